Background: an optimization exercise with open tools, aiming at a short achievable clock period and few clock cycles. Do not read the settings as production practice. Only simulation tests tie the RTL to the original design; equivalence was not proved. Runs are listed by start time; runs that overlapped did not see each other's results, and the first one shown may already differ from the original design. Some runs may be left out. An edit can pass the tests and still lose a function that they never use. Power figures rest on the tool's default switching activity, not on a simulated workload.

`design/flow/design.v`:
```
package cpu_pkg;
	typedef logic [31:0] word_t;
	typedef logic [4:0]  reg_addr_t;
	typedef enum logic [5:0] {
		op_special = 6'h00,
		op_j       = 6'h02,
		op_beq     = 6'h04,
		op_bne     = 6'h05,
		op_addiu   = 6'h09,
		op_slti    = 6'h0a,
		op_sltiu   = 6'h0b,
		op_andi    = 6'h0c,
		op_ori     = 6'h0d,
		op_xori    = 6'h0e,
		op_lui     = 6'h0f,
		op_lb      = 6'h20,
		op_lh      = 6'h21,
		op_lw      = 6'h23,
		op_lbu     = 6'h24,
		op_lhu     = 6'h25,
		op_sb      = 6'h28,
		op_sh      = 6'h29,
		op_sw      = 6'h2b
	} opcode_t;
	typedef enum logic [5:0] {
		fn_addu = 6'h21,
		fn_subu = 6'h23,
		fn_and  = 6'h24,
		fn_or   = 6'h25,
		fn_xor  = 6'h26,
		fn_nor  = 6'h27,
		fn_slt  = 6'h2a,
		fn_sltu = 6'h2b
	} funct_t;
	typedef enum logic [2:0] {
		alu_and  = 3'b000,
		alu_or   = 3'b001,
		alu_add  = 3'b010,
		alu_sltu = 3'b011,
		alu_xor  = 3'b100,
		alu_nor  = 3'b101,
		alu_sub  = 3'b110,
		alu_slt  = 3'b111
	} alu_op_t;
	typedef enum logic [8:0] {
		s_init = 9'b000000001,
		s_if   = 9'b000000010,
		s_iw   = 9'b000000100,
		s_id   = 9'b000001000,
		s_ex   = 9'b000010000,
		s_st   = 9'b000100000,
		s_ld   = 9'b001000000,
		s_rdw  = 9'b010000000,
		s_wb   = 9'b100000000
	} cpu_state_t;
	typedef enum logic [1:0] {size_byte, size_half, size_word} mem_size_t;
	typedef enum logic [1:0] {wb_alu, wb_load, wb_upper} wb_sel_t;
	typedef enum logic [1:0] {a_pc, a_pc4, a_opnd} alu_a_sel_t;
	typedef enum logic [1:0] {b_four, b_offset, b_opnd} alu_b_sel_t;
	typedef enum logic [1:0] {pc_seq, pc_target, pc_jump} pc_sel_t;
	typedef struct packed {
		opcode_t    opcode;
		reg_addr_t  rs;
		reg_addr_t  rt;
		reg_addr_t  rd;
		logic [4:0] shamt;
		funct_t     funct;
	} r_fields_t;
	typedef struct packed {
		opcode_t     opcode;
		reg_addr_t   rs;
		reg_addr_t   rt;
		logic [15:0] imm16;
	} i_fields_t;
	typedef struct packed {
		opcode_t     opcode;
		logic [25:0] index;
	} j_fields_t;
	typedef union packed {
		r_fields_t r;
		i_fields_t i;
		j_fields_t j;
	} cpu_instr_t;
endpackage
`timescale 1ns/1ps
module alu (
	input  cpu_pkg::word_t   a,
	input  cpu_pkg::word_t   b,
	input  cpu_pkg::alu_op_t op,
	output cpu_pkg::word_t   result,
	output logic             zero
);
	always_comb begin
		case (op)
			cpu_pkg::alu_and:  result = a & b;
			cpu_pkg::alu_or:   result = a | b;
			cpu_pkg::alu_xor:  result = a ^ b;
			cpu_pkg::alu_nor:  result = ~(a | b);
			cpu_pkg::alu_add:  result = a + b;
			cpu_pkg::alu_sub:  result = a - b;
			cpu_pkg::alu_slt:  result = {31'b0, $signed(a) < $signed(b)};
			cpu_pkg::alu_sltu: result = {31'b0, a < b};
			default:  result = '0;
		endcase
	end
	assign zero = (result == '0);
endmodule
`timescale 1ns/1ps
module reg_file (
	input  logic               clk,
	input  cpu_pkg::reg_addr_t raddr1,
	input  cpu_pkg::reg_addr_t raddr2,
	input  cpu_pkg::reg_addr_t waddr,
	input  logic               wen,
	input  cpu_pkg::word_t     wdata,
	output cpu_pkg::word_t     rdata1,
	output cpu_pkg::word_t     rdata2
);
	logic [31:0] regs [1:31];    
	always_ff @(posedge clk) begin
		if (wen && waddr != '0)
			regs[waddr] <= wdata;
	end
	assign rdata1 = (raddr1 == '0) ? '0 : regs[raddr1];
	assign rdata2 = (raddr2 == '0) ? '0 : regs[raddr2];
endmodule
`timescale 1ns/1ps
module mem_align (
	input  logic [1:0]     byte_offset,
	input  cpu_pkg::word_t store_src,
	input  cpu_pkg::word_t read_word,
	input  cpu_pkg::mem_size_t mem_size,    
	input  logic           load_unsigned,
	output cpu_pkg::word_t write_data,
	output logic [3:0]     write_strb,
	output cpu_pkg::word_t load_value
);
	logic [7:0]  load_byte;
	logic [15:0] load_half;
	always_comb begin
		case (mem_size)
			cpu_pkg::size_byte: begin
				write_data = {4{store_src[7:0]}};
				write_strb = 4'b0001 << byte_offset;
			end
			cpu_pkg::size_half: begin
				write_data = {2{store_src[15:0]}};
				write_strb = byte_offset[1] ? 4'b1100 : 4'b0011;
			end
			default: begin
				write_data = store_src;
				write_strb = 4'b1111;
			end
		endcase
	end
	assign load_byte = read_word[8*byte_offset +: 8];
	assign load_half = byte_offset[1] ? read_word[31:16] : read_word[15:0];
	always_comb begin
		case (mem_size)
			cpu_pkg::size_byte:
				load_value = load_unsigned ? {24'b0, load_byte} : {{24{load_byte[7]}}, load_byte};
			cpu_pkg::size_half:
				load_value = load_unsigned ? {16'b0, load_half} : {{16{load_half[15]}}, load_half};
			default:
				load_value = read_word;
		endcase
	end
endmodule
`timescale 1ns/1ps
module exec_datapath #(
	parameter cpu_pkg::word_t reset_pc = '0
) (
	input  logic               clk,
	input  logic               rst,
	input  cpu_pkg::word_t     instruction,
	input  cpu_pkg::word_t     read_data,
	input  cpu_pkg::word_t     load_value,
	input  cpu_pkg::word_t     rs_data,
	input  cpu_pkg::word_t     rt_data,
	input  cpu_pkg::word_t     alu_result,
	input  logic               alu_zero_in,
	output cpu_pkg::word_t     pc,
	output cpu_pkg::word_t     address,
	output cpu_pkg::word_t     alu_a,
	output cpu_pkg::word_t     alu_b,
	output cpu_pkg::word_t     rf_wdata,
	output cpu_pkg::word_t     store_data,
	output cpu_pkg::word_t     read_word,
	output cpu_pkg::reg_addr_t rf_raddr1,
	output cpu_pkg::reg_addr_t rf_raddr2,
	output cpu_pkg::reg_addr_t rf_waddr,
	output logic [1:0]         byte_offset,
	input  logic                ir_load,
	input  logic                opnd_load,
	input  cpu_pkg::alu_a_sel_t alu_a_sel,
	input  cpu_pkg::alu_b_sel_t alu_b_sel,
	input  cpu_pkg::pc_sel_t    pc_sel,
	input  logic                pc_write,
	input  logic                b_is_imm,
	input  logic                imm_zero_ext,
	input  logic                rf_wen,
	input  cpu_pkg::wb_sel_t    wb_sel,
	output cpu_pkg::cpu_instr_t instr,
	output logic                alu_zero
);
	cpu_pkg::cpu_instr_t ir;
	cpu_pkg::word_t      pc_plus4;
	cpu_pkg::word_t      opnd_a;
	cpu_pkg::word_t      opnd_b;
	cpu_pkg::word_t      target;
	cpu_pkg::word_t      store_reg;
	cpu_pkg::word_t      result;
	cpu_pkg::word_t      rdata_q;
	cpu_pkg::word_t      imm_ext;
	cpu_pkg::word_t      br_offset;
	assign imm_ext = imm_zero_ext ? {16'b0, ir.i.imm16} : {{16{ir.i.imm16[15]}}, ir.i.imm16};
	assign br_offset  = {{14{ir.i.imm16[15]}}, ir.i.imm16, 2'b00};
	always_ff @(posedge clk) begin
		if (rst) begin
			pc <= reset_pc;
		end else if (pc_write) begin
			case (pc_sel)
				cpu_pkg::pc_target: pc <= target;
				cpu_pkg::pc_jump:   pc <= {pc_plus4[31:28], ir.j.index, 2'b00};
				default:   pc <= pc_plus4;
			endcase
		end
	end
	always_ff @(posedge clk) begin
		if (ir_load) begin
			ir       <= instruction;
			pc_plus4 <= alu_result;    
		end
		if (opnd_load) begin
			opnd_a    <= rs_data;
			opnd_b    <= b_is_imm ? imm_ext : rt_data;
			target    <= alu_result;
			store_reg <= rt_data;
		end
		if (alu_a_sel == cpu_pkg::a_opnd)
			result <= alu_result;      
		if (!rf_wen)
			rdata_q <= read_data;      
	end
	always_comb begin
		case (alu_a_sel)
			cpu_pkg::a_pc4:   alu_a = pc_plus4;
			cpu_pkg::a_opnd:  alu_a = opnd_a;
			default: alu_a = pc;
		endcase
		case (alu_b_sel)
			cpu_pkg::b_offset: alu_b = br_offset;
			cpu_pkg::b_opnd:   alu_b = opnd_b;
			default:  alu_b = 32'd4;
		endcase
	end
	always_comb begin
		case (wb_sel)
			cpu_pkg::wb_load:  rf_wdata = load_value;
			cpu_pkg::wb_upper: rf_wdata = {ir.i.imm16, 16'b0};
			default:  rf_wdata = result;
		endcase
	end
	assign rf_raddr1  = ir.i.rs;
	assign rf_raddr2  = ir.i.rt;
	assign rf_waddr   = (ir.r.opcode == cpu_pkg::op_special) ? ir.r.rd : ir.i.rt;
	assign address    = {result[31:2], 2'b00};
	assign byte_offset = result[1:0];
	assign store_data = store_reg;
	assign read_word  = rdata_q;
	assign instr    = ir;
	assign alu_zero = alu_zero_in;
endmodule
`timescale 1ns/1ps
module cpu_control (
	input  logic clk,
	input  logic rst,
	input  logic inst_req_ready,
	input  logic inst_valid,
	input  logic mem_req_ready,
	input  logic read_data_valid,
	output logic inst_req_valid,
	output logic inst_ready,
	output logic mem_read,
	output logic mem_write,
	output logic read_data_ready,
	output logic                ir_load,
	output logic                opnd_load,
	output cpu_pkg::alu_op_t    alu_op,
	output cpu_pkg::alu_a_sel_t alu_a_sel,
	output cpu_pkg::alu_b_sel_t alu_b_sel,
	output cpu_pkg::pc_sel_t    pc_sel,
	output logic                pc_write,
	output logic                b_is_imm,
	output logic                imm_zero_ext,
	output logic                rf_wen,
	output cpu_pkg::wb_sel_t    wb_sel,
	output cpu_pkg::mem_size_t  mem_size,
	output logic                load_unsigned,
	output logic                mem_en,
	input  cpu_pkg::cpu_instr_t instr,
	input  logic                alu_zero
);
	cpu_pkg::cpu_state_t state;
	cpu_pkg::cpu_state_t next_state;
	cpu_pkg::opcode_t    op;
	cpu_pkg::funct_t     fn;
	cpu_pkg::alu_op_t    ex_op;
	logic       is_rtype;
	logic       is_icalc;
	logic       is_load;
	logic       is_store;
	logic       is_branch;
	logic       is_jump;
	logic       is_nop;
	logic       taken;
	assign op        = instr.i.opcode;
	assign fn        = instr.r.funct;
	assign is_rtype  = (op == cpu_pkg::op_special);
	assign is_icalc  = (op == cpu_pkg::op_addiu) || (op == cpu_pkg::op_slti) || (op == cpu_pkg::op_sltiu) || (op == cpu_pkg::op_andi) || (op == cpu_pkg::op_ori) || (op == cpu_pkg::op_xori) || (op == cpu_pkg::op_lui);
	assign is_load   = (op == cpu_pkg::op_lb) || (op == cpu_pkg::op_lh) || (op == cpu_pkg::op_lw) || (op == cpu_pkg::op_lbu) || (op == cpu_pkg::op_lhu);
	assign is_store  = (op == cpu_pkg::op_sb) || (op == cpu_pkg::op_sh) || (op == cpu_pkg::op_sw);
	assign is_branch = (op == cpu_pkg::op_beq) || (op == cpu_pkg::op_bne);
	assign is_jump   = (op == cpu_pkg::op_j);
	assign is_nop    = (instr == '0);
	assign taken     = is_branch && (alu_zero ^ (op == cpu_pkg::op_bne));
	always_ff @(posedge clk) begin
		if (rst) begin
			state <= cpu_pkg::s_init;
		end else begin
			state <= next_state;
		end
	end
	always_comb begin
		case (state)
			cpu_pkg::s_init: next_state = cpu_pkg::s_if;
			cpu_pkg::s_if:   next_state = inst_req_ready ? cpu_pkg::s_iw : cpu_pkg::s_if;
			cpu_pkg::s_iw:   next_state = inst_valid ? cpu_pkg::s_id : cpu_pkg::s_iw;
			cpu_pkg::s_id:   next_state = is_nop ? cpu_pkg::s_if : cpu_pkg::s_ex;
			cpu_pkg::s_ex: begin
				if (is_store)
					next_state = cpu_pkg::s_st;
				else if (is_load)
					next_state = cpu_pkg::s_ld;
				else if (is_rtype || is_icalc)
					next_state = cpu_pkg::s_wb;
				else
					next_state = cpu_pkg::s_if;
			end
			cpu_pkg::s_st:   next_state = mem_req_ready ? cpu_pkg::s_if : cpu_pkg::s_st;
			cpu_pkg::s_ld:   next_state = mem_req_ready ? cpu_pkg::s_rdw : cpu_pkg::s_ld;
			cpu_pkg::s_rdw:  next_state = read_data_valid ? cpu_pkg::s_wb : cpu_pkg::s_rdw;
			cpu_pkg::s_wb:   next_state = cpu_pkg::s_if;
			default: next_state = cpu_pkg::s_init;
		endcase
	end
	always_comb begin
		ex_op = cpu_pkg::alu_add;
		if (is_rtype) begin
			case (fn)
				cpu_pkg::fn_subu: ex_op = cpu_pkg::alu_sub;
				cpu_pkg::fn_and:  ex_op = cpu_pkg::alu_and;
				cpu_pkg::fn_or:   ex_op = cpu_pkg::alu_or;
				cpu_pkg::fn_xor:  ex_op = cpu_pkg::alu_xor;
				cpu_pkg::fn_nor:  ex_op = cpu_pkg::alu_nor;
				cpu_pkg::fn_slt:  ex_op = cpu_pkg::alu_slt;
				cpu_pkg::fn_sltu: ex_op = cpu_pkg::alu_sltu;
				default: ex_op = cpu_pkg::alu_add;
			endcase
		end else begin
			case (op)
				cpu_pkg::op_slti:        ex_op = cpu_pkg::alu_slt;
				cpu_pkg::op_sltiu:       ex_op = cpu_pkg::alu_sltu;
				cpu_pkg::op_andi:        ex_op = cpu_pkg::alu_and;
				cpu_pkg::op_ori:         ex_op = cpu_pkg::alu_or;
				cpu_pkg::op_xori:        ex_op = cpu_pkg::alu_xor;
				cpu_pkg::op_beq, cpu_pkg::op_bne: ex_op = cpu_pkg::alu_sub;    
				default:        ex_op = cpu_pkg::alu_add;
			endcase
		end
	end
	always_comb begin
		alu_a_sel = cpu_pkg::a_pc;
		alu_b_sel = cpu_pkg::b_four;
		alu_op    = cpu_pkg::alu_add;
		pc_sel    = cpu_pkg::pc_seq;
		pc_write  = 1'b0;
		case (state)
			cpu_pkg::s_id: begin
				alu_a_sel = cpu_pkg::a_pc4;
				alu_b_sel = cpu_pkg::b_offset;
				pc_write  = is_nop;
			end
			cpu_pkg::s_ex: begin
				alu_a_sel = cpu_pkg::a_opnd;
				alu_b_sel = cpu_pkg::b_opnd;
				alu_op    = ex_op;
				if (!is_store && !is_load && !is_rtype && !is_icalc) begin
					pc_write = 1'b1;
					pc_sel   = is_jump ? cpu_pkg::pc_jump : (taken ? cpu_pkg::pc_target : cpu_pkg::pc_seq);
				end
			end
			cpu_pkg::s_st: pc_write = mem_req_ready;
			cpu_pkg::s_wb: pc_write = 1'b1;
			default: begin
			end
		endcase
	end
	always_comb begin
		case (op)
			cpu_pkg::op_lb, cpu_pkg::op_lbu, cpu_pkg::op_sb: mem_size = cpu_pkg::size_byte;
			cpu_pkg::op_lh, cpu_pkg::op_lhu, cpu_pkg::op_sh: mem_size = cpu_pkg::size_half;
			default:              mem_size = cpu_pkg::size_word;
		endcase
	end
	assign ir_load       = (state == cpu_pkg::s_iw) && inst_valid;
	assign opnd_load     = (state == cpu_pkg::s_id);
	assign b_is_imm      = !is_rtype && !is_branch;
	assign imm_zero_ext  = (op == cpu_pkg::op_andi) || (op == cpu_pkg::op_ori) || (op == cpu_pkg::op_xori);
	assign rf_wen        = (state == cpu_pkg::s_wb);
	assign wb_sel        = (op == cpu_pkg::op_lui) ? cpu_pkg::wb_upper : (is_load ? cpu_pkg::wb_load : cpu_pkg::wb_alu);
	assign load_unsigned = (op == cpu_pkg::op_lbu) || (op == cpu_pkg::op_lhu);
	assign mem_en        = (state == cpu_pkg::s_st) || (state == cpu_pkg::s_ld);
	assign inst_req_valid  = (state == cpu_pkg::s_if);
	assign inst_ready      = (state == cpu_pkg::s_iw) || (state == cpu_pkg::s_init);
	assign mem_read        = (state == cpu_pkg::s_ld);
	assign mem_write       = (state == cpu_pkg::s_st);
	assign read_data_ready = (state == cpu_pkg::s_rdw) || (state == cpu_pkg::s_init);
endmodule
`timescale 1ns/1ps
module cpu_top #(
	parameter cpu_pkg::word_t reset_pc = '0
) (
	input  logic               clk,
	input  logic               rst,
	output logic               inst_req_valid,
	input  logic               inst_req_ready,
	output cpu_pkg::word_t     pc,
	input  cpu_pkg::word_t     instruction,
	input  logic               inst_valid,
	output logic               inst_ready,
	output cpu_pkg::word_t     address,
	output logic               mem_write,
	output cpu_pkg::word_t     write_data,
	output logic [3:0]         write_strb,
	output logic               mem_read,
	input  logic               mem_req_ready,
	input  cpu_pkg::word_t     read_data,
	input  logic               read_data_valid,
	output logic               read_data_ready,
	output logic               retire_wen,
	output cpu_pkg::reg_addr_t retire_waddr,
	output cpu_pkg::word_t     retire_wdata,
	output cpu_pkg::word_t     retire_pc
);
	cpu_pkg::word_t      alu_a;
	cpu_pkg::word_t      alu_b;
	cpu_pkg::word_t      alu_result;
	logic       alu_zero;
	cpu_pkg::word_t      rs_data;
	cpu_pkg::word_t      rt_data;
	cpu_pkg::word_t      load_value;
	cpu_pkg::word_t      store_data;
	cpu_pkg::word_t      rf_wdata;
	cpu_pkg::word_t      read_word;
	cpu_pkg::reg_addr_t  rf_raddr1;
	cpu_pkg::reg_addr_t  rf_raddr2;
	cpu_pkg::reg_addr_t  rf_waddr;
	logic [1:0] byte_offset;
	logic       ir_load;
	logic       opnd_load;
	cpu_pkg::alu_op_t    alu_op;
	cpu_pkg::alu_a_sel_t alu_a_sel;
	cpu_pkg::alu_b_sel_t alu_b_sel;
	cpu_pkg::pc_sel_t    pc_sel;
	logic       pc_write;
	logic       b_is_imm;
	logic       imm_zero_ext;
	logic       rf_wen;
	cpu_pkg::wb_sel_t    wb_sel;
	cpu_pkg::mem_size_t  mem_size;
	logic       load_unsigned;
	logic       mem_en;
	cpu_pkg::cpu_instr_t instr;
	logic       dp_alu_zero;
	cpu_control u_control (
		.clk(clk), .rst(rst),
		.inst_req_ready(inst_req_ready), .inst_valid(inst_valid),
		.mem_req_ready(mem_req_ready), .read_data_valid(read_data_valid),
		.inst_req_valid(inst_req_valid), .inst_ready(inst_ready),
		.mem_read(mem_read), .mem_write(mem_write),
		.read_data_ready(read_data_ready),
		.ir_load(ir_load), .opnd_load(opnd_load), .alu_op(alu_op), .alu_a_sel(alu_a_sel),
		.alu_b_sel(alu_b_sel), .pc_sel(pc_sel), .pc_write(pc_write), .b_is_imm(b_is_imm),
		.imm_zero_ext(imm_zero_ext), .rf_wen(rf_wen), .wb_sel(wb_sel), .mem_size(mem_size),
		.load_unsigned(load_unsigned), .mem_en(mem_en), .instr(instr), .alu_zero(dp_alu_zero)
	);
	exec_datapath #(.reset_pc(reset_pc)) u_datapath (
		.clk(clk), .rst(rst), .instruction(instruction), .read_data(read_data),
		.load_value(load_value), .rs_data(rs_data), .rt_data(rt_data),
		.alu_result(alu_result), .alu_zero_in(alu_zero), .pc(pc), .address(address),
		.alu_a(alu_a), .alu_b(alu_b), .rf_wdata(rf_wdata), .store_data(store_data),
		.read_word(read_word), .rf_raddr1(rf_raddr1), .rf_raddr2(rf_raddr2),
		.rf_waddr(rf_waddr), .byte_offset(byte_offset),
		.ir_load(ir_load), .opnd_load(opnd_load), .alu_a_sel(alu_a_sel), .alu_b_sel(alu_b_sel),
		.pc_sel(pc_sel), .pc_write(pc_write), .b_is_imm(b_is_imm), .imm_zero_ext(imm_zero_ext),
		.rf_wen(rf_wen), .wb_sel(wb_sel), .instr(instr), .alu_zero(dp_alu_zero)
	);
	alu u_alu (
		.a(alu_a), .b(alu_b), .op(alu_op), .result(alu_result), .zero(alu_zero)
	);
	reg_file u_reg_file (
		.clk(clk), .raddr1(rf_raddr1), .raddr2(rf_raddr2), .waddr(rf_waddr),
		.wen(rf_wen), .wdata(rf_wdata), .rdata1(rs_data), .rdata2(rt_data)
	);
	mem_align u_mem_align (
		.byte_offset(byte_offset), .store_src(store_data), .read_word(read_word),
		.mem_size(mem_size), .load_unsigned(load_unsigned), .write_data(write_data), .write_strb(write_strb),
		.load_value(load_value)
	);
	assign retire_wen   = rf_wen;
	assign retire_waddr = rf_waddr;
	assign retire_wdata = rf_wdata;
	assign retire_pc    = pc;
endmodule
```
`design/flow/run.sh`:
```
#!/bin/bash
# synth_recipe.tcl (not shown) runs the flow's synth.tcl, then flattens the netlist and writes it again
# the make line also repeats each setting of config.mk as NAME=value (left out here)
make -C /OpenROAD-flow-scripts/flow DESIGN_CONFIG=/design/flow/config.mk WORK_HOME=/design/flow/orfs CLKGATE_MAP_FILE= SYNTH_SCRIPT=/design/flow/synth_recipe.tcl finish
```
`design/flow/config.mk`:
```
export PLATFORM = sky130hd
export DESIGN_NAME = cpu_top
export DESIGN_NICKNAME = cpu_top
export VERILOG_FILES = /design/flow/design.v
export SDC_FILE = /design/flow/constraint.sdc
export NUM_CORES = 4
export LEC_CHECK = 0
export CAP_MARGIN = 20
export CORE_MARGIN = 2
export CORE_UTILIZATION = 40
export SLEW_MARGIN = 20
```
`design/flow/constraint.sdc`:
```
create_clock -name core_clock -period 7.5 [get_ports {clk}]
set_input_delay 1.5000 -clock core_clock [delete_from_list [all_inputs] [get_ports {clk}]]
set_output_delay 1.5000 -clock core_clock [all_outputs]
set_load 0.01 [all_outputs]
```
==> results of run 1 <==
## worst max-delay path, delay by kind of cell (launching register included)
family | cells | cell delay [ns]
AND/OR/NAND/NOR | 11 | 2.83
adder cells (fa/ha/maj) | 3 | 0.81
flip-flops | 1 | 0.37
AO/OA/AOI/OAI | 9 | 1.31
buffers and inverters | 8 | 1.35
XOR/XNOR | 2 | 0.36
## synthesized netlist by cell type (14+ instances only)
cell	instances	share of area (%)
edfxtp_1	1248	57
mux4_2	582	20
nor2_1	377	2.2
a21oi_1	247	1.9
nand2_1	207	1.2
clkbuf_1	197	1.1
mux2i_1	148	2.3
o21ai_0	144	1.1
inv_1	118	0.68
ha_1	103	2.0
a22oi_1	101	1.2
buf_1	79	0.45
buf_4	72	0.83
nand3_1	51	0.39
a21o_1	48	0.55
dfxtp_1	46	1.4
nor3_1	37	0.28
xnor2_1	24	0.32
a211oi_1	22	0.25
buf_2	22	0.17
nand4_1	19	0.18
o211ai_1	19	0.22
or2_2	19	0.18
mux2_2	17	0.29
a31oi_1	16	0.15
nor4_1	16	0.15
or3_1	16	0.15
nand2b_1	15	0.14
nor2b_1	15	0.14
a221oi_1	14	0.19
## final cells by class
| class | count | area, µm² |
|---|---|---|
| antenna | 3 | 7.51 |
| clock buffer | 180 | 3780 |
| clock inverter | 76 | 852 |
| fill | 14003 | 85800 |
| inverter | 120 | 455 |
| multi-input combinational | 2459 | 25700 |
| sequential | 1294 | 38400 |
| tap | 2175 | 2720 |
| timing repair buffer | 520 | 4820 |
## routing by layer
metal	wire length (µm)	GRT usage [%]	up-vias
met2	111000	44.4	2551
met1	89200	36.9	22472
li1	-	-	17602
met5	27	0	-
met4	11600	11.6	4
met3	23400	5.84	457
## per-stage QoR
stage | util [%] | instance area, µm² | cells | setup WS, ns
floorplan | - | 65900 | 4248 | -0.736
global placement | 44.1 | 71700 | 6550 | 0.000853
detailed placement | 44.1 | 71800 | 6552 | -0.0107
CTS | 47.0 | 76400 | 6809 | 0.00899
global route | 47.2 | 76800 | 6824 | -0.0112
finish | 47.2 | 76800 | 6827 | 0.282
## kinds of logic (layout without fill, tap and decap cells)
| group | Yosys count | count (layout) | share of synthesized area (%) |
|---|---|---|---|
| adder cells (fa/ha/maj) | 105 | 105 | 2.03 |
| AO/OA/AOI/OAI | 749 | 749 | 7.36 |
| AND/OR/NAND/NOR | 829 | 829 | 5.68 |
| other | 1 | 5 | 0.00573 |
| flip-flops | 1294 | 1294 | 58.6 |
| buffers and inverters | 495 | 896 | 3.35 |
| multiplexers | 747 | 747 | 22.6 |
| XOR/XNOR | 27 | 27 | 0.361 |
## worst max-delay path by stage
stage,startpoint,end,slack (ns),depth (start not counted)
6_report,u_control.state[5],u_datapath.pc[2],0.28,33
5_1_grt,u_control.state[5],u_datapath.pc[2],-0.01,33
4_1_cts,u_control.state[1],u_datapath.pc[26],0.009,32
3_5_place_dp,u_control.state[1],u_datapath.pc[2],-0.01,33
3_3_place_gp,u_control.state[1],u_datapath.pc[6],0.0009,33
2_1_floorplan,u_control.state[0],u_datapath.pc[25],-0.74,36
## what timing repair did
action / in CTS / in global routing
cloned: 0 / 1
endpoints found under the hold margin: 0 / 0
setup buffers: 1 / 13
gates resized for setup: 1 / 47
endpoints found under the setup margin: 26 / 32
pin swaps: 1 / 12
==> metrics.md, run 1 <==
| Metric | Value |
|---|---|
| Status | `finished clean` |
| Share of layout cells above drive strength 1 | `27.2%` |
| Most common cell on crit path | `buf_4` |
| Worst setup path category | `flop to flop` |
| Initial drt markers | `6305` |
| Gpl congestion | `0.992` |
| Slowest-stage cell, CP | `or4_1` |
| Io pins | `245` |
| Crit Path Max Fanout | `22` |
| CORE AREA | `163000 µm²` |
| Hold path start | `u_datapath.pc[25]` |
| Worst path max stage delay | `0.60 ns` |
| Seq/Total Area, Yosys | `58.6%` |
| Clock period minus final worst setup slack | `7.22 ns` |
| Peak Freq | `0.139 GHz` |
| Flop2flop setup slack | `0.28 ns` |
| Post-Route Skew | `0.0516 ns` |
| Async set or reset register ratio after synthesis | `0%` |
| Worst slew pin tran | `1.11 ns` |
| Final Hold Violating Endpoints | `0` |
| Number of enable flip-flop cells after synthesis | `1248` |
| First-pass GRT wire length | `328000 µm` |
| Unique cell type count in the Yosys netlist | `93` |
| Number of flip-flops in the largest register | `992` |
| Setup crit end kind | `flop` |
| Max H-tree Level | `4` |
| Vias/cell | `6.31` |
| Slew HR | `23.6%` |
| Worst r2r src | `u_control.state[5]` |
| Layout area overhead | `17.3%` |
| Most common cell after layout, fill and taps aside | `edfxtp_1` |
| Largest net degree at the start of global routing | `121` |
| Die area | `167000 µm²` |
| Final Max Tran Viols | `0` |
| Initial core utilization | `40.3%` |
| CTS tree | `done` |
| Clk pin slew, worst setup/hold paths | `0.06 ns` |
| Maximum buffer depth of the clock tree | `3` |
| Drt first pass iters | `6` |
| HP Class | `flop to flop` |
| Fin crit share | `96.2%` |
| Most frequent cells in the layout | `edfxtp_1 (1248), mux4_2 (582), nor2_1 (344), buf_4 (251), clkdlybuf4s50_1 (242)` |
| Worst r2r dst | `u_datapath.pc[2]` |
| Clock root buffer | `clkbuf_16` |
| Worst r2r path cells | `33` |
| Worst hold slack | `0.588 ns` |
| Final net count | `4713` |
| Hold Path Depth | `2` |
| Total grt overflow | `0` |
| Via count | `43086` |
| Worst Hold End | `u_datapath.pc[25]` |
| Synth Register Bits | `1294` |
| Num CTS Buffers | `143` |
| Wire per inst | `34.4 µm` |
| Drt drc | `0` |
| Initial antenna violation count | `6` |
| # setup viols final | `0` |
| Cells after synthesis | `4247` |
| TritonCTS Sinks | `1294` |
| Yosys warnings | `5` |
| Die height | `409 µm` |
| Max-cap check violation count | `0` |
| Mapped cell area | `65500 µm²` |
| DIE WIDTH | `409 µm` |
| Port Buffer Count | `242` |
| Worst skew pair latency | `0.79 ns` |
| Post-route setup TNS | `0 ns` |
| Syn_area_per_cell | `15.4 µm²` |
| Ys flop type | `edfxtp_1` |
| Row count | `148` |
| Startpoint Class | `flop` |
| Post-CTS Hold Buffers | `0` |
| Critical Path RT | `8.13 ns` |
| Final WL | `235000 µm` |
| Critical path arrival | `7.84 ns` |
| Dpl hpwl | `160000 µm` |
| Most flops, register | `u_reg_file.regs` |
| Vias in the first global route | `42265` |
| Remaining antenna violation count after routing | `0` |
| Total global routing track utilization | `27.8%` |
Testbench counts, summed over its fixed seeds: cycles 25,109.
Power of run 1 is not shown: the default activity estimate is doubtful for this run.
==> run 2, diff against run 1 <==
==> design/flow/design.v (replaced) <==
package cpu_pkg;
	typedef logic [31:0] word_t;
	typedef logic [4:0]  reg_addr_t;
	typedef enum logic [5:0] {
		op_special = 6'h00,
		op_j       = 6'h02,
		op_beq     = 6'h04,
		op_bne     = 6'h05,
		op_addiu   = 6'h09,
		op_slti    = 6'h0a,
		op_sltiu   = 6'h0b,
		op_andi    = 6'h0c,
		op_ori     = 6'h0d,
		op_xori    = 6'h0e,
		op_lui     = 6'h0f,
		op_lb      = 6'h20,
		op_lh      = 6'h21,
		op_lw      = 6'h23,
		op_lbu     = 6'h24,
		op_lhu     = 6'h25,
		op_sb      = 6'h28,
		op_sh      = 6'h29,
		op_sw      = 6'h2b
	} opcode_t;
	typedef enum logic [5:0] {
		fn_addu = 6'h21,
		fn_subu = 6'h23,
		fn_and  = 6'h24,
		fn_or   = 6'h25,
		fn_xor  = 6'h26,
		fn_nor  = 6'h27,
		fn_slt  = 6'h2a,
		fn_sltu = 6'h2b
	} funct_t;
	typedef enum logic [2:0] {
		alu_and  = 3'b000,
		alu_or   = 3'b001,
		alu_add  = 3'b010,
		alu_sltu = 3'b011,
		alu_xor  = 3'b100,
		alu_nor  = 3'b101,
		alu_sub  = 3'b110,
		alu_slt  = 3'b111
	} alu_op_t;
	typedef enum logic [8:0] {
		s_init = 9'b000000001,
		s_if   = 9'b000000010,
		s_iw   = 9'b000000100,
		s_id   = 9'b000001000,
		s_ex   = 9'b000010000,
		s_st   = 9'b000100000,
		s_ld   = 9'b001000000,
		s_rdw  = 9'b010000000,
		s_wb   = 9'b100000000
	} cpu_state_t;
	typedef enum logic [1:0] {size_byte, size_half, size_word} mem_size_t;
	typedef enum logic [1:0] {wb_alu, wb_load, wb_upper} wb_sel_t;
	typedef enum logic [1:0] {a_pc, a_pc4, a_opnd} alu_a_sel_t;
	typedef enum logic [1:0] {b_four, b_offset, b_opnd} alu_b_sel_t;
	typedef enum logic [1:0] {pc_seq, pc_target, pc_jump} pc_sel_t;
	typedef struct packed {
		opcode_t    opcode;
		reg_addr_t  rs;
		reg_addr_t  rt;
		reg_addr_t  rd;
		logic [4:0] shamt;
		funct_t     funct;
	} r_fields_t;
	typedef struct packed {
		opcode_t     opcode;
		reg_addr_t   rs;
		reg_addr_t   rt;
		logic [15:0] imm16;
	} i_fields_t;
	typedef struct packed {
		opcode_t     opcode;
		logic [25:0] index;
	} j_fields_t;
	typedef union packed {
		r_fields_t r;
		i_fields_t i;
		j_fields_t j;
	} cpu_instr_t;
	localparam int IQ_N  = 8;
	localparam int IQ_AW = 3;
endpackage
`timescale 1ns/1ps
module alu (
	input  logic [31:0] a,
	input  logic [31:0] b,
	input  logic        op_sub,     
	input  logic        op_arith,   
	input  logic        op_slt,
	input  logic        op_sltu,
	input  logic        op_and,
	input  logic        op_or,
	input  logic        op_xor,
	input  logic        op_nor,
	input  logic        op_passb,   
	output logic [31:0] result,
	output logic [31:0] sum
);
	logic [31:0] logic_res;
	logic        lt;
	assign sum = a + (op_sub ? ~b : b) + {31'b0, op_sub};
	assign lt = (a[31] ^ b[31]) ? (op_slt ? a[31] : b[31]) : sum[31];
	always_comb begin
		logic_res = '0;
		if (op_and)   logic_res = logic_res | (a & b);
		if (op_or)    logic_res = logic_res | (a | b);
		if (op_xor)   logic_res = logic_res | (a ^ b);
		if (op_nor)   logic_res = logic_res | ~(a | b);
		if (op_passb) logic_res = logic_res | b;
	end
	always_comb begin
		if (op_arith)
			result = sum;
		else if (op_slt || op_sltu)
			result = {31'b0, lt};
		else
			result = logic_res;
	end
endmodule
`timescale 1ns/1ps
module reg_file (
	input  logic        clk,
	input  logic [4:0]  raddr1,
	input  logic [4:0]  raddr2,
	input  logic [4:0]  waddr,
	input  logic        wen,
	input  logic [31:0] wdata,
	output logic [31:0] rdata1,
	output logic [31:0] rdata2
);
	logic [31:0] regs [1:31];    
	always_ff @(posedge clk) begin
		if (wen && waddr != '0)
			regs[waddr] <= wdata;
	end
	assign rdata1 = (raddr1 == '0) ? '0 : regs[raddr1];
	assign rdata2 = (raddr2 == '0) ? '0 : regs[raddr2];
endmodule
`timescale 1ns/1ps
module mem_align (
	input  logic [1:0]  st_off,
	input  logic [1:0]  st_size,      
	input  logic [31:0] st_src,
	output logic [31:0] st_data,
	output logic [3:0]  st_strb,
	input  logic [1:0]  ld_off,
	input  logic [1:0]  ld_size,
	input  logic        ld_unsigned,
	input  logic [31:0] ld_word,
	output logic [31:0] ld_value
);
	logic [7:0]  ld_byte;
	logic [15:0] ld_half;
	always_comb begin
		case (st_size)
			2'd0: begin
				st_data = {4{st_src[7:0]}};
				st_strb = 4'b0001 << st_off;
			end
			2'd1: begin
				st_data = {2{st_src[15:0]}};
				st_strb = st_off[1] ? 4'b1100 : 4'b0011;
			end
			default: begin
				st_data = st_src;
				st_strb = 4'b1111;
			end
		endcase
	end
	assign ld_half = ld_off[1] ? ld_word[31:16] : ld_word[15:0];
	assign ld_byte = ld_off[0] ? ld_half[15:8] : ld_half[7:0];
	always_comb begin
		case (ld_size)
			2'd0:    ld_value = {{24{ld_byte[7] & ~ld_unsigned}}, ld_byte};
			2'd1:    ld_value = {{16{ld_half[15] & ~ld_unsigned}}, ld_half};
			default: ld_value = ld_word;
		endcase
	end
endmodule
`timescale 1ns/1ps
module exec_datapath (
	input  logic        clk,
	input  logic        rst,
	input  logic        d_valid,
	input  logic [31:0] d_ins,
	input  logic [31:0] d_pc,
	input  logic [31:0] d_pc4,
	input  logic [31:0] d_tgt,
	input  logic        d_pt,
	output logic        d_pop,
	output logic        e_flush,
	output logic [31:0] e_target,
	output logic [31:0] address,
	output logic        mem_write,
	output logic [31:0] write_data,
	output logic [3:0]  write_strb,
	output logic        mem_read,
	input  logic        mem_req_ready,
	input  logic [31:0] read_data,
	input  logic        read_data_valid,
	output logic        read_data_ready,
	output logic        retire_wen,
	output logic [4:0]  retire_waddr,
	output logic [31:0] retire_wdata,
	output logic [31:0] retire_pc
);
	logic [5:0]  op, fn;
	logic [4:0]  rs, rt, rd, dst;
	logic        is_r, is_ialu, is_load, is_store, is_br, wr, use_rs, use_rt;
	logic        b_imm, zx;
	logic [31:0] imm_val;
	logic        c_sub, c_arith, c_slt, c_sltu, c_and, c_or, c_xor, c_nor, c_passb;
	logic [31:0] rf_rs, rf_rt, rs_val, rt_val;
	logic        haz, d_go, stall;
	logic [31:0] w_ld, w_value;
	logic        e_valid, e_fired, e_wr, e_load, e_store, e_br, e_bne, e_pt, e_luns;
	logic [4:0]  e_dst;
	logic [1:0]  e_size;
	logic [31:0] e_a, e_b, e_rt, e_pc, e_rdtgt;
	logic        e_fa_m, e_fa_w, e_fb_m, e_fb_w, e_fs_m, e_fs_w;
	logic        e_sub, e_arith, e_slt, e_sltu, e_and, e_or, e_xor, e_nor, e_passb;
	logic        e_rep, m_rep, w_rep;
	logic        m_pend, m_store;
	logic        m_valid, m_wr, m_load;
	logic [4:0]  m_dst;
	logic [1:0]  m_size, m_off;
	logic        m_luns;
	logic [31:0] m_res, m_pc;
	logic        o_rd, o_wr;
	logic [31:0] o_wdata;
	logic [3:0]  o_strb;
	logic        w_valid, w_wr, w_load, w_luns, w_got;
	logic [4:0]  w_dst;
	logic [1:0]  w_size, w_off;
	logic [31:0] w_res, w_pc, w_raw;
	logic        r_wen;
	logic [4:0]  r_waddr;
	logic [31:0] r_wdata, r_pc;
	assign op = d_ins[31:26];
	assign rs = d_ins[25:21];
	assign rt = d_ins[20:16];
	assign rd = d_ins[15:11];
	assign fn = d_ins[5:0];
	assign is_r     = (op == 6'h00) && (d_ins != '0);
	assign is_ialu  = (op[5:3] == 3'b001) && (op[2:0] != 3'b000);
	assign is_load  = (op == 6'h20) || (op == 6'h21) || (op == 6'h23) || (op == 6'h24) || (op == 6'h25);
	assign is_store = (op == 6'h28) || (op == 6'h29) || (op == 6'h2b);
	assign is_br    = (op[5:1] == 5'b00010);
	assign wr       = is_r || is_ialu || is_load;
	assign dst      = is_r ? rd : rt;
	assign use_rs   = is_r || (is_ialu && op != cpu_pkg::op_lui) || is_load || is_store || is_br;
	assign use_rt   = is_r || is_store || is_br;
	assign b_imm    = !is_r && !is_br;
	assign zx       = (op == 6'h0c) || (op == 6'h0d) || (op == 6'h0e);
	assign imm_val  = (op == cpu_pkg::op_lui) ? {d_ins[15:0], 16'b0} :
	                  zx ? {16'b0, d_ins[15:0]} : {{16{d_ins[15]}}, d_ins[15:0]};
	always_comb begin
		c_sub = 1'b0; c_arith = 1'b0; c_slt = 1'b0; c_sltu = 1'b0;
		c_and = 1'b0; c_or = 1'b0; c_xor = 1'b0; c_nor = 1'b0; c_passb = 1'b0;
		if (is_r) begin
			case (fn)
				6'h23: begin c_sub = 1'b1; c_arith = 1'b1; end
				6'h24: c_and = 1'b1;
				6'h25: c_or = 1'b1;
				6'h26: c_xor = 1'b1;
				6'h27: c_nor = 1'b1;
				6'h2a: begin c_sub = 1'b1; c_slt = 1'b1; end
				6'h2b: begin c_sub = 1'b1; c_sltu = 1'b1; end
				default: c_arith = 1'b1;
			endcase
		end else begin
			case (op)
				6'h0a: begin c_sub = 1'b1; c_slt = 1'b1; end
				6'h0b: begin c_sub = 1'b1; c_sltu = 1'b1; end
				6'h0c: c_and = 1'b1;
				6'h0d: c_or = 1'b1;
				6'h0e: c_xor = 1'b1;
				6'h0f: c_passb = 1'b1;
				default: c_arith = 1'b1;
			endcase
		end
	end
	reg_file u_rf (
		.clk(clk), .raddr1(rs), .raddr2(rt),
		.waddr(w_dst), .wen(w_valid && w_wr && !stall), .wdata(w_value),
		.rdata1(rf_rs), .rdata2(rf_rt)
	);
	logic w_byp;
	assign w_byp  = w_valid && w_wr && !w_load;
	assign rs_val = (w_byp && w_dst == rs && rs != '0) ? w_res : rf_rs;
	assign rt_val = (w_byp && w_dst == rt && rt != '0) ? w_res : rf_rt;
	logic fa_m, fa_w, fs_m, fs_w;
	assign fa_m = e_valid && e_wr && !e_load && e_dst == rs && rs != '0;
	assign fa_w = !fa_m && m_valid && m_wr && !m_load && m_dst == rs && rs != '0;
	assign fs_m = e_valid && e_wr && !e_load && e_dst == rt && rt != '0;
	assign fs_w = !fs_m && m_valid && m_wr && !m_load && m_dst == rt && rt != '0;
	logic haz_rs, haz_rt;
	assign haz_rs = use_rs && rs != '0 &&
		((e_valid && e_load && e_dst == rs) || (m_valid && m_load && m_dst == rs) ||
		 (w_valid && w_load && w_dst == rs));
	assign haz_rt = use_rt && rt != '0 &&
		((e_valid && e_load && e_dst == rt) || (m_valid && m_load && m_dst == rt) ||
		 (w_valid && w_load && w_dst == rt));
	assign haz = haz_rs || haz_rt;
	logic m_acc, w_data, unrep_w, unrep_m, rep_w, rep_m, rep_e;
	assign m_acc  = (o_rd || o_wr) && mem_req_ready;
	assign w_data = w_got || read_data_valid;
	assign stall  = (m_pend && !m_acc) || (w_valid && w_load && !w_data);
	assign unrep_w = w_valid && w_wr && !w_rep;
	assign unrep_m = m_valid && m_wr && !m_rep;
	assign rep_w   = unrep_w && (!w_load || w_data);
	assign rep_m   = !unrep_w && unrep_m && !m_load;
	assign rep_e   = !unrep_w && !unrep_m && !(m_pend && m_store) &&
	                 e_valid && e_wr && !e_load && !e_rep;
	assign d_go  = d_valid && !haz && !stall && !e_flush;
	assign d_pop = d_go;
	logic [31:0] ea, eb, es, e_res, e_sum, st_data;
	logic [3:0]  st_strb;
	logic        e_eq, e_taken;
	assign ea = e_fa_m ? m_res : (e_fa_w ? w_res : e_a);
	assign eb = e_fb_m ? m_res : (e_fb_w ? w_res : e_b);
	assign es = e_fs_m ? m_res : (e_fs_w ? w_res : e_rt);
	alu u_alu (
		.a(ea), .b(eb), .op_sub(e_sub), .op_arith(e_arith), .op_slt(e_slt), .op_sltu(e_sltu),
		.op_and(e_and), .op_or(e_or), .op_xor(e_xor), .op_nor(e_nor), .op_passb(e_passb),
		.result(e_res), .sum(e_sum)
	);
	assign e_eq     = (ea == eb);
	assign e_taken  = e_eq ^ e_bne;
	assign e_flush  = e_valid && e_br && (e_taken != e_pt) && !e_fired;
	assign e_target = e_rdtgt;
	mem_align u_align (
		.st_off(e_sum[1:0]), .st_size(e_size), .st_src(es), .st_data(st_data), .st_strb(st_strb),
		.ld_off(w_off), .ld_size(w_size), .ld_unsigned(w_luns),
		.ld_word(w_got ? w_raw : read_data), .ld_value(w_ld)
	);
	assign w_value = w_load ? w_ld : w_res;
	always_ff @(posedge clk) begin
		if (rst) begin
			e_valid <= 1'b0;
			e_fired <= 1'b0;
			m_valid <= 1'b0;
			m_pend  <= 1'b0;
			o_rd    <= 1'b0;
			o_wr    <= 1'b0;
			w_valid <= 1'b0;
			w_got   <= 1'b0;
			r_wen   <= 1'b0;
		end else if (stall) begin
			if (e_flush)
				e_fired <= 1'b1;
			m_pend <= m_pend && !m_acc;
			o_rd   <= m_pend && !m_acc && m_load;
			o_wr   <= m_pend && !m_acc && m_store && !unrep_w;
			if (w_valid && w_load && !w_got && read_data_valid)
				w_got <= 1'b1;
			r_wen <= rep_w || rep_m || rep_e;
			e_rep <= e_rep || rep_e;
			m_rep <= m_rep || rep_m;
			w_rep <= w_rep || rep_w;
		end else begin
			e_valid <= d_go;
			e_fired <= 1'b0;
			e_rep   <= 1'b0;
			m_valid <= e_valid;
			m_pend  <= e_valid && (e_load || e_store);
			o_rd    <= e_valid && e_load;
			o_wr    <= e_valid && e_store && !unrep_w && !unrep_m;
			m_rep   <= e_rep || rep_e;
			w_valid <= m_valid;
			w_got   <= 1'b0;
			w_rep   <= m_rep || rep_m;
			r_wen   <= rep_w || rep_m || rep_e;
		end
	end
	always_ff @(posedge clk) begin
		if (stall) begin
			if (!w_got)
				w_raw <= read_data;
		end else begin
			e_wr    <= wr;
			e_load  <= is_load;
			e_store <= is_store;
			e_br    <= is_br;
			e_bne   <= op[0];
			e_pt    <= d_pt;
			e_luns  <= op[2];
			e_size  <= (op[1:0] == 2'b11) ? 2'd2 : {1'b0, op[0]};
			e_dst   <= dst;
			e_a     <= rs_val;
			e_b     <= b_imm ? imm_val : rt_val;
			e_rt    <= rt_val;
			e_pc    <= d_pc;
			e_rdtgt <= d_pt ? d_pc4 : d_tgt;
			e_fa_m  <= fa_m;
			e_fa_w  <= fa_w;
			e_fb_m  <= fs_m && !b_imm;
			e_fb_w  <= fs_w && !b_imm;
			e_fs_m  <= fs_m;
			e_fs_w  <= fs_w;
			e_sub   <= c_sub;
			e_arith <= c_arith;
			e_slt   <= c_slt;
			e_sltu  <= c_sltu;
			e_and   <= c_and;
			e_or    <= c_or;
			e_xor   <= c_xor;
			e_nor   <= c_nor;
			e_passb <= c_passb;
			m_wr    <= e_wr;
			m_load  <= e_load;
			m_store <= e_store;
			m_dst   <= e_dst;
			m_size  <= e_size;
			m_off   <= e_sum[1:0];
			m_luns  <= e_luns;
			m_res   <= e_res;
			m_pc    <= e_pc;
			o_wdata <= st_data;
			o_strb  <= st_strb;
			w_wr    <= m_wr;
			w_load  <= m_load;
			w_dst   <= m_dst;
			w_size  <= m_size;
			w_off   <= m_off;
			w_luns  <= m_luns;
			w_res   <= m_res;
			w_pc    <= m_pc;
		end
	end
	always_ff @(posedge clk) begin
		if (rep_w) begin
			r_waddr <= w_dst;
			r_wdata <= w_value;
			r_pc    <= w_pc;
		end else if (rep_m) begin
			r_waddr <= m_dst;
			r_wdata <= m_res;
			r_pc    <= m_pc;
		end else begin
			r_waddr <= e_dst;
			r_wdata <= e_res;
			r_pc    <= e_pc;
		end
	end
	assign address         = {m_res[31:2], 2'b00};
	assign mem_read        = o_rd;
	assign mem_write       = o_wr;
	assign write_data      = o_wdata;
	assign write_strb      = o_strb;
	assign read_data_ready = 1'b1;
	assign retire_wen   = r_wen;
	assign retire_waddr = r_waddr;
	assign retire_wdata = r_wdata;
	assign retire_pc    = r_pc;
endmodule
`timescale 1ns/1ps
module cpu_control #(
	parameter logic [31:0] reset_pc = '0
) (
	input  logic        clk,
	input  logic        rst,
	output logic        inst_req_valid,
	input  logic        inst_req_ready,
	output logic [31:0] pc,
	input  logic [31:0] instruction,
	input  logic        inst_valid,
	output logic        inst_ready,
	output logic        d_valid,
	output logic [31:0] d_ins,
	output logic [31:0] d_pc,
	output logic [31:0] d_pc4,
	output logic [31:0] d_tgt,
	output logic        d_pt,
	input  logic        d_pop,
	input  logic        e_flush,
	input  logic [31:0] e_target
);
	localparam int N  = cpu_pkg::IQ_N;
	localparam int AW = cpu_pkg::IQ_AW;
	logic [31:0] fpc;
	logic        ireq_v;
	logic [AW:0] alloc, fill, head;
	logic [3:0]  dcnt;
	logic [31:0] q_ins [N];
	logic [31:0] q_pc  [N];
	logic [31:0] q_pc4 [N];
	logic [31:0] q_tgt [N];
	logic        q_pt  [N];
	logic        acc, drop, live, fill_rd;
	logic [AW-1:0] fi, hi;
	logic [5:0]  f_op;
	logic        f_j, f_br, f_same, f_pt;
	logic [31:0] f_pc4, f_tgt;
	logic [18:0] f_lo;
	logic [13:0] f_hi, f_hi_p1, f_hi_m1, f_hi_sel;
	logic [AW:0] n_out;
	assign inst_req_valid = ireq_v;
	assign pc             = fpc;
	assign inst_ready     = 1'b1;
	assign acc  = ireq_v & inst_req_ready;
	assign drop = inst_valid & (dcnt != '0);
	assign live = inst_valid & (dcnt == '0);
	assign fi   = fill[AW-1:0];
	assign hi   = head[AW-1:0];
	assign f_op   = instruction[31:26];
	assign f_j    = (f_op == cpu_pkg::op_j);
	assign f_br   = (f_op[5:1] == 5'b00010);
	assign f_same = (instruction[25:21] == instruction[20:16]);
	assign f_pt   = f_j | (f_br & (f_op[0] ^ f_same));
	assign f_pc4   = q_pc4[fi];
	assign f_lo    = {1'b0, f_pc4[17:0]} + {1'b0, instruction[15:0], 2'b00};
	assign f_hi    = f_pc4[31:18];
	assign f_hi_p1 = f_pc4[31:18] + 14'd1;
	assign f_hi_m1 = f_pc4[31:18] - 14'd1;
	always_comb begin
		case ({instruction[15], f_lo[18]})
			2'b01:   f_hi_sel = f_hi_p1;
			2'b10:   f_hi_sel = f_hi_m1;
			default: f_hi_sel = f_hi;
		endcase
	end
	assign f_tgt = f_j ? {f_pc4[31:28], instruction[25:0], 2'b00} : {f_hi_sel, f_lo[17:0]};
	assign fill_rd = live & f_pt & ~e_flush;
	assign n_out   = alloc - fill;
	always_ff @(posedge clk) begin
		if (rst) begin
			fpc    <= reset_pc;
			ireq_v <= 1'b1;
			alloc  <= '0;
			fill   <= '0;
			head   <= '0;
			dcnt   <= '0;
		end else if (e_flush) begin
			fpc    <= e_target;
			ireq_v <= 1'b1;
			alloc  <= '0;
			fill   <= '0;
			head   <= '0;
			dcnt   <= dcnt + 4'(n_out) + 4'(acc) - 4'(inst_valid);
		end else begin
			ireq_v <= ((alloc - head) <= (AW+1)'(N - 2));
			if (live) begin
				q_ins[fi] <= instruction;
				q_pt[fi]  <= f_pt;
				q_tgt[fi] <= f_tgt;
			end
			fill <= fill + (AW+1)'(live);
			head <= head + (AW+1)'(d_pop);
			if (fill_rd) begin
				fpc   <= f_tgt;
				alloc <= fill + 1'b1;
				dcnt  <= 4'(n_out) - 4'd1 + 4'(acc);
			end else begin
				if (acc) begin
					fpc   <= fpc + 32'd4;
					alloc <= alloc + 1'b1;
					q_pc[alloc[AW-1:0]]  <= fpc;
					q_pc4[alloc[AW-1:0]] <= fpc + 32'd4;
				end
				dcnt <= dcnt - 4'(drop);
			end
		end
	end
	assign d_valid = (head != fill);
	assign d_ins   = q_ins[hi];
	assign d_pc    = q_pc[hi];
	assign d_pc4   = q_pc4[hi];
	assign d_tgt   = q_tgt[hi];
	assign d_pt    = q_pt[hi];
endmodule
`timescale 1ns/1ps
module cpu_top #(
	parameter cpu_pkg::word_t reset_pc = '0
) (
	input  logic               clk,
	input  logic               rst,
	output logic               inst_req_valid,
	input  logic               inst_req_ready,
	output cpu_pkg::word_t     pc,
	input  cpu_pkg::word_t     instruction,
	input  logic               inst_valid,
	output logic               inst_ready,
	output cpu_pkg::word_t     address,
	output logic               mem_write,
	output cpu_pkg::word_t     write_data,
	output logic [3:0]         write_strb,
	output logic               mem_read,
	input  logic               mem_req_ready,
	input  cpu_pkg::word_t     read_data,
	input  logic               read_data_valid,
	output logic               read_data_ready,
	output logic               retire_wen,
	output cpu_pkg::reg_addr_t retire_waddr,
	output cpu_pkg::word_t     retire_wdata,
	output cpu_pkg::word_t     retire_pc
);
	logic        d_valid, d_pt, d_pop, e_flush;
	logic [31:0] d_ins, d_pc, d_pc4, d_tgt, e_target;
	cpu_control #(.reset_pc(reset_pc)) u_fetch (
		.clk(clk), .rst(rst),
		.inst_req_valid(inst_req_valid), .inst_req_ready(inst_req_ready), .pc(pc),
		.instruction(instruction), .inst_valid(inst_valid), .inst_ready(inst_ready),
		.d_valid(d_valid), .d_ins(d_ins), .d_pc(d_pc), .d_pc4(d_pc4), .d_tgt(d_tgt),
		.d_pt(d_pt), .d_pop(d_pop), .e_flush(e_flush), .e_target(e_target)
	);
	exec_datapath u_pipe (
		.clk(clk), .rst(rst),
		.d_valid(d_valid), .d_ins(d_ins), .d_pc(d_pc), .d_pc4(d_pc4), .d_tgt(d_tgt),
		.d_pt(d_pt), .d_pop(d_pop), .e_flush(e_flush), .e_target(e_target),
		.address(address), .mem_write(mem_write), .write_data(write_data),
		.write_strb(write_strb), .mem_read(mem_read), .mem_req_ready(mem_req_ready),
		.read_data(read_data), .read_data_valid(read_data_valid),
		.read_data_ready(read_data_ready), .retire_wen(retire_wen),
		.retire_waddr(retire_waddr), .retire_wdata(retire_wdata), .retire_pc(retire_pc)
	);
endmodule
--- a/design/flow/config.mk
+++ b/design/flow/config.mk
@@ -6,6 +6,9 @@
 export NUM_CORES = 4
 export LEC_CHECK = 0
+export ABC_CLOCK_PERIOD_IN_PS = 3000
 export CAP_MARGIN = 20
 export CORE_MARGIN = 2
 export CORE_UTILIZATION = 40
+export SETUP_SLACK_MARGIN = 4
 export SLEW_MARGIN = 20
+export TNS_END_PERCENT = 100
==> metrics.md, run 2 <==
| Metric | Value |
|---|---|
| Final net count | `11439` |
| Async set or reset register ratio after synthesis | `0%` |
| Clock period minus final worst setup slack | `5.81 ns` |
| Post-route setup TNS | `0 ns` |
| Number of flip-flops in the largest register | `992` |
| Worst path max stage delay | `0.41 ns` |
| Status | `finished clean` |
| First-pass GRT wire length | `703000 µm` |
| Wire per inst | `34.1 µm` |
| Comb pwr share | `56.7%` |
| Maximum buffer depth of the clock tree | `4` |
| Adder-Cell Fraction of Synth Area | `1.58%` |
| Seq/Total Area, Yosys | `62.8%` |
| Port Buffer Count | `240` |
| Remaining antenna violation count after routing | `0` |
| Row count | `200` |
| Gpl congestion | `0.925` |
| Sequential share of power | `26.3%` |
| Clock share of power | `17.0%` |
| Critical Path RT | `8.13 ns` |
| Final Max Tran Viols | `0` |
| Ys flop type | `edfxtp_1` |
| Initial core utilization | `40.3%` |
| Most common cell after layout, fill and taps aside | `edfxtp_1` |
| # setup viols final | `0` |
| Startpoint Class | `flop` |
| Die area | `304000 µm²` |
| Post-synthesis xor/xnor area fraction | `1.37%` |
| Crit Path Max Fanout | `8` |
| Mapped cell area | `120000 µm²` |
| Number of enable flip-flop cells after synthesis | `2421` |
| Syn_area_per_cell | `12.0 µm²` |
| Num CTS Buffers | `278` |
| Cell area power density | `503 nW/µm²` |
| Drt first pass iters | `10` |
| Max H-tree Level | `5` |
| Worst vdd ir | `0.474 mV` |
| Buffers and inverters on the worst path | `3` |
| Sw power | `35.1 mW` |
| Simple-gate share of the synthesized area | `15.7%` |
| Worst skew pair latency | `0.95 ns` |
| Synth top area share | `60.7%` |
| Vias in the first global route | `92653` |
| Layout area overhead | `33.9%` |
| Synth area leaders | `edfxtp_1 (61%), nand2_1 (7.7%), mux4_2 (5.5%)` |
| Commonest cells post-synth | `nand2_1 (2449), edfxtp_1 (2421), nand3_1 (1137), nor2_1 (432), clkbuf_1 (379)` |
| Fill count | `23515` |
| Sw Ratio | `43.5%` |
| Total global routing track utilization | `32.5%` |
| Initial antenna violation count | `31` |
| Worst setup path category | `flop to flop` |
| Most frequent cells in the layout | `edfxtp_1 (2421), nand2_1 (2385), nand3_1 (1100), buf_4 (587)` |
| Io pins | `245` |
| Top delay family on crit path | `compound AO/OA/AOI/OAI gates` |
| Vias/cell | `6.52` |
| Synth Register Bits | `2548` |
| Largest family of logic cells by synthesized area | `simple AND/OR/NAND/NOR gates` |
| Multiplexer share of the synthesized area | `7.78%` |
| Largest net degree at the start of global routing | `141` |
| Total grt overflow | `0` |
| Clk pin slew, worst setup/hold paths | `0.07 ns` |
| Cells after synthesis | `9979` |
| HP Class | `flop to flop` |
| Compound-Gate Fraction of Synth Area | `7.56%` |
| CORE AREA | `297000 µm²` |
| Post-Route Skew | `0.0649 ns` |
| Drt drc | `0` |
| Yosys top cell by area | `edfxtp_1` |
| Most flops, register | `u_pipe.u_rf.regs` |
| Slowest-stage cell, CP | `a311o_1` |
| Fin crit share | `77.4%` |
| Max-cap check violation count | `0` |
| Clock root buffer | `clkbuf_16` |
| Unique cell type count in the Yosys netlist | `97` |
| RSZ-0062 raised after global routing | `true` |
| Initial drt markers | `18248` |
| Worst slew pin tran | `1.20 ns` |
| CTS tree | `done` |
| Most frequent cell after synthesis | `nand2_1` |
| Via count | `100422` |
| Share of layout cells above drive strength 1 | `27.4%` |
| TritonCTS Sinks | `2548` |
| Yosys warnings | `5` |
| Core Util, Final | `54.0%` |
| Dpl hpwl | `265000 µm` |
| Peak Freq | `0.172 GHz` |
| P_int | `45.7 mW` |
| Die height | `551 µm` |
| Setup crit end kind | `flop` |
| LEAKAGE | `57.3 nW` |
| DIE WIDTH | `551 µm` |
| Critical path arrival | `6.44 ns` |
| Final Hold Violating Endpoints | `0` |
| Final WL | `525000 µm` |
| Slew HR | `19.5%` |
-- run 2: repair_timing --
item	CTS	global route
gates resized for setup	1525	560
hold buffers	0	0
cloned	217	44
setup buffers	662	243
endpoints found under the setup margin	3443	1667
pin swaps	397	327
-- run 2: path summary, 6_finish.rpt --
check,end,slack [ns],from,depth (start not counted)
hold / removal,u_pipe.w_size[1],0.42,u_pipe.m_size[1],0
hold reg to reg,u_pipe.w_size[1],0.42,u_pipe.m_size[1],0
setup reg to reg,u_fetch.q_tgt[5][30],1.69,u_fetch.fill[2],28
setup / recovery,u_fetch.q_tgt[5][30],1.69,u_fetch.fill[2],28
-- run 2: through the flow --
step                hold slack [ns]  area, µm²  power [mW]  setup WS, ns  std cells
CTS                           0.419     154000        74.6          1.92      15085
floorplan                     0.400     120000        39.4        -0.725       9981
global route                  0.428     160000        82.5          1.57      15386
global placement              0.401     128000        51.0         0.481      13710
finish                        0.421     160000        80.8          1.69      15400
detailed placement            0.405     128000        51.5         0.449      13713
-- run 2: area by class of cell --
class | count | area, µm² | share of cell area, %
antenna | 26 | 65.1 | 0.0406
clock buffer | 356 | 7450 | 4.64
clock inverter | 137 | 1370 | 0.856
inverter | 124 | 509 | 0.317
multi-input combinational | 6595 | 47600 | 29.7
sequential | 2548 | 75300 | 47.0
tap | 3939 | 4930 | 3.07
timing repair buffer | 1674 | 23200 | 14.4
timing repair inverter | 1 | 5.00 | 0.00312
-- run 2: power groups by stage --
| stage | registers, mW | clock network, mW | logic, mW |
|---|---|---|---|
| 2_1_floorplan | 21.1 | 0 | 18.3 |
| 3_3_place_gp | 21.6 | 0 | 29.4 |
| 3_5_place_dp | 21.6 | 0 | 29.8 |
| 4_1_cts | 21.1 | 13.7 | 39.8 |
| 5_1_grt | 21.3 | 14.2 | 46.9 |
| 6_report | 21.2 | 13.7 | 45.8 |
-- run 2: cells by family after synthesis --
logic type / Yosys count
XOR/XNOR: 187
flip-flops: 2548
AND/OR/NAND/NOR: 4389
AO/OA/AOI/OAI: 1281
adder cells (fa/ha/maj): 147
buffers and inverters: 873
multiplexers: 552
other: 2
-- run 2: layer usage --
| layer | vias up | global-route usage, % | part of all wire [%] |
|---|---|---|---|
| met5 | - | 0.188 | 0.024 |
| met4 | 18 | 20.8 | 8.5 |
| met3 | 2131 | 10.0 | 15 |
| met2 | 9000 | 48.1 | 42 |
| met1 | 49482 | 41.5 | 34 |
| li1 | 39791 | - | - |
Testbench counts for the RTL of run 2, summed over its fixed seeds: cycles 6,534.
==> run 3, diff against run 2 <==
--- a/design/flow/design.v
+++ b/design/flow/design.v
@@ -84,4 +84,6 @@
 	localparam int IQ_N  = 8;
 	localparam int IQ_AW = 3;
+	localparam int IC_N  = 32;
+	localparam int IC_AW = 5;
 endpackage
 `timescale 1ns/1ps
@@ -103,5 +105,5 @@
 	logic [31:0] logic_res;
 	logic        lt;
-	assign sum = a + (op_sub ? ~b : b) + {31'b0, op_sub};
+	assign sum = a + (b ^ {32{op_sub}}) + {31'b0, op_sub};
 	assign lt = (a[31] ^ b[31]) ? (op_slt ? a[31] : b[31]) : sum[31];
 	always_comb begin
@@ -190,7 +192,6 @@
 	input  logic [31:0] d_pc,
 	input  logic [31:0] d_pc4,
-	input  logic [31:0] d_tgt,
 	input  logic        d_pt,
-	output logic        d_pop,
+	output logic        d_adv,
 	output logic        e_flush,
 	output logic [31:0] e_target,
@@ -225,5 +226,7 @@
 	logic        e_sub, e_arith, e_slt, e_sltu, e_and, e_or, e_xor, e_nor, e_passb;
 	logic        e_rep, m_rep, w_rep;
-	logic        m_pend, m_store;
+	logic        rb_v, rb_store;
+	logic [1:0]  rb_k;
+	logic [31:0] o_addr;
 	logic        m_valid, m_wr, m_load;
 	logic [4:0]  m_dst;
@@ -290,4 +293,6 @@
 		.rdata1(rf_rs), .rdata2(rf_rt)
 	);
+	logic [31:0] d_btgt;
+	assign d_btgt = d_pc4 + {{14{d_ins[15]}}, d_ins[15:0], 2'b00};
 	logic w_byp;
 	assign w_byp  = w_valid && w_wr && !w_load;
@@ -307,16 +312,22 @@
 		 (w_valid && w_load && w_dst == rt));
 	assign haz = haz_rs || haz_rt;
-	logic m_acc, w_data, unrep_w, unrep_m, rep_w, rep_m, rep_e;
-	assign m_acc  = (o_rd || o_wr) && mem_req_ready;
-	assign w_data = w_got || read_data_valid;
-	assign stall  = (m_pend && !m_acc) || (w_valid && w_load && !w_data);
+	logic m_acc, rb_free, w_data, hold_e, unrep_w, unrep_m, rep_w, rep_m, rep_e, rep_blk, rep_any;
+	logic e_mem;
+	assign m_acc   = (o_rd || o_wr) && mem_req_ready;
+	assign rb_free = !rb_v || m_acc;
+	assign w_data  = w_got || read_data_valid;
+	assign stall   = w_valid && w_load && !w_data;
+	assign e_mem   = e_valid && (e_load || e_store);
+	assign hold_e  = stall || (e_mem && !rb_free);
+	assign rep_blk = 1'b0;
 	assign unrep_w = w_valid && w_wr && !w_rep;
 	assign unrep_m = m_valid && m_wr && !m_rep;
-	assign rep_w   = unrep_w && (!w_load || w_data);
-	assign rep_m   = !unrep_w && unrep_m && !m_load;
-	assign rep_e   = !unrep_w && !unrep_m && !(m_pend && m_store) &&
+	assign rep_w   = !rep_blk && unrep_w && (!w_load || w_data);
+	assign rep_m   = !rep_blk && !unrep_w && unrep_m && !m_load;
+	assign rep_e   = !rep_blk && !unrep_w && !unrep_m &&
 	                 e_valid && e_wr && !e_load && !e_rep;
-	assign d_go  = d_valid && !haz && !stall && !e_flush;
-	assign d_pop = d_go;
+	assign rep_any = rep_w || rep_m || rep_e;
+	assign d_adv = d_valid && !haz && !hold_e;
+	assign d_go  = d_adv && !e_flush;
 	logic [31:0] ea, eb, es, e_res, e_sum, st_data;
 	logic [3:0]  st_strb;
@@ -345,5 +356,5 @@
 			e_fired <= 1'b0;
 			m_valid <= 1'b0;
-			m_pend  <= 1'b0;
+			rb_v    <= 1'b0;
 			o_rd    <= 1'b0;
 			o_wr    <= 1'b0;
@@ -351,35 +362,63 @@
 			w_got   <= 1'b0;
 			r_wen   <= 1'b0;
-		end else if (stall) begin
-			if (e_flush)
-				e_fired <= 1'b1;
-			m_pend <= m_pend && !m_acc;
-			o_rd   <= m_pend && !m_acc && m_load;
-			o_wr   <= m_pend && !m_acc && m_store && !unrep_w;
-			if (w_valid && w_load && !w_got && read_data_valid)
-				w_got <= 1'b1;
-			r_wen <= rep_w || rep_m || rep_e;
-			e_rep <= e_rep || rep_e;
-			m_rep <= m_rep || rep_m;
-			w_rep <= w_rep || rep_w;
 		end else begin
-			e_valid <= d_go;
-			e_fired <= 1'b0;
-			e_rep   <= 1'b0;
-			m_valid <= e_valid;
-			m_pend  <= e_valid && (e_load || e_store);
-			o_rd    <= e_valid && e_load;
-			o_wr    <= e_valid && e_store && !unrep_w && !unrep_m;
-			m_rep   <= e_rep || rep_e;
-			w_valid <= m_valid;
-			w_got   <= 1'b0;
-			w_rep   <= m_rep || rep_m;
-			r_wen   <= rep_w || rep_m || rep_e;
+			r_wen <= rep_any;
+			if (e_mem && !hold_e) begin
+				rb_v     <= 1'b1;
+				rb_store <= e_store;
+				o_rd     <= e_load;
+				o_wr     <= e_store && !unrep_w && !unrep_m;
+				rb_k     <= 2'(unrep_w && !rep_w) + 2'(unrep_m && !rep_m);
+			end else if (m_acc) begin
+				rb_v <= 1'b0;
+				o_rd <= 1'b0;
+				o_wr <= 1'b0;
+			end else if (rb_v && rb_store) begin
+				o_wr <= (rb_k == '0);
+				rb_k <= rb_k - 2'(rep_any && rb_k != '0);
+			end
+			if (hold_e) begin
+				if (e_flush)
+					e_fired <= 1'b1;
+				e_rep <= e_rep || rep_e;
+			end else begin
+				e_valid <= d_go;
+				e_fired <= 1'b0;
+				e_rep   <= 1'b0;
+			end
+			if (stall) begin
+				if (w_valid && w_load && !w_got && read_data_valid)
+					w_got <= 1'b1;
+				m_rep <= m_rep || rep_m;
+				w_rep <= w_rep || rep_w;
+			end else begin
+				m_valid <= e_valid && !hold_e;
+				m_rep   <= e_rep || rep_e;
+				w_valid <= m_valid;
+				w_got   <= 1'b0;
+				w_rep   <= m_rep || rep_m;
+			end
 		end
 	end
 	always_ff @(posedge clk) begin
+		if (e_mem && !hold_e) begin
+			o_addr  <= {e_sum[31:2], 2'b00};
+			o_wdata <= st_data;
+			o_strb  <= st_strb;
+		end
 		if (stall) begin
 			if (!w_got)
 				w_raw <= read_data;
+		end
+		if (hold_e) begin
+			e_a    <= ea;
+			e_b    <= eb;
+			e_rt   <= es;
+			e_fa_m <= 1'b0;
+			e_fa_w <= 1'b0;
+			e_fb_m <= 1'b0;
+			e_fb_w <= 1'b0;
+			e_fs_m <= 1'b0;
+			e_fs_w <= 1'b0;
 		end else begin
 			e_wr    <= wr;
@@ -396,5 +435,5 @@
 			e_rt    <= rt_val;
 			e_pc    <= d_pc;
-			e_rdtgt <= d_pt ? d_pc4 : d_tgt;
+			e_rdtgt <= d_pt ? d_pc4 : d_btgt;
 			e_fa_m  <= fa_m;
 			e_fa_w  <= fa_w;
@@ -412,7 +451,8 @@
 			e_nor   <= c_nor;
 			e_passb <= c_passb;
+		end
+		if (!stall) begin
 			m_wr    <= e_wr;
 			m_load  <= e_load;
-			m_store <= e_store;
 			m_dst   <= e_dst;
 			m_size  <= e_size;
@@ -421,6 +461,4 @@
 			m_res   <= e_res;
 			m_pc    <= e_pc;
-			o_wdata <= st_data;
-			o_strb  <= st_strb;
 			w_wr    <= m_wr;
 			w_load  <= m_load;
@@ -448,5 +486,5 @@
 		end
 	end
-	assign address         = {m_res[31:2], 2'b00};
+	assign address         = o_addr;
 	assign mem_read        = o_rd;
 	assign mem_write       = o_wr;
@@ -475,101 +513,168 @@
 	output logic [31:0] d_pc,
 	output logic [31:0] d_pc4,
-	output logic [31:0] d_tgt,
 	output logic        d_pt,
-	input  logic        d_pop,
+	input  logic        d_adv,      
 	input  logic        e_flush,
 	input  logic [31:0] e_target
 );
-	localparam int N  = cpu_pkg::IQ_N;
-	localparam int AW = cpu_pkg::IQ_AW;
+	localparam int N   = cpu_pkg::IQ_N;
+	localparam int AW  = cpu_pkg::IQ_AW;
+	localparam int C   = cpu_pkg::IC_N;
+	localparam int CW  = cpu_pkg::IC_AW;
+	localparam int TW  = 30 - CW;
 	logic [31:0] fpc;
 	logic        ireq_v;
-	logic [AW:0] alloc, fill, head;
+	logic [AW:0] alloc, head;
 	logic [3:0]  dcnt;
-	logic [31:0] q_ins [N];
-	logic [31:0] q_pc  [N];
-	logic [31:0] q_pc4 [N];
-	logic [31:0] q_tgt [N];
-	logic        q_pt  [N];
-	logic        acc, drop, live, fill_rd;
-	logic [AW-1:0] fi, hi;
+	logic [31:0] q_ins  [N];
+	logic [31:0] q_pc   [N];
+	logic [31:0] q_pc4  [N];
+	logic        q_pt   [N];
+	logic [N-1:0] q_full;
+	logic [AW:0] bq [N];
+	logic        bq_drop [N];
+	logic [AW:0] bq_head, bq_tail;
+	logic [C-1:0] c_v;
+	logic [TW-1:0] c_tag [C];
+	logic [31:0] c_ins [C];
+	logic [31:0] c_tgt [C];
+	logic        c_pt  [C];
+	logic        cw_en, cw_pt, cw_j;
+	logic [AW:0] cw_slot;
+	logic [31:0] cw_ins, cw_pc, cw_pc4, cw_tgt;
+	logic        cw_rd;
+	logic        d_pop;
+	logic [AW-1:0] nh;
+	logic [31:0] d_ins_q;
+	logic        acc, drop, live, bq_pop, hit_raw, use_hit, bus_alloc, space;
+	logic [AW:0] fslot, n_bq;
+	logic [AW-1:0] fi, hi, ai;
+	logic [CW-1:0] ci;
 	logic [5:0]  f_op;
-	logic        f_j, f_br, f_same, f_pt;
-	logic [31:0] f_pc4, f_tgt;
-	logic [18:0] f_lo;
-	logic [13:0] f_hi, f_hi_p1, f_hi_m1, f_hi_sel;
-	logic [AW:0] n_out;
+	logic        f_pt;
+	logic [31:0] fpc4;
 	assign inst_req_valid = ireq_v;
 	assign pc             = fpc;
 	assign inst_ready     = 1'b1;
-	assign acc  = ireq_v & inst_req_ready;
-	assign drop = inst_valid & (dcnt != '0);
-	assign live = inst_valid & (dcnt == '0);
-	assign fi   = fill[AW-1:0];
-	assign hi   = head[AW-1:0];
-	assign f_op   = instruction[31:26];
-	assign f_j    = (f_op == cpu_pkg::op_j);
-	assign f_br   = (f_op[5:1] == 5'b00010);
-	assign f_same = (instruction[25:21] == instruction[20:16]);
-	assign f_pt   = f_j | (f_br & (f_op[0] ^ f_same));
-	assign f_pc4   = q_pc4[fi];
-	assign f_lo    = {1'b0, f_pc4[17:0]} + {1'b0, instruction[15:0], 2'b00};
-	assign f_hi    = f_pc4[31:18];
-	assign f_hi_p1 = f_pc4[31:18] + 14'd1;
-	assign f_hi_m1 = f_pc4[31:18] - 14'd1;
-	always_comb begin
-		case ({instruction[15], f_lo[18]})
-			2'b01:   f_hi_sel = f_hi_p1;
-			2'b10:   f_hi_sel = f_hi_m1;
-			default: f_hi_sel = f_hi;
-		endcase
-	end
-	assign f_tgt = f_j ? {f_pc4[31:28], instruction[25:0], 2'b00} : {f_hi_sel, f_lo[17:0]};
-	assign fill_rd = live & f_pt & ~e_flush;
-	assign n_out   = alloc - fill;
+	assign fpc4 = fpc + 32'd4;
+	assign d_pop = d_adv & ~e_flush;
+	assign hi    = head[AW-1:0];
+	assign ai    = alloc[AW-1:0];
+	assign space = ((alloc - head) != (AW+1)'(N));
+	assign n_bq  = bq_tail - bq_head;
+	assign ci        = fpc[CW+1:2];
+	assign hit_raw   = c_v[ci] && (c_tag[ci] == fpc[31:CW+2]);
+	assign use_hit   = hit_raw && space;
+	assign acc       = ireq_v & inst_req_ready;
+	assign bus_alloc = acc & ~hit_raw;
+	assign drop      = inst_valid & ((dcnt != '0) | bq_drop[bq_head[AW-1:0]]);
+	assign live      = inst_valid & (dcnt == '0) & ~bq_drop[bq_head[AW-1:0]];
+	assign bq_pop    = inst_valid & (dcnt == '0);
+	assign fslot     = bq[bq_head[AW-1:0]];
+	assign fi        = fslot[AW-1:0];
+	assign f_op = instruction[31:26];
+	assign f_pt = (f_op == cpu_pkg::op_j) ||
+	              ((f_op[5:1] == 5'b00010) && (f_op[0] ^ (instruction[25:21] == instruction[20:16])));
+	assign cw_tgt = cw_j ? {cw_pc4[31:28], cw_ins[25:0], 2'b00} :
+	                cw_pc4 + {{14{cw_ins[15]}}, cw_ins[15:0], 2'b00};
+	assign cw_rd  = cw_en & cw_pt;
 	always_ff @(posedge clk) begin
 		if (rst) begin
-			fpc    <= reset_pc;
-			ireq_v <= 1'b1;
-			alloc  <= '0;
-			fill   <= '0;
-			head   <= '0;
-			dcnt   <= '0;
+			fpc     <= reset_pc;
+			ireq_v  <= 1'b1;
+			alloc   <= '0;
+			head    <= '0;
+			bq_head <= '0;
+			bq_tail <= '0;
+			dcnt    <= '0;
+			cw_en   <= 1'b0;
 		end else if (e_flush) begin
-			fpc    <= e_target;
-			ireq_v <= 1'b1;
-			alloc  <= '0;
-			fill   <= '0;
-			head   <= '0;
-			dcnt   <= dcnt + 4'(n_out) + 4'(acc) - 4'(inst_valid);
+			fpc     <= e_target;
+			ireq_v  <= 1'b1;
+			alloc   <= '0;
+			head    <= '0;
+			bq_head <= '0;
+			bq_tail <= '0;
+			dcnt    <= dcnt + 4'(n_bq) + 4'(acc) - 4'(inst_valid);
+			cw_en   <= 1'b0;
 		end else begin
-			ireq_v <= ((alloc - head) <= (AW+1)'(N - 2));
-			if (live) begin
-				q_ins[fi] <= instruction;
-				q_pt[fi]  <= f_pt;
-				q_tgt[fi] <= f_tgt;
-			end
-			fill <= fill + (AW+1)'(live);
-			head <= head + (AW+1)'(d_pop);
-			if (fill_rd) begin
-				fpc   <= f_tgt;
-				alloc <= fill + 1'b1;
-				dcnt  <= 4'(n_out) - 4'd1 + 4'(acc);
+			ireq_v <= ((alloc - head) <= (AW+1)'(N - 2)) && ((dcnt + 4'(n_bq)) <= 4'd6);
+			head   <= head + (AW+1)'(d_pop);
+			if (cw_rd) begin
+				fpc     <= cw_tgt;
+				alloc   <= cw_slot + 1'b1;
+				bq_head <= '0;
+				bq_tail <= '0;
+				dcnt    <= dcnt + 4'(n_bq) + 4'(acc) - 4'(inst_valid);
+				cw_en   <= 1'b0;
 			end else begin
+				cw_en   <= live;
+				bq_head <= bq_head + (AW+1)'(bq_pop);
+				dcnt    <= dcnt - 4'(inst_valid & (dcnt != '0));
 				if (acc) begin
-					fpc   <= fpc + 32'd4;
+					bq[bq_tail[AW-1:0]]      <= alloc;
+					bq_drop[bq_tail[AW-1:0]] <= hit_raw;
+					bq_tail <= bq_tail + 1'b1;
+				end
+				if (use_hit) begin
+					fpc   <= c_pt[ci] ? c_tgt[ci] : fpc4;
+					alloc <= alloc + 1'b1;
+				end else if (bus_alloc) begin
+					fpc   <= fpc4;
 					alloc <= alloc + 1'b1;
-					q_pc[alloc[AW-1:0]]  <= fpc;
-					q_pc4[alloc[AW-1:0]] <= fpc + 32'd4;
 				end
-				dcnt <= dcnt - 4'(drop);
 			end
 		end
 	end
-	assign d_valid = (head != fill);
-	assign d_ins   = q_ins[hi];
+	always_ff @(posedge clk) begin
+		cw_slot <= fslot;
+		cw_ins  <= instruction;
+		cw_pt   <= f_pt;
+		cw_j    <= (f_op == cpu_pkg::op_j);
+		cw_pc   <= q_pc[fi];
+		cw_pc4  <= q_pc4[fi];
+	end
+	always_ff @(posedge clk) begin
+		if (live) begin
+			q_ins[fi]  <= instruction;
+			q_pt[fi]   <= f_pt;
+			q_full[fi] <= 1'b1;
+		end
+		if (space) begin
+			q_pc[ai]   <= fpc;
+			q_pc4[ai]  <= fpc4;
+			q_ins[ai]  <= c_ins[ci];
+			q_pt[ai]   <= c_pt[ci];
+			q_full[ai] <= use_hit;
+		end
+	end
+	always_ff @(posedge clk) begin
+		if (rst) begin
+			c_v <= '0;
+		end else if (cw_en) begin
+			c_v[cw_pc[CW+1:2]] <= 1'b1;
+		end
+	end
+	always_ff @(posedge clk) begin
+		if (cw_en) begin
+			c_tag[cw_pc[CW+1:2]] <= cw_pc[31:CW+2];
+			c_ins[cw_pc[CW+1:2]] <= cw_ins;
+			c_pt[cw_pc[CW+1:2]]  <= cw_pt;
+			c_tgt[cw_pc[CW+1:2]] <= cw_tgt;
+		end
+	end
+	assign nh = hi + AW'(d_adv);
+	always_ff @(posedge clk) begin
+		if (live && fi == nh)
+			d_ins_q <= instruction;
+		else if (space && ai == nh)
+			d_ins_q <= c_ins[ci];
+		else
+			d_ins_q <= q_ins[nh];
+	end
+	assign d_valid = (head != alloc) && q_full[hi];
+	assign d_ins   = d_ins_q;
 	assign d_pc    = q_pc[hi];
 	assign d_pc4   = q_pc4[hi];
-	assign d_tgt   = q_tgt[hi];
 	assign d_pt    = q_pt[hi];
 endmodule
@@ -600,17 +705,17 @@
 	output cpu_pkg::word_t     retire_pc
 );
-	logic        d_valid, d_pt, d_pop, e_flush;
-	logic [31:0] d_ins, d_pc, d_pc4, d_tgt, e_target;
+	logic        d_valid, d_pt, d_adv, e_flush;
+	logic [31:0] d_ins, d_pc, d_pc4, e_target;
 	cpu_control #(.reset_pc(reset_pc)) u_fetch (
 		.clk(clk), .rst(rst),
 		.inst_req_valid(inst_req_valid), .inst_req_ready(inst_req_ready), .pc(pc),
 		.instruction(instruction), .inst_valid(inst_valid), .inst_ready(inst_ready),
-		.d_valid(d_valid), .d_ins(d_ins), .d_pc(d_pc), .d_pc4(d_pc4), .d_tgt(d_tgt),
-		.d_pt(d_pt), .d_pop(d_pop), .e_flush(e_flush), .e_target(e_target)
+		.d_valid(d_valid), .d_ins(d_ins), .d_pc(d_pc), .d_pc4(d_pc4),
+		.d_pt(d_pt), .d_adv(d_adv), .e_flush(e_flush), .e_target(e_target)
 	);
 	exec_datapath u_pipe (
 		.clk(clk), .rst(rst),
-		.d_valid(d_valid), .d_ins(d_ins), .d_pc(d_pc), .d_pc4(d_pc4), .d_tgt(d_tgt),
-		.d_pt(d_pt), .d_pop(d_pop), .e_flush(e_flush), .e_target(e_target),
+		.d_valid(d_valid), .d_ins(d_ins), .d_pc(d_pc), .d_pc4(d_pc4),
+		.d_pt(d_pt), .d_adv(d_adv), .e_flush(e_flush), .e_target(e_target),
 		.address(address), .mem_write(mem_write), .write_data(write_data),
 		.write_strb(write_strb), .mem_read(mem_read), .mem_req_ready(mem_req_ready),
--- a/design/flow/config.mk
+++ b/design/flow/config.mk
@@ -6,5 +6,5 @@
 export NUM_CORES = 4
 export LEC_CHECK = 0
-export ABC_CLOCK_PERIOD_IN_PS = 3000
+export ABC_CLOCK_PERIOD_IN_PS = 1000
 export CAP_MARGIN = 20
 export CORE_MARGIN = 2
@@ -12,3 +12,3 @@
 export SETUP_SLACK_MARGIN = 4
 export SLEW_MARGIN = 20
-export TNS_END_PERCENT = 100
+export TNS_END_PERCENT = 5
==> metrics.md, run 3 <==
| Metric | Value |
|---|---|
| Yosys top cell by area | `edfxtp_1` |
| Post-route setup TNS | `0 ns` |
| Total global routing track utilization | `26.0%` |
| Worst setup path category | `flop to flop` |
| Worst r2r path cells | `12` |
| Most frequent cells in the layout | `edfxtp_1 (5013), mux4_2 (1538), nand2_1 (1336), nor2_1 (681), clkbuf_16 (600)` |
| Final total power | `113 mW` |
| Gpl congestion | `0.924` |
| Final WL | `791000 µm` |
| Slew HR | `12.1%` |
| Critical Path, Cell by Cell | `buf_16 > xor2_1 > nor3_1 > nand3_1 > buf_4 > or3_2 > buf_4 > nand3_1 > o211ai_1 > o21ai_0 > nand2_1 > o21ai_0` |
| Final net count | `14827` |
| Worst r2r dst | `u_pipe.e_b[1]` |
| HP Class | `flop to flop` |
| Startpoint Class | `flop` |
| Worst path max stage delay | `0.79 ns` |
| Final Max Tran Viols | `0` |
| Flop2flop setup slack | `3.11 ns` |
| RSZ-0062 raised after global routing | `true` |
| Most common cell after layout, fill and taps aside | `edfxtp_1` |
| LEAKAGE | `89.8 nW` |
| Crit Path Max Fanout | `32` |
| Synth area leaders | `edfxtp_1 (65%), mux4_2 (15%), dfxtp_1 (3.5%)` |
| Port Buffer Count | `240` |
| Largest net degree at the start of global routing | `162` |
| Clock period minus final worst setup slack | `4.39 ns` |
| Vias in the first global route | `133338` |
| Post-CTS Hold Buffers | `0` |
| Setup crit end kind | `flop` |
| Num CTS Buffers | `560` |
| Peak Freq | `0.228 GHz` |
| Die height | `766 µm` |
| Unique cell type count in the Yosys netlist | `89` |
| Final Hold Violating Endpoints | `0` |
| Drt drc | `0` |
| Vias/cell | `6.18` |
| Syn_area_per_cell | `16.8 µm²` |
| Status | `finished clean` |
| Crit. path cell count | `12` |
| TritonCTS Sinks | `5424` |
| Clk pin slew, worst setup/hold paths | `0.07 ns` |
| Max-cap check violation count | `0` |
| Io pins | `245` |
| Critical path arrival | `5.44 ns` |
| Worst slew pin tran | `1.28 ns` |
| CORE AREA | `578000 µm²` |
| Remaining antenna violation count after routing | `0` |
| Total grt overflow | `0` |
| DIE WIDTH | `766 µm` |
| Worst r2r src | `u_fetch.d_ins_q[20]` |
| CP Launch Point | `u_fetch.d_ins_q[20]` |
| Post-Route Skew | `0.0683 ns` |
| Row count | `279` |
| Max H-tree Level | `6` |
| Mapped cell area | `232000 µm²` |
| Die area | `586000 µm²` |
| Fin crit share | `58.5%` |
| Yosys warnings | `5` |
| Initial antenna violation count | `51` |
| Most frequent cell after synthesis | `edfxtp_1` |
| CTS tree | `done` |
| Worst skew pair latency | `1.15 ns` |
| Clock root buffer | `clkbuf_16` |
| Buffers and inverters on the worst path | `3` |
| Seq/Total Area, Yosys | `68.4%` |
| Maximum buffer depth of the clock tree | `4` |
| Drt first pass iters | `7` |
| CP endpoint | `u_pipe.e_b[1]` |
| Placement-stage cell area | `246000 µm²` |
| Synth top area share | `64.9%` |
| Commonest cells post-synth | `edfxtp_1 (5013), mux4_2 (1538), nand2_1 (1393), nor2_1 (770), a21oi_1 (556)` |
| Top delay family on crit path | `simple AND/OR/NAND/NOR gates` |
| Cells after synthesis | `13783` |
| Cell area power density | `413 nW/µm²` |
| Worst vdd ir | `0.340 mV` |
| First-pass GRT wire length | `1070000 µm` |
| Critical Path RT | `8.55 ns` |
| Layout area overhead | `18.0%` |
| Synth Register Bits | `5424` |
| Initial drt markers | `20968` |
| Slowest-stage cell, CP | `or3_2` |
| Ys flop type | `edfxtp_1` |
| # setup viols final | `0` |
| Finished Cell Area | `274000 µm²` |
| Wire per inst | `34.7 µm` |
| Share of layout cells above drive strength 1 | `26.9%` |
| Initial core utilization | `40.2%` |
| Number of enable flip-flop cells after synthesis | `5013` |
| Async set or reset register ratio after synthesis | `0%` |
| Via count | `140805` |
| Dpl hpwl | `444000 µm` |
run 3: cell families after synthesis:
logic type | after synthesis | share of synthesized area, %
xor gates and xnor gates | 232 | 0.875
adders and majority gates | 196 | 1.08
other | 2 | 0.00324
AOI/OAI and AO/OA | 1708 | 4.49
muxes | 2184 | 17.8
and+or+nand+nor | 2958 | 5.41
DFF | 5424 | 68.4
buffers and inverters | 1079 | 1.95
run 3: report_power, final:
group,leakage (nW),switching (mW),internal (mW)
clock,8.92,12.1,16.0
combinational,31.6,26.0,16.2
sequential,49.3,2.80,40.0
run 3: area by class of cell:
type / instances / area [µm²]
clock inverter: 281 / 2870
fill: 48144 / 304000
multi-input combinational: 7287 / 73100
tap: 7727 / 9670
antenna: 28 / 70.1
sequential: 5424 / 159000
inverter: 171 / 692
clock buffer: 746 / 15400
timing repair buffer: 1117 / 13100
run 3: how the worst min path moves through the flow:
stage                           from               end  depth (start not counted)
finish               u_pipe.m_off[1]   u_pipe.w_off[1]                          0
global route         u_pipe.m_off[0]   u_pipe.w_off[0]                          0
CTS                  u_pipe.m_off[1]   u_pipe.w_off[1]                          0
detailed placement   u_pipe.m_off[1]   u_pipe.w_off[1]                          0
global placement    u_pipe.m_size[0]  u_pipe.w_size[0]                          0
floorplan              u_pipe.e_luns     u_pipe.m_luns                          0
run 3: metal layers:
| layer | global-route usage (%) | up-vias | wire length, µm |
|---|---|---|---|
| li1 | - | 56406 | - |
| met1 | 36.0 | 73975 | 304000 |
| met2 | 39.5 | 8754 | 353000 |
| met3 | 5.26 | 1658 | 85600 |
| met4 | 12.7 | 12 | 47400 |
| met5 | 0 | - | 82 |
run 3: worst reg2reg max path, stage by stage, from the launching register on:
cell and delay, ns:
dfxtp_4 0.39, buf_16 0.18, xor2_1 0.21, nor3_1 0.20, nand3_1 0.17, buf_4 0.17, or3_2 0.79, buf_4 0.43
nand3_1 0.50, o211ai_1 0.39, o21ai_0 0.66, nand2_1 0.14, o21ai_0 0.09
run 3: metrics by stage:
step	hold WS (ns)	std cells	worst slack [ns]	util [%]
2_1_floorplan	0.400	13786	1.45	-
3_5_place_dp	0.405	21308	1.30	42.6
4_1_cts	0.423	22624	3.34	46.9
5_1_grt	0.438	22767	3.09	47.4
3_3_place_gp	0.400	21300	1.31	42.6
6_report	0.422	22781	3.11	47.4
run 3: what timing repair did:
item / in CTS / in global routing
setup endpoints to repair: 4008 / 3777
gates resized for setup: 592 / 327
setup buffers: 239 / 100
cloned: 50 / 28
pin swaps: 140 / 128
Testbench counts for the RTL of run 3, summed over its fixed seeds: cycles 5,854.
==> run 4, diff against run 3 <==
--- a/design/flow/design.v
+++ b/design/flow/design.v
@@ -127,6 +127,6 @@
 module reg_file (
 	input  logic        clk,
-	input  logic [4:0]  raddr1,
-	input  logic [4:0]  raddr2,
+	input  logic [31:0] rsel1,
+	input  logic [31:0] rsel2,
 	input  logic [4:0]  waddr,
 	input  logic        wen,
@@ -140,6 +140,12 @@
 			regs[waddr] <= wdata;
 	end
-	assign rdata1 = (raddr1 == '0) ? '0 : regs[raddr1];
-	assign rdata2 = (raddr2 == '0) ? '0 : regs[raddr2];
+	always_comb begin
+		rdata1 = '0;
+		rdata2 = '0;
+		for (int i = 1; i < 32; i++) begin
+			rdata1 = rdata1 | (regs[i] & {32{rsel1[i]}});
+			rdata2 = rdata2 | (regs[i] & {32{rsel2[i]}});
+		end
+	end
 endmodule
 `timescale 1ns/1ps
@@ -192,4 +198,6 @@
 	input  logic [31:0] d_pc,
 	input  logic [31:0] d_pc4,
+	input  logic [31:0] d_rs_oh,
+	input  logic [31:0] d_rt_oh,
 	input  logic        d_pt,
 	output logic        d_adv,
@@ -223,5 +231,4 @@
 	logic [1:0]  e_size;
 	logic [31:0] e_a, e_b, e_rt, e_pc, e_rdtgt;
-	logic        e_fa_m, e_fa_w, e_fb_m, e_fb_w, e_fs_m, e_fs_w;
 	logic        e_sub, e_arith, e_slt, e_sltu, e_and, e_or, e_xor, e_nor, e_passb;
 	logic        e_rep, m_rep, w_rep;
@@ -289,5 +296,5 @@
 	end
 	reg_file u_rf (
-		.clk(clk), .raddr1(rs), .raddr2(rt),
+		.clk(clk), .rsel1(d_rs_oh), .rsel2(d_rt_oh),
 		.waddr(w_dst), .wen(w_valid && w_wr && !stall), .wdata(w_value),
 		.rdata1(rf_rs), .rdata2(rf_rt)
@@ -299,9 +306,17 @@
 	assign rs_val = (w_byp && w_dst == rs && rs != '0) ? w_res : rf_rs;
 	assign rt_val = (w_byp && w_dst == rt && rt != '0) ? w_res : rf_rt;
-	logic fa_m, fa_w, fs_m, fs_w;
-	assign fa_m = e_valid && e_wr && !e_load && e_dst == rs && rs != '0;
-	assign fa_w = !fa_m && m_valid && m_wr && !m_load && m_dst == rs && rs != '0;
-	assign fs_m = e_valid && e_wr && !e_load && e_dst == rt && rt != '0;
-	assign fs_w = !fs_m && m_valid && m_wr && !m_load && m_dst == rt && rt != '0;
+	logic fa_e, fa_m, fs_e, fs_m;
+	logic [31:0] rs_fwd, rt_fwd, a_next, rt_next, b_next;
+	assign fa_e = e_valid && e_wr && !e_load && e_dst == rs && rs != '0;
+	assign fa_m = m_valid && m_wr && !m_load && m_dst == rs && rs != '0;
+	assign fs_e = e_valid && e_wr && !e_load && e_dst == rt && rt != '0;
+	assign fs_m = m_valid && m_wr && !m_load && m_dst == rt && rt != '0;
+	assign rs_fwd  = fa_m ? m_res : rs_val;
+	assign rt_fwd  = fs_m ? m_res : rt_val;
+	logic [31:0] b_early;
+	assign b_early = b_imm ? imm_val : rt_fwd;
+	assign a_next  = fa_e ? e_res : rs_fwd;
+	assign rt_next = fs_e ? e_res : rt_fwd;
+	assign b_next  = (fs_e && !b_imm) ? e_res : b_early;
 	logic haz_rs, haz_rt;
 	assign haz_rs = use_rs && rs != '0 &&
@@ -333,7 +348,7 @@
 	logic [3:0]  st_strb;
 	logic        e_eq, e_taken;
-	assign ea = e_fa_m ? m_res : (e_fa_w ? w_res : e_a);
-	assign eb = e_fb_m ? m_res : (e_fb_w ? w_res : e_b);
-	assign es = e_fs_m ? m_res : (e_fs_w ? w_res : e_rt);
+	assign ea = e_a;
+	assign eb = e_b;
+	assign es = e_rt;
 	alu u_alu (
 		.a(ea), .b(eb), .op_sub(e_sub), .op_arith(e_arith), .op_slt(e_slt), .op_sltu(e_sltu),
@@ -411,15 +426,5 @@
 				w_raw <= read_data;
 		end
-		if (hold_e) begin
-			e_a    <= ea;
-			e_b    <= eb;
-			e_rt   <= es;
-			e_fa_m <= 1'b0;
-			e_fa_w <= 1'b0;
-			e_fb_m <= 1'b0;
-			e_fb_w <= 1'b0;
-			e_fs_m <= 1'b0;
-			e_fs_w <= 1'b0;
-		end else begin
+		if (!hold_e) begin
 			e_wr    <= wr;
 			e_load  <= is_load;
@@ -431,15 +436,9 @@
 			e_size  <= (op[1:0] == 2'b11) ? 2'd2 : {1'b0, op[0]};
 			e_dst   <= dst;
-			e_a     <= rs_val;
-			e_b     <= b_imm ? imm_val : rt_val;
-			e_rt    <= rt_val;
+			e_a     <= a_next;
+			e_b     <= b_next;
+			e_rt    <= rt_next;
 			e_pc    <= d_pc;
 			e_rdtgt <= d_pt ? d_pc4 : d_btgt;
-			e_fa_m  <= fa_m;
-			e_fa_w  <= fa_w;
-			e_fb_m  <= fs_m && !b_imm;
-			e_fb_w  <= fs_w && !b_imm;
-			e_fs_m  <= fs_m;
-			e_fs_w  <= fs_w;
 			e_sub   <= c_sub;
 			e_arith <= c_arith;
@@ -513,4 +512,6 @@
 	output logic [31:0] d_pc,
 	output logic [31:0] d_pc4,
+	output logic [31:0] d_rs_oh,    
+	output logic [31:0] d_rt_oh,
 	output logic        d_pt,
 	input  logic        d_adv,      
@@ -524,4 +525,5 @@
 	localparam int TW  = 30 - CW;
 	logic [31:0] fpc;
+	logic [31:0] pc_q;      
 	logic        ireq_v;
 	logic [AW:0] alloc, head;
@@ -545,5 +547,4 @@
 	logic        cw_rd;
 	logic        d_pop;
-	logic [AW-1:0] nh;
 	logic [31:0] d_ins_q;
 	logic        acc, drop, live, bq_pop, hit_raw, use_hit, bus_alloc, space;
@@ -555,5 +556,5 @@
 	logic [31:0] fpc4;
 	assign inst_req_valid = ireq_v;
-	assign pc             = fpc;
+	assign pc             = pc_q;
 	assign inst_ready     = 1'b1;
 	assign fpc4 = fpc + 32'd4;
@@ -564,5 +565,9 @@
 	assign n_bq  = bq_tail - bq_head;
 	assign ci        = fpc[CW+1:2];
-	assign hit_raw   = c_v[ci] && (c_tag[ci] == fpc[31:CW+2]);
+	logic [C-1:0] c_match;
+	always_comb
+		for (int i = 0; i < C; i++)
+			c_match[i] = c_v[i] && (c_tag[i] == fpc[31:CW+2]);
+	assign hit_raw   = c_match[ci];
 	assign use_hit   = hit_raw && space;
 	assign acc       = ireq_v & inst_req_ready;
@@ -581,6 +586,5 @@
 	always_ff @(posedge clk) begin
 		if (rst) begin
-			fpc     <= reset_pc;
-			ireq_v  <= 1'b1;
+			ireq_v  <= 1'b0;
 			alloc   <= '0;
 			head    <= '0;
@@ -590,5 +594,4 @@
 			cw_en   <= 1'b0;
 		end else if (e_flush) begin
-			fpc     <= e_target;
 			ireq_v  <= 1'b1;
 			alloc   <= '0;
@@ -602,5 +605,4 @@
 			head   <= head + (AW+1)'(d_pop);
 			if (cw_rd) begin
-				fpc     <= cw_tgt;
 				alloc   <= cw_slot + 1'b1;
 				bq_head <= '0;
@@ -617,15 +619,24 @@
 					bq_tail <= bq_tail + 1'b1;
 				end
-				if (use_hit) begin
-					fpc   <= c_pt[ci] ? c_tgt[ci] : fpc4;
-					alloc <= alloc + 1'b1;
-				end else if (bus_alloc) begin
-					fpc   <= fpc4;
+				if (use_hit || bus_alloc)
 					alloc <= alloc + 1'b1;
-				end
 			end
 		end
 	end
+	logic [31:0] fpc_hit, fpc_miss;
+	assign fpc_hit  = c_pt[ci] ? c_tgt[ci] : fpc4;
+	assign fpc_miss = e_flush ? e_target : (cw_rd ? cw_tgt : (bus_alloc ? fpc4 : fpc));
+	logic [31:0] fpc_next;
+	assign fpc_next = (use_hit && !e_flush && !cw_rd) ? fpc_hit : fpc_miss;
+	always_ff @(posedge clk) begin
+		if (rst)
+			fpc <= reset_pc;
+		else
+			fpc <= fpc_next;
+		pc_q <= fpc_next;
+	end
+	logic [C-1:0] cw_line;
 	always_ff @(posedge clk) begin
+		cw_line <= C'(1) << q_pc[fi][CW+1:2];
 		cw_slot <= fslot;
 		cw_ins  <= instruction;
@@ -653,28 +664,38 @@
 			c_v <= '0;
 		end else if (cw_en) begin
-			c_v[cw_pc[CW+1:2]] <= 1'b1;
+			c_v <= c_v | cw_line;
 		end
 	end
 	always_ff @(posedge clk) begin
-		if (cw_en) begin
-			c_tag[cw_pc[CW+1:2]] <= cw_pc[31:CW+2];
-			c_ins[cw_pc[CW+1:2]] <= cw_ins;
-			c_pt[cw_pc[CW+1:2]]  <= cw_pt;
-			c_tgt[cw_pc[CW+1:2]] <= cw_tgt;
+		for (int i = 0; i < C; i++) begin
+			if (cw_en && cw_line[i]) begin
+				c_tag[i] <= cw_pc[31:CW+2];
+				c_ins[i] <= cw_ins;
+				c_pt[i]  <= cw_pt;
+				c_tgt[i] <= cw_tgt;
+			end
 		end
 	end
-	assign nh = hi + AW'(d_adv);
+	logic [AW-1:0] hi1;
+	logic [31:0] d_ins_stay, d_ins_next;
+	assign hi1 = hi + 1'b1;
+	assign d_ins_stay = (live && fi == hi) ? instruction : ((space && ai == hi) ? c_ins[ci] : q_ins[hi]);
+	assign d_ins_next = (live && fi == hi1) ? instruction : ((space && ai == hi1) ? c_ins[ci] : q_ins[hi1]);
+	logic [31:0] d_pc4_q, d_pc4_stay, d_pc4_next;
+	logic [31:0] d_rs_q, d_rt_q;
+	assign d_pc4_stay = (space && ai == hi) ? fpc4 : q_pc4[hi];
+	assign d_pc4_next = (space && ai == hi1) ? fpc4 : q_pc4[hi1];
 	always_ff @(posedge clk) begin
-		if (live && fi == nh)
-			d_ins_q <= instruction;
-		else if (space && ai == nh)
-			d_ins_q <= c_ins[ci];
-		else
-			d_ins_q <= q_ins[nh];
+		d_ins_q <= d_adv ? d_ins_next : d_ins_stay;
+		d_pc4_q <= d_adv ? d_pc4_next : d_pc4_stay;
+		d_rs_q  <= d_adv ? (32'd1 << d_ins_next[25:21]) : (32'd1 << d_ins_stay[25:21]);
+		d_rt_q  <= d_adv ? (32'd1 << d_ins_next[20:16]) : (32'd1 << d_ins_stay[20:16]);
 	end
 	assign d_valid = (head != alloc) && q_full[hi];
 	assign d_ins   = d_ins_q;
 	assign d_pc    = q_pc[hi];
-	assign d_pc4   = q_pc4[hi];
+	assign d_pc4   = d_pc4_q;
+	assign d_rs_oh = d_rs_q;
+	assign d_rt_oh = d_rt_q;
 	assign d_pt    = q_pt[hi];
 endmodule
@@ -706,15 +727,15 @@
 );
 	logic        d_valid, d_pt, d_adv, e_flush;
-	logic [31:0] d_ins, d_pc, d_pc4, e_target;
+	logic [31:0] d_ins, d_pc, d_pc4, e_target, d_rs_oh, d_rt_oh;
 	cpu_control #(.reset_pc(reset_pc)) u_fetch (
 		.clk(clk), .rst(rst),
 		.inst_req_valid(inst_req_valid), .inst_req_ready(inst_req_ready), .pc(pc),
 		.instruction(instruction), .inst_valid(inst_valid), .inst_ready(inst_ready),
-		.d_valid(d_valid), .d_ins(d_ins), .d_pc(d_pc), .d_pc4(d_pc4),
+		.d_valid(d_valid), .d_ins(d_ins), .d_pc(d_pc), .d_pc4(d_pc4), .d_rs_oh(d_rs_oh), .d_rt_oh(d_rt_oh),
 		.d_pt(d_pt), .d_adv(d_adv), .e_flush(e_flush), .e_target(e_target)
 	);
 	exec_datapath u_pipe (
 		.clk(clk), .rst(rst),
-		.d_valid(d_valid), .d_ins(d_ins), .d_pc(d_pc), .d_pc4(d_pc4),
+		.d_valid(d_valid), .d_ins(d_ins), .d_pc(d_pc), .d_pc4(d_pc4), .d_rs_oh(d_rs_oh), .d_rt_oh(d_rt_oh),
 		.d_pt(d_pt), .d_adv(d_adv), .e_flush(e_flush), .e_target(e_target),
 		.address(address), .mem_write(mem_write), .write_data(write_data),
==> design/flow/flow/run.sh (new file) <==
#!/bin/bash
# The standard layout (standard.sh: ORFS synthesis through final),
# with one change: buffer_ports makes the input and output port buffers of
# sky130_fd_sc_hd__buf_4 cells instead of the delay cells it picks by default.
# Every port still gets its own buffer. make's full output goes to
# standard.log in the folder this runs in.
set -euo pipefail
export BUFFER_PORTS_ARGS="-buffer_cell sky130_fd_sc_hd__buf_4"
bash standard.sh > standard.log 2>&1
==> design/flow/standard.sh (new file) <==
#!/bin/bash
# synth_recipe.tcl (not shown) runs the flow's synth.tcl, then flattens the netlist and writes it again
# the make line also repeats each setting of config.mk as NAME=value (left out here)
make -C /OpenROAD-flow-scripts/flow DESIGN_CONFIG=/design/flow/config.mk WORK_HOME=/design/flow/orfs CLKGATE_MAP_FILE= SYNTH_SCRIPT=/design/flow/synth_recipe.tcl "${@:-finish}"
--- a/design/flow/config.mk
+++ b/design/flow/config.mk
@@ -6,5 +6,4 @@
 export NUM_CORES = 4
 export LEC_CHECK = 0
-export ABC_CLOCK_PERIOD_IN_PS = 1000
 export CAP_MARGIN = 20
 export CORE_MARGIN = 2
@@ -12,3 +11,3 @@
 export SETUP_SLACK_MARGIN = 4
 export SLEW_MARGIN = 20
-export TNS_END_PERCENT = 5
+export TNS_END_PERCENT = 10
removed: design/flow/run.sh
==> metrics.md, run 4 <==
| Metric | Value |
|---|---|
| Status | `finished clean` |
| Die height | `768 µm` |
| Gpl congestion | `0.938` |
| Synth top area share | `65.8%` |
| Critical Path RT | `8.28 ns` |
| Slew HR | `7.35%` |
| Syn_area_per_cell | `14.4 µm²` |
| Final Hold Violating Endpoints | `0` |
| Worst vdd ir | `0.403 mV` |
| Vias/cell | `6.67` |
| Fill count | `48959` |
| Worst hold slack | `0.415 ns` |
| Max-cap check violation count | `0` |
| Initial antenna violation count | `98` |
| Worst setup path category | `flop to flop` |
| Finished Cell Area | `280000 µm²` |
| Yosys top cell by area | `edfxtp_1` |
| CTS tree | `done` |
| Max H-tree Level | `6` |
| Most frequent cells in the layout | `edfxtp_1 (5111), nand2_1 (1951), buf_4 (1078), a22oi_1 (794), nand3_1 (594)` |
| Num CTS Buffers | `569` |
| Peak Freq | `0.239 GHz` |
| HP Class | `flop to flop` |
| LEAKAGE | `94.2 nW` |
| Final Max Tran Viols | `0` |
| Maximum buffer depth of the clock tree | `4` |
| Share of layout cells above drive strength 1 | `21.3%` |
| Commonest cells post-synth | `edfxtp_1 (5111), nand2_1 (1986), a22oi_1 (816), clkbuf_1 (752), xnor2_1 (622)` |
| Largest net degree at the start of global routing | `111` |
| Total global routing track utilization | `31.4%` |
| Row count | `280` |
| Post-Route Skew | `0.136 ns` |
| Async set or reset register ratio after synthesis | `0%` |
| Critical path arrival | `4.96 ns` |
| Wire per inst | `37.9 µm` |
| Fin crit share | `55.7%` |
| Clock period minus final worst setup slack | `4.18 ns` |
| Most common cell after layout, fill and taps aside | `edfxtp_1` |
| Port Buffer Count | `240` |
| Drt first pass iters | `15` |
| Clk pin slew, worst setup/hold paths | `0.07 ns` |
| Via count | `170015` |
| Setup crit end kind | `flop` |
| RSZ-0062 raised after global routing | `true` |
| Yosys warnings | `9` |
| Worst slew pin tran | `1.38 ns` |
| Unique cell type count in the Yosys netlist | `91` |
| Dpl hpwl | `520000 µm` |
| Clock root buffer | `clkbuf_16` |
| Mapped cell area | `233000 µm²` |
| Final WL | `967000 µm` |
| Io pins | `245` |
| Layout area overhead | `19.9%` |
| Die area | `589000 µm²` |
| TritonCTS Sinks | `5568` |
| Initial core utilization | `40.1%` |
| Most frequent cell after synthesis | `edfxtp_1` |
| Number of enable flip-flop cells after synthesis | `5111` |
| Placement-stage cell area | `247000 µm²` |
| Total grt overflow | `0` |
| DIE WIDTH | `768 µm` |
| Core Util, Final | `48.1%` |
| Startpoint Class | `flop` |
| Seq/Total Area, Yosys | `69.7%` |
| Initial drt markers | `34413` |
| Ys flop type | `edfxtp_1` |
| Post-CTS Hold Buffers | `0` |
| Synth Register Bits | `5568` |
| Cell area power density | `448 nW/µm²` |
| CORE AREA | `581000 µm²` |
| Post-route setup TNS | `0 ns` |
| First-pass GRT wire length | `1300000 µm` |
| Drt drc | `0` |
| Final net count | `17497` |
| Vias in the first global route | `156451` |
| # setup viols final | `0` |
| Remaining antenna violation count after routing | `0` |
| Cells after synthesis | `16208` |
| Crit Path Max Fanout | `21` |
| Synth area leaders | `edfxtp_1 (66%), dfxtp_1 (3.9%), mux4_2 (3.2%)` |
| Final total power | `125 mW` |
| Worst skew pair latency | `1.17 ns` |
## run 4: cell families (layout without fill, tap and decap cells)
logic type | after synthesis | after routing | share of synthesized area (%)
compound gates | 3364 | 3371 | 10.8
xor+xnor | 1005 | 1006 | 3.77
fa+ha+maj | 197 | 197 | 1.08
buf+inv | 1275 | 2747 | 2.13
flops | 5568 | 5568 | 69.7
mux | 548 | 548 | 4.18
other cells | 2 | 45 | 0.00322
simple gates | 4249 | 4257 | 8.27
## run 4: cell type report
| class | count | area [µm²] | area share (%) |
|---|---|---|---|
| Multi-Input combinational cell | 9384 | 71500 | 25.6 |
| Tap cell | 7755 | 9700 | 3.47 |
| Clock buffer | 739 | 15400 | 5.50 |
| Sequential cell | 5568 | 163000 | 58.3 |
| Timing Repair inverter | 3 | 25.0 | 0.00895 |
| Antenna cell | 40 | 100 | 0.0358 |
| Inverter | 207 | 931 | 0.333 |
| Timing Repair Buffer | 1497 | 15600 | 5.59 |
| Clock inverter | 301 | 3240 | 1.16 |
## run 4: through the flow
stage,cells,setup WS [ns]
global route,25457,3.44
detailed placement,23736,1.87
floorplan,16211,-1.69
global placement,23730,1.60
CTS,25355,3.50
finish,25494,3.32
## run 4: final timing paths
| check | end | cells after the start | startpoint | slack (ns) |
|---|---|---|---|---|
| worst min register to register | u_pipe.e_rdtgt[0] | 0 | u_fetch.d_pc4_q[0] | 0.42 |
| worst max-delay path | u_pipe.e_a[9] | 8 | u_fetch.d_rs_q[16] | 3.32 |
| worst max register to register | u_pipe.e_a[9] | 8 | u_fetch.d_rs_q[16] | 3.32 |
| worst min-delay path | u_pipe.e_rdtgt[0] | 0 | u_fetch.d_pc4_q[0] | 0.42 |
## run 4: power breakdown
group | switching [mW] | total, mW | internal (mW)
sequential | 4.18 | 45.7 | 41.6
combinational | 34.6 | 50.8 | 16.1
clock | 12.7 | 28.8 | 16.2
total | 51.5 | 125 | 73.9
## run 4: what timing repair did
action	CTS	global route
gates cloned	57	4
hold endpoints to repair	0	0
setup endpoints to repair	2772	2013
setup buffers	522	93
resized for setup	966	351
pin swaps	278	143
## run 4: per-layer routing
layer / vias to the layer above / share of wire, % / track usage [%]
li1: 65822 / - / -
met1: 84846 / 35 / 41.2
met2: 15871 / 42 / 45.8
met3: 3420 / 16 / 10.3
met4: 56 / 7.3 / 17.9
met5: - / 0.040 / 0
## run 4: worst max-delay path, stage by stage, from the launching register on
cell and delay [ns]:
dfxtp_2 0.55, buf_4 0.44, a22o_1 0.29, a221oi_1 0.25, nand4_1 0.15, nor3_1 1.01
a211oi_1 0.22, a211oi_1 0.79, a21oi_1 0.08
Testbench counts for the RTL of run 4, summed over its fixed seeds: cycles 5,862.
==> run 5, diff against run 4 <==
--- a/design/flow/design.v
+++ b/design/flow/design.v
@@ -248,5 +248,5 @@
 	logic [1:0]  w_size, w_off;
 	logic [31:0] w_res, w_pc, w_raw;
-	logic        r_wen;
+	logic        r_wen, r_from_m;
 	logic [4:0]  r_waddr;
 	logic [31:0] r_wdata, r_pc;
@@ -340,5 +340,5 @@
 	assign rep_w   = !rep_blk && unrep_w && (!w_load || w_data);
 	assign rep_m   = !rep_blk && !unrep_w && unrep_m && !m_load;
-	assign rep_e   = !rep_blk && !unrep_w && !unrep_m &&
+	assign rep_e   = !rep_blk && !unrep_w && !unrep_m && !hold_e &&
 	                 e_valid && e_wr && !e_load && !e_rep;
 	assign rep_any = rep_w || rep_m || rep_e;
@@ -481,7 +481,7 @@
 		end else begin
 			r_waddr <= e_dst;
-			r_wdata <= e_res;
 			r_pc    <= e_pc;
 		end
+		r_from_m <= !rep_w && !rep_m;
 	end
 	assign address         = o_addr;
@@ -493,5 +493,5 @@
 	assign retire_wen   = r_wen;
 	assign retire_waddr = r_waddr;
-	assign retire_wdata = r_wdata;
+	assign retire_wdata = r_from_m ? m_res : r_wdata;
 	assign retire_pc    = r_pc;
 endmodule
@@ -536,4 +536,5 @@
 	logic [AW:0] bq [N];
 	logic        bq_drop [N];
+	logic [31:0] bq_pc4 [N];
 	logic [AW:0] bq_head, bq_tail;
 	logic [C-1:0] c_v;
@@ -542,8 +543,8 @@
 	logic [31:0] c_tgt [C];
 	logic        c_pt  [C];
-	logic        cw_en, cw_pt, cw_j;
-	logic [AW:0] cw_slot;
-	logic [31:0] cw_ins, cw_pc, cw_pc4, cw_tgt;
-	logic        cw_rd;
+	logic        cw_en, cw_pt;
+	logic [31:0] cw_ins, cw_pc, cw_tgt;
+	logic        fill_rd;
+	logic [31:0] f_pc4, f_tgt, f_pc4_q;
 	logic        d_pop;
 	logic [31:0] d_ins_q;
@@ -581,7 +582,8 @@
 	assign f_pt = (f_op == cpu_pkg::op_j) ||
 	              ((f_op[5:1] == 5'b00010) && (f_op[0] ^ (instruction[25:21] == instruction[20:16])));
-	assign cw_tgt = cw_j ? {cw_pc4[31:28], cw_ins[25:0], 2'b00} :
-	                cw_pc4 + {{14{cw_ins[15]}}, cw_ins[15:0], 2'b00};
-	assign cw_rd  = cw_en & cw_pt;
+	assign f_pc4   = f_pc4_q;
+	assign f_tgt   = (f_op == cpu_pkg::op_j) ? {f_pc4[31:28], instruction[25:0], 2'b00} :
+	                 f_pc4 + {{14{instruction[15]}}, instruction[15:0], 2'b00};
+	assign fill_rd = live & f_pt & ~e_flush;
 	always_ff @(posedge clk) begin
 		if (rst) begin
@@ -602,21 +604,17 @@
 			cw_en   <= 1'b0;
 		end else begin
-			ireq_v <= ((alloc - head) <= (AW+1)'(N - 2)) && ((dcnt + 4'(n_bq)) <= 4'd6);
+			ireq_v <= ((alloc - head) <= (AW+1)'(N - 2)) && ((dcnt + 4'(n_bq)) <= 4'd6) && !use_hit;
 			head   <= head + (AW+1)'(d_pop);
-			if (cw_rd) begin
-				alloc   <= cw_slot + 1'b1;
+			cw_en  <= live;
+			if (fill_rd) begin
+				alloc   <= fslot + 1'b1;
 				bq_head <= '0;
 				bq_tail <= '0;
-				dcnt    <= dcnt + 4'(n_bq) + 4'(acc) - 4'(inst_valid);
-				cw_en   <= 1'b0;
+				dcnt    <= 4'(n_bq) - 4'd1 + 4'(acc);
 			end else begin
-				cw_en   <= live;
 				bq_head <= bq_head + (AW+1)'(bq_pop);
 				dcnt    <= dcnt - 4'(inst_valid & (dcnt != '0));
-				if (acc) begin
-					bq[bq_tail[AW-1:0]]      <= alloc;
-					bq_drop[bq_tail[AW-1:0]] <= hit_raw;
+				if (acc)
 					bq_tail <= bq_tail + 1'b1;
-				end
 				if (use_hit || bus_alloc)
 					alloc <= alloc + 1'b1;
@@ -626,7 +624,7 @@
 	logic [31:0] fpc_hit, fpc_miss;
 	assign fpc_hit  = c_pt[ci] ? c_tgt[ci] : fpc4;
-	assign fpc_miss = e_flush ? e_target : (cw_rd ? cw_tgt : (bus_alloc ? fpc4 : fpc));
+	assign fpc_miss = e_flush ? e_target : (fill_rd ? f_tgt : (bus_alloc ? fpc4 : fpc));
 	logic [31:0] fpc_next;
-	assign fpc_next = (use_hit && !e_flush && !cw_rd) ? fpc_hit : fpc_miss;
+	assign fpc_next = (use_hit && !e_flush && !fill_rd) ? fpc_hit : fpc_miss;
 	always_ff @(posedge clk) begin
 		if (rst)
@@ -636,13 +634,24 @@
 		pc_q <= fpc_next;
 	end
+	always_ff @(posedge clk) begin
+		bq[bq_tail[AW-1:0]]      <= alloc;
+		bq_drop[bq_tail[AW-1:0]] <= hit_raw;
+		bq_pc4[bq_tail[AW-1:0]]  <= fpc4;
+	end
+	logic [AW:0] bq_head1;
+	assign bq_head1 = bq_head + 1'b1;
+	always_ff @(posedge clk) begin
+		if (bq_head == bq_tail || (bq_pop && bq_head1 == bq_tail))
+			f_pc4_q <= fpc4;
+		else if (bq_pop)
+			f_pc4_q <= bq_pc4[bq_head1[AW-1:0]];
+	end
 	logic [C-1:0] cw_line;
 	always_ff @(posedge clk) begin
 		cw_line <= C'(1) << q_pc[fi][CW+1:2];
-		cw_slot <= fslot;
 		cw_ins  <= instruction;
 		cw_pt   <= f_pt;
-		cw_j    <= (f_op == cpu_pkg::op_j);
+		cw_tgt  <= f_tgt;
 		cw_pc   <= q_pc[fi];
-		cw_pc4  <= q_pc4[fi];
 	end
 	always_ff @(posedge clk) begin
==> metrics.md, run 5 <==
| Metric | Value |
|---|---|
| # setup viols final | `0` |
| Worst slew pin tran | `1.26 ns` |
| LEAKAGE | `98.8 nW` |
| Final net count | `17459` |
| DIE WIDTH | `783 µm` |
| Layout area overhead | `20.6%` |
| Clock root buffer | `clkbuf_16` |
| CP endpoint | `u_pipe.e_a[21]` |
| Total grt overflow | `0` |
| Remaining antenna violation count after routing | `0` |
| Seq/Total Area, Yosys | `70.6%` |
| Total global routing track utilization | `31.1%` |
| Share of layout cells above drive strength 1 | `23.7%` |
| Commonest cells post-synth | `edfxtp_1 (5431), nand2_1 (1418), clkbuf_1 (726), a22oi_1 (702), nor2_1 (617)` |
| TritonCTS Sinks | `5852` |
| Cells after synthesis | `16005` |
| Drt first pass iters | `14` |
| Peak Freq | `0.243 GHz` |
| Initial drt markers | `32456` |
| Final WS setup | `3.38 ns` |
| Worst r2r path cells | `8` |
| Non-filler instance count after layout | `25801` |
| Placed insts | `23766` |
| HP Class | `flop to flop` |
| Dpl hpwl | `512000 µm` |
| Status | `finished clean` |
| Drt drc | `0` |
| Hold Path Depth | `0` |
| Gpl congestion | `0.922` |
| GR peak layer | `met2` |
| CP Launch Point | `u_fetch.d_rs_q[10]` |
| Number of enable flip-flop cells after synthesis | `5431` |
| Most common cell after layout, fill and taps aside | `edfxtp_1` |
| Worst r2r dst | `u_pipe.e_a[21]` |
| Clock period minus final worst setup slack | `4.12 ns` |
| Flop2flop setup slack | `3.38 ns` |
| Yosys top cell by area | `edfxtp_1` |
| Startpoint Class | `flop` |
| Fill count | `50463` |
| Met1 Track Usage GR | `41.1%` |
| Critical path arrival | `4.89 ns` |
| Critical Path RT | `8.27 ns` |
| Ys flop type | `edfxtp_1` |
| Vias in the first global route | `158401` |
| Syn_area_per_cell | `15.2 µm²` |
| Via count | `173265` |
| Synth Register Bits | `5852` |
| Mapped cell area | `243000 µm²` |
| Max-cap check violation count | `0` |
| Worst r2r src | `u_fetch.d_rs_q[10]` |
| Final Hold Violating Endpoints | `0` |
| Port Buffer Count | `240` |
| Crit Path Max Fanout | `32` |
| Final Max Tran Viols | `0` |
| Vias/cell | `6.72` |
| Setup crit end kind | `flop` |
| Die area | `614000 µm²` |
| Worst skew pair latency | `1.21 ns` |
| Maximum buffer depth of the clock tree | `4` |
| Most frequent cell after synthesis | `edfxtp_1` |
| Synth top area share | `67.1%` |
| Yosys warnings | `9` |
| Clk pin slew, worst setup/hold paths | `0.06 ns` |
| Async set or reset register ratio after synthesis | `0%` |
| Largest net degree at the start of global routing | `122` |
| Num CTS Buffers | `603` |
| First-pass GRT wire length | `1330000 µm` |
| Worst vdd ir | `0.503 mV` |
| Place WS | `1.37 ns` |
| Core Util, Final | `48.4%` |
| Initial core utilization | `40.1%` |
| Max H-tree Level | `6` |
| Unique cell type count in the Yosys netlist | `98` |
| Post-Route Skew | `0.176 ns` |
| Die height | `783 µm` |
| M2 GR Usage | `44.6%` |
| Worst setup path category | `flop to flop` |
| Met3 usage | `11.2%` |
| Fin crit share | `55.0%` |
| Io pins | `245` |
| Initial antenna violation count | `92` |
| RSZ-0062 raised after global routing | `true` |
| Cell area power density | `442 nW/µm²` |
| Most frequent cells in the layout | `edfxtp_1 (5431), nand2_1 (1401), buf_4 (1101), a22oi_1 (675), clkbuf_16 (631)` |
| CTS tree | `done` |
| Final WL | `1000000 µm` |
| Synth area leaders | `edfxtp_1 (67%), mux4_2 (3.7%), dfxtp_1 (3.5%)` |
| CORE AREA | `606000 µm²` |
| Slew HR | `15.7%` |
| Row count | `286` |
| Wire per inst | `38.8 µm` |
==> run 5: how the worst min path moves through the flow <==
stage                        from           endpoint  slack [ns]
6_report       u_fetch.d_pc4_q[0]  u_pipe.e_rdtgt[0]        0.41
4_1_cts           u_pipe.m_off[0]    u_pipe.w_off[0]        0.42
3_3_place_gp   u_fetch.d_pc4_q[0]  u_pipe.e_rdtgt[0]        0.39
2_1_floorplan  u_fetch.d_pc4_q[0]  u_pipe.e_rdtgt[0]        0.39
5_1_grt        u_fetch.d_pc4_q[0]  u_pipe.e_rdtgt[0]        0.42
3_5_place_dp   u_fetch.d_pc4_q[1]  u_pipe.e_rdtgt[1]        0.40
==> run 5: area by class of cell <==
cell class	instances	area, µm²	area share [%]
sequential	5852	172000	58.7
multi-input combinational	8914	72800	24.9
timing repair buffer	1623	18200	6.21
clock buffer	817	16500	5.65
tap	8064	10100	3.44
clock inverter	286	2360	0.804
inverter	188	838	0.286
antenna	51	128	0.0436
timing repair inverter	6	55.1	0.0188
==> run 5: cells by family after synthesis <==
kind of cell               after synthesis  share of synthesized area [%]
other                                    2                        0.00309
DFF                                   5852                           70.6
adders and majority gates              201                           1.06
muxes                                  741                           5.23
AOI/OAI and AO/OA                     3361                           10.5
and+or+nand+nor                       3591                           6.95
buffers and inverters                 1261                           2.08
xor gates and xnor gates               996                           3.59
==> run 5: through the flow <==
stage                     instance area [µm²]  total power, mW  hold WS (ns)  TNS, ns
after floorplan                        243000             67.4         0.386   -56.93
after global placement                 257000             85.4         0.393        0
after detailed placement               257000             85.6         0.403        0
after CTS                              289000              124         0.417        0
after global routing                   293000              132         0.425        0
final                                  293000              129         0.411        0
==> run 5: repair_timing <==
| item | 4_1_cts | 5_1_grt |
|---|---|---|
| pin swaps | 329 | 215 |
| gates resized for setup | 1016 | 481 |
| setup buffers | 565 | 207 |
| cloned | 93 | 11 |
| setup endpoints to repair | 2426 | 1710 |
| hold buffers | 0 | 0 |
==> run 5: critical path, cell delays in order, from the launching register on <==
cell and delay (ns):
dfxtp_4 0.33, buf_4 0.42, a22o_1 0.36, a221oi_1 0.24, nand4_1 0.18, nor3_1 1.03
a211oi_1 0.32, a211oi_1 0.76, a21oi_1 0.07
==> run 5: layer usage <==
layer	routed length [µm]	part of all wire, %
met5	549	0.055
met1	352000	35
met3	161000	16
met2	418000	42
met4	69500	6.9
==> run 5: where the power goes <==
group          switching, mW  leakage [nW]  internal [mW]
sequential              3.79          53.7           43.2
combinational           33.8          35.9           19.2
clock                   13.1          9.22           16.4
Testbench counts for the RTL of run 5, summed over its fixed seeds: cycles 5,713.

-- static timing again, ports no longer ideal --
The results above use ideal ports. As a check the final layouts listed here were re-extracted and re-timed, cells and wires unchanged.
Step 1 assumes that a clkbuf_16 drives the clock port and a buf_2 every other input.
Step 2 also shifts input and output timing later by t, the mid clock arrival at the registers, as if the neighbouring blocks saw the same clock.
a / b / c = no drivers / after step 1 / after step 2; a / b = the first two.
run | shift t [ns] | setup WS [ns] | hold slack, ns | latest minus earliest clock arrival (ns) | cell pins on the clock port's net
run 1 | 0.849 | 0.282 / 0.282 / 0.282 | 0.588 / 0.588 / 0.588 | 0.057 / 0.057 | 1
run 2 | 1.027 | 1.694 / 1.694 / 1.078 | 0.421 / 0.421 / 0.421 | 0.067 / 0.067 | 1
run 3 | 1.212 | 3.114 / 3.114 / 2.239 | 0.422 / 0.422 / 0.422 | 0.075 / 0.075 | 1
run 4 | 1.228 | 3.322 / 3.322 / 2.661 | 0.415 / 0.415 / 0.415 | 0.143 / 0.143 | 1
run 5 | 1.242 | 3.377 / 3.377 / 2.374 | 0.411 / 0.411 / 0.411 | 0.181 / 0.181 | 1
After both steps setup and hold are still met in every run listed. For run 5, which loses most, drivers alone change the setup slack by 0.000 ns; drivers and shift together by -1.003 ns.
